Source: an optimization exercise on an open RTL-to-GDS flow (aim: small area and a short achievable clock period). Production flows keep margins and buffers that such runs may drop. Where RTL was checked, it was by simulation tests only, not by an equivalence proof against the original. Runs are listed by start time; runs that overlapped did not see each other's results, and the first one shown may already differ from the original design. Not every run is shown, and edits may drop behaviour that the tests do not exercise. Function not checked in run 2: the RTL went through the layout flow alone. Power figures rest on the tool's default switching activity, not on a simulated workload.

File: design/flow/constraint.sdc
create_clock -name core_clock -period 5.0 [get_ports {clk_i}]
set_input_delay 1.0000 -clock core_clock [delete_from_list [all_inputs] [get_ports {clk_i}]]
set_output_delay 1.0000 -clock core_clock [all_outputs]
set_load 0.01 [all_outputs]
File: design/flow/run.sh
#!/bin/bash
# synth_recipe.tcl (not shown) runs the flow's synth.tcl, then flattens the netlist and writes it again
# the make line also repeats each setting of config.mk as NAME=value (left out here)
make -C /OpenROAD-flow-scripts/flow DESIGN_CONFIG=/design/flow/config.mk WORK_HOME=/design/flow/orfs CLKGATE_MAP_FILE= SYNTH_SCRIPT=/design/flow/synth_recipe.tcl finish
File: design/flow/design.v
`default_nettype none
package fpAddPkg;
    parameter int FpWidth = 32;
    parameter int ExpWidth = 8;
    parameter int ManWidth = 23;
    parameter int SigWidth = ManWidth + 1;
    parameter int LzcWidth = 5;
    typedef logic [FpWidth-1:0] fpWordT;
    typedef logic [ExpWidth-1:0] expT;
    typedef logic [ManWidth-1:0] manT;
    typedef logic [SigWidth-1:0] sigT;
    typedef logic [LzcWidth-1:0] lzcT;
    parameter fpWordT FpOne = 32'h3f80_0000;
    parameter fpWordT FpMinusOne = 32'hbf80_0000;
    parameter int PipeDepth = 6;
endpackage
`default_nettype wire
`timescale 1ns/1ps
`default_nettype none
import fpAddPkg::*;
module leadZeroCount (
    input  fpAddPkg::sigT sig_i,
    output fpAddPkg::lzcT count_o
);
    always_comb begin
        count_o = LzcWidth'(SigWidth);
        for (int i = 0; i < SigWidth; i++) begin
            if (sig_i[i]) begin
                count_o = LzcWidth'(SigWidth - 1 - i);
            end
        end
    end
endmodule
`default_nettype wire
`timescale 1ns/1ps
`default_nettype none
import fpAddPkg::*;
module fpOperandSplit (
    input  logic   clk_i,
    input  logic   rstn_i,
    input  logic   valid_i,
    input  fpAddPkg::fpWordT a_i,
    output logic   aSign_o,
    output fpAddPkg::expT    aExp_o,
    output fpAddPkg::sigT    aSig_o,
    output logic   vld_o
);
    fpAddPkg::expT aExp;
    fpAddPkg::manT aMan;
    logic aNormal;
    assign aExp = a_i[FpWidth-2 -: ExpWidth];
    assign aMan = a_i[ManWidth-1:0];
    assign aNormal = |aExp;
    always_ff @(posedge clk_i or negedge rstn_i) begin
        if (!rstn_i) begin
            vld_o <= 1'b0;
        end else begin
            vld_o <= valid_i;
        end
    end
    always_ff @(posedge clk_i) begin
        if (valid_i) begin
            aSign_o <= a_i[FpWidth-1];
            aExp_o <= aExp;
            aSig_o <= aNormal ? {1'b1, aMan} : '0;
        end
    end
endmodule
`default_nettype wire
`timescale 1ns/1ps
`default_nettype none
import fpAddPkg::*;
module fpConstAddLane #(
    parameter fpAddPkg::fpWordT LaneConst = fpAddPkg::FpOne
) (
    input  logic            clk_i,
    input  logic            rstn_i,
    input  logic            aSign_i,
    input  fpAddPkg::expT             aExp_i,
    input  fpAddPkg::sigT             aSig_i,
    input  logic            vld_i,
    output logic            sign_o,
    output fpAddPkg::expT             bigExp_o,
    output logic [fpAddPkg::SigWidth:0] sum_o,
    output logic            vld_o
);
    localparam logic KSign = LaneConst[FpWidth-1];
    localparam fpAddPkg::expT KExp = LaneConst[FpWidth-2 -: ExpWidth];
    localparam fpAddPkg::sigT KSig = {1'b1, LaneConst[ManWidth-1:0]};
    logic aBig;
    logic vld2, vld3, vld4;
    logic sign2, sub2;
    fpAddPkg::expT  bigExp2, smallExp2;
    fpAddPkg::sigT  bigSig2, smallSig2;
    logic sign3, sub3;
    fpAddPkg::expT  bigExp3, expDiff3;
    fpAddPkg::sigT  bigSig3, smallSig3;
    logic sign4, sub4;
    fpAddPkg::expT  bigExp4;
    fpAddPkg::sigT  bigSig4, alignSig4;
    assign aBig = (aExp_i > KExp) | ((aExp_i == KExp) & (aSig_i > KSig));
    always_ff @(posedge clk_i or negedge rstn_i) begin
        if (!rstn_i) begin
            vld2 <= 1'b0;
            vld3 <= 1'b0;
            vld4 <= 1'b0;
            vld_o <= 1'b0;
        end else begin
            vld2 <= vld_i;
            vld3 <= vld2;
            vld4 <= vld3;
            vld_o <= vld4;
        end
    end
    always_ff @(posedge clk_i) begin
        if (vld_i) begin
            sign2 <= aBig ? aSign_i : KSign;
            sub2 <= aSign_i ^ KSign;
            bigExp2 <= aBig ? aExp_i : KExp;
            smallExp2 <= aBig ? KExp : aExp_i;
            bigSig2 <= aBig ? aSig_i : KSig;
            smallSig2 <= aBig ? KSig : aSig_i;
        end
    end
    always_ff @(posedge clk_i) begin
        if (vld2) begin
            expDiff3 <= bigExp2 - smallExp2;
            sign3 <= sign2;
            sub3 <= sub2;
            bigExp3 <= bigExp2;
            bigSig3 <= bigSig2;
            smallSig3 <= smallSig2;
        end
    end
    always_ff @(posedge clk_i) begin
        if (vld3) begin
            alignSig4 <= (expDiff3 >= ExpWidth'(SigWidth)) ? '0 : (smallSig3 >> expDiff3);
            sign4 <= sign3;
            sub4 <= sub3;
            bigExp4 <= bigExp3;
            bigSig4 <= bigSig3;
        end
    end
    always_ff @(posedge clk_i) begin
        if (vld4) begin
            if (sub4) begin
                sum_o <= {1'b0, bigSig4} - {1'b0, alignSig4};
            end else begin
                sum_o <= {1'b0, bigSig4} + {1'b0, alignSig4};
            end
            sign_o <= sign4;
            bigExp_o <= bigExp4;
        end
    end
endmodule
`default_nettype wire
`timescale 1ns/1ps
`default_nettype none
import fpAddPkg::*;
module fpNormalizeBank #(
    parameter int NumLanes = 2
) (
    input  logic                            clk_i,
    input  logic                            rstn_i,
    input  logic                            vld_i,
    input  logic   [NumLanes-1:0]           sign_i,
    input  fpAddPkg::expT    [NumLanes-1:0]           bigExp_i,
    input  logic   [NumLanes-1:0][fpAddPkg::SigWidth:0] sum_i,
    output fpAddPkg::fpWordT [NumLanes-1:0]           result_o,
    output logic                            done_o
);
    always_ff @(posedge clk_i or negedge rstn_i) begin
        if (!rstn_i) begin
            done_o <= 1'b0;
        end else begin
            done_o <= vld_i;
        end
    end
    for (genvar g = 0; g < NumLanes; g++) begin : gLane
        fpAddPkg::lzcT    lzc;
        fpAddPkg::sigT    sig;
        fpAddPkg::sigT    shifted;
        logic   carry;
        fpAddPkg::fpWordT word;
        fpAddPkg::fpWordT resultQ;
        assign carry = sum_i[g][SigWidth];
        assign sig = sum_i[g][SigWidth-1:0];
        leadZeroCount i_leadZeroCount (
            .sig_i   (sig),
            .count_o (lzc)
        );
        assign shifted = sig << lzc;
        always_comb begin
            if (carry) begin
                word = {sign_i[g], bigExp_i[g] + 1'b1, sig[SigWidth-1:1]};
            end else if (sig == '0) begin
                word = '0;
            end else begin
                word = {sign_i[g], bigExp_i[g] - ExpWidth'(lzc), shifted[ManWidth-1:0]};
            end
        end
        always_ff @(posedge clk_i or negedge rstn_i) begin
            if (!rstn_i) begin
                resultQ <= '0;
            end else if (vld_i) begin
                resultQ <= word;
            end
        end
        assign result_o[g] = resultQ;
    end
endmodule
`default_nettype wire
`timescale 1ns/1ps
`default_nettype none
import fpAddPkg::*;
module fpAddConstTop #(
    parameter int NumLanes = 2,
    parameter logic [NumLanes*fpAddPkg::FpWidth-1:0] LaneConsts = {fpAddPkg::FpMinusOne, fpAddPkg::FpOne}
) (
    input  logic                  clk_i,
    input  logic                  rstn_i,
    input  logic                  valid_i,
    input  fpAddPkg::fpWordT                a_i,
    output fpAddPkg::fpWordT [NumLanes-1:0] result_o,
    output logic                  done_o
);
    logic aSign;
    fpAddPkg::expT  aExp;
    fpAddPkg::sigT  aSig;
    logic vld1;
    logic [NumLanes-1:0]             laneSign;
    fpAddPkg::expT  [NumLanes-1:0]             laneExp;
    logic [NumLanes-1:0][SigWidth:0] laneSum;
    logic [NumLanes-1:0]             laneVld;
    fpOperandSplit i_fpOperandSplit (
        .clk_i   (clk_i),
        .rstn_i  (rstn_i),
        .valid_i (valid_i),
        .a_i     (a_i),
        .aSign_o (aSign),
        .aExp_o  (aExp),
        .aSig_o  (aSig),
        .vld_o   (vld1)
    );
    for (genvar g = 0; g < NumLanes; g++) begin : gLane
        fpConstAddLane #(
            .LaneConst (LaneConsts[g*FpWidth +: FpWidth])
        ) i_fpConstAddLane (
            .clk_i    (clk_i),
            .rstn_i   (rstn_i),
            .aSign_i  (aSign),
            .aExp_i   (aExp),
            .aSig_i   (aSig),
            .vld_i    (vld1),
            .sign_o   (laneSign[g]),
            .bigExp_o (laneExp[g]),
            .sum_o    (laneSum[g]),
            .vld_o    (laneVld[g])
        );
    end
    fpNormalizeBank #(
        .NumLanes (NumLanes)
    ) i_fpNormalizeBank (
        .clk_i    (clk_i),
        .rstn_i   (rstn_i),
        .vld_i    (laneVld[0]),
        .sign_i   (laneSign),
        .bigExp_i (laneExp),
        .sum_i    (laneSum),
        .result_o (result_o),
        .done_o   (done_o)
    );
endmodule
`default_nettype wire
File: design/flow/config.mk
export PLATFORM = sky130hd
export DESIGN_NAME = fpAddConstTop
export DESIGN_NICKNAME = fpAddConstTop
export VERILOG_FILES = /design/flow/design.v
export SDC_FILE = /design/flow/constraint.sdc
export NUM_CORES = 4
export LEC_CHECK = 0
export CAP_MARGIN = 20
export CORE_MARGIN = 2
export CORE_UTILIZATION = 40
export SLEW_MARGIN = 20
==> results.tsv, run 1 <==
metric	value	unit
root buf cell	clkbuf_16	
Fmax	0.258	GHz
RSZ-0062 raised after global routing	no	
chip height	227	um
fillers	4556	
Power Dens Cells	396	nW/um2
clock skew	16.4	ps
NetSw	2.70	mW
core area	49100	um2
worst skew pair latency	560	ps
Tightest Pin Transition	880	ps
outcome	timing/DRC/antenna clean	
GP Congestion	0.913	
# H-tree levels	2	
Slowest-stage cell, CP	edfxtp_1	
Synth top area share	43.4	%
slowest stage delay, CP	500	ps
setup TNS	0	ps
Setup crit end kind	register	
Syn Nets	1928	
met2 wire length	23800	um
Yosys reg bits	358	
PostCTS Resize Cnt	0	
Peak VDD IR	0.240	mV
IO Port Bufs	99	
cts bufs inserted	41	
Pre-antenna DRT Iters	6	
Met3 Routed Length	2660	um
clock power share	34.1	%
crit path DAT	4320	ps
synthesis warning total	5	
DIE WIDTH	227	um
combinational power share	22.9	%
Seq pwr share	43.0	%
Max Cap Viol	0	
P&R area growth vs syn	15.0	%
largest net degree at the start of global routing	90	
row count	81	
Int Power	6.36	mW
number of remaining DRC errors	0	
CTS Sinks	358	
P_leak	8.84	nW
CTS Hold Bufs	0	
Slew headroom	41.3	%
cell count after synthesis	1820	
prevailing post-synth register cell	edfxtp_1	
Nets	1996	
Net Sw Frac	29.8	%
global-route wire length before repair	77200	um
grt total ovfl	0	
min Tclk post-route	3880	ps
CP Class	reg2reg	
CTS clk-pin slew, worst paths	60	ps
Critical Path RT	5450	ps
cell area after layout	22900	um2
Detail Route Antenna Nets	0	
Yosys cell types	80	
crit path launch type	register	
initial antenna violation count	0	
vias in the first global route	13618	
worst-path cell chain	nor2b_1 > nor4_4 > nand2b_1 > o21ai_4 > clkinv_2 > ha_1 > fa_1 > nor2b_1 > o21ai_0 > nand2b_1 > a211oi_1 > xor2_1 > a221oi_1 > nor2_1	
Syn Std Cell Area	19900	um2
DR vias	13991	
DRT iter0 DRCs	983	
Final Cycle Share	77.5	%
setup bufs post-CTS	0	
Fin. Hold Viols	0	
Met1 Wirelength	21500	um
total global-route track usage	19.4	%
share of layout cells above drive strength 1	8.13	%
full die area	51600	um2
Seq/Total Area, Yosys	52.2	%
Tightest Hold Check Type	reg2reg	
DP Area	21500	um2
Yosys top cell by area	edfxtp_1	
crit path max fanout	14	
Post-DP HPWL	37800	um
Initial Utilization	40.6	%
synth top area cells	edfxtp_1, dfrtp_1, mux2i_1	
wire per inst	19.1	um
Mean Syn Cell Area	10.9	um2
# IOs	100	
Pins Over Slew Limit	0	
vias per cell	5.41	
top sig layer	met4	
CTS tree	done	
EDFF count, synth	288	
Synth async-reset ratio	19.6	%
clock tree buffer depth	3	
WL final	49500	um
# setup viols final	0	
stage by stage:
stage | hold WS (ps) | instances | setup WS [ps] | utilization (%) | power, mW
after floorplan | 400 | 1820 | 1580 | - | 5.21
after global placement | 401 | 2509 | 1120 | 43.8 | 6.02
after detailed placement | 405 | 2509 | 1120 | 43.8 | 6.02
after CTS | 413 | 2583 | 1120 | 46.7 | 9.15
after global routing | 414 | 2583 | 850 | 46.7 | 9.51
final | 411 | 2584 | 1120 | 46.7 | 9.06
layout by cell type (no fill, tap or decap), drive strengths merged, types with 10 or more instances in the layout:
cell type        n
a211oi          28
nor4            25
or2             15
a221oi          20
o211ai          19
nand3           15
a22oi           12
ha              68
a21o            20
a31oi           17
and3            14
dfrtp           70
mux2i          134
inv             94
o21ai           76
nor2b           27
xnor2           50
or3             10
clkdlybuf4s50   98
edfxtp         288
buf             23
and2            77
nand2          102
nor2           180
clkinv          14
nor3            28
clkbuf          45
o21a            16
mux2            26
nand2b          35
xor2            14
o311ai          11
o22ai           15
a21oi          113
worst paths after layout:
| check | start | to | slack [ps] | depth (start not counted) |
|---|---|---|---|---|
| max | gLane[0].i_fpConstAddLane.sum_o[22] | i_fpNormalizeBank.gLane[0].resultQ[29] | 1120 | 14 |
| min | gLane[1].i_fpConstAddLane.bigSig3[1] | gLane[1].i_fpConstAddLane.bigSig4[1] | 410 | 0 |
| max reg2reg | gLane[0].i_fpConstAddLane.sum_o[22] | i_fpNormalizeBank.gLane[0].resultQ[29] | 1120 | 14 |
| min reg2reg | gLane[1].i_fpConstAddLane.bigSig3[1] | gLane[1].i_fpConstAddLane.bigSig4[1] | 410 | 0 |
| max in group asynchronous | rstn_i | gLane[1].i_fpConstAddLane.vld4 | 3710 | 2 |
| min in group asynchronous | rstn_i | i_fpNormalizeBank.gLane[0].resultQ[19] | 480 | 1 |
layout make-up:
type,count,area (um2),area share (%)
Tap cell,664,831,3.63
Timing Repair Buffer,121,1150,5.04
Antenna cell,1,2.50,0.0109
Multi-Input combinational cell,1274,8760,38.3
Sequential cell,358,10400,45.5
Inverter,92,347,1.51
Clock buffer,45,1040,4.55
Clock inverter,29,352,1.54
synth_stat cells (26+ instances only):
cell type and number:
nor2b_1 27, nor2_1 180, nand2b_1 35, mux2i_1 133, and2_1 77, o21ai_0 66, edfxtp_1 288, mux2_2 26
a211oi_1 28, clkbuf_1 66, a21oi_1 111, xnor2_1 50, inv_1 84, nand2_1 102, dfrtp_1 70, nor3_1 28
ha_1 68
logic make-up after synthesis:
logic type | share of synthesized area (%)
compound gates | 14.5
xor+xnor | 2.82
fa+ha+maj | 4.78
buf+inv | 3.76
flops | 52.2
mux | 8.23
other cells | 0.0188
simple gates | 13.7
routing by layer:
layer | vias up | GRT usage (%)
met5 | - | 0
met4 | 0 | 6.07
met3 | 91 | 3.45
met2 | 400 | 32.8
met1 | 6667 | 25.3
li1 | 6833 | -
flip-flops by register name (all words and copies together), names as in the netlist, 24 cells and up:
| register | flops |
|---|---|
| i_fpNormalizeBank.gLane.resultQ | 64 |
| gLane.i_fpConstAddLane.sum_o | 49 |
| gLane.i_fpConstAddLane.smallSig2 | 24 |
| gLane.i_fpConstAddLane.alignSig4 | 24 |
| gLane.i_fpConstAddLane.bigSig2 | 24 |
| gLane.i_fpConstAddLane.bigSig3 | 24 |
| gLane.i_fpConstAddLane.bigSig4 | 24 |
| gLane.i_fpConstAddLane.smallSig3 | 24 |
| i_fpOperandSplit.aSig_o | 24 |
critical path: cells and delay by family, from the launching register on:
| family | cells | cell delay, ps |
|---|---|---|
| AO/OA/AOI/OAI | 4 | 970 |
| XOR/XNOR | 1 | 170 |
| adder cells (fa/ha/maj) | 2 | 720 |
| buffers and inverters | 1 | 360 |
| flip-flops | 1 | 500 |
| AND/OR/NAND/NOR | 6 | 1040 |
power by group through the flow:
stage | sequential [mW] | combinational [mW] | clock (mW)
finish | 3.90 | 2.07 | 3.09
global route | 3.95 | 2.26 | 3.30
global placement | 3.95 | 2.07 | 0
floorplan | 3.89 | 1.32 | 0
CTS | 3.90 | 2.07 | 3.18
detailed placement | 3.96 | 2.06 | 0
==> inputs of run 2 (changes only) <==
==> design/flow/design.v (replaced) <==
`default_nettype none
package fpAddPkg;
    parameter int FpWidth = 32;
    parameter int ExpWidth = 8;
    parameter int ManWidth = 23;
    parameter int SigWidth = ManWidth + 1;
    parameter int LzcWidth = 5;
    typedef logic [FpWidth-1:0] fpWordT;
    typedef logic [ExpWidth-1:0] expT;
    typedef logic [ManWidth-1:0] manT;
    typedef logic [SigWidth-1:0] sigT;
    typedef logic [LzcWidth-1:0] lzcT;
    parameter fpWordT FpOne = 32'h3f80_0000;
    parameter fpWordT FpMinusOne = 32'hbf80_0000;
    parameter int PipeDepth = 6;
endpackage
`default_nettype wire
`timescale 1ns/1ps
`default_nettype none
module prefixOr #(
    parameter int W = 8
) (
    input  logic [W-1:0] x_i,
    output logic [W-1:0] y_o
);
    localparam int L = $clog2(W);
    logic [L:0][W-1:0] p;
    assign p[0] = x_i;
    for (genvar l = 0; l < L; l++) begin : gLvl
        for (genvar i = 0; i < W; i++) begin : gBit
            if ((i >> l) & 1) begin : gOp
                assign p[l+1][i] = p[l][i] | p[l][((i >> l) << l) - 1];
            end else begin : gPass
                assign p[l+1][i] = p[l][i];
            end
        end
    end
    assign y_o = p[L];
endmodule
module prefixAnd #(
    parameter int W = 8
) (
    input  logic [W-1:0] x_i,
    output logic [W-1:0] y_o
);
    logic [W-1:0] yn;
    prefixOr #(.W(W)) i_prefixOr (.x_i(~x_i), .y_o(yn));
    assign y_o = ~yn;
endmodule
module normShift #(
    parameter int W = 24
) (
    input  logic [W-1:0] x_i,
    output logic [W-1:0] y_o,
    output logic [$clog2(W)-1:0] count_o
);
    localparam int L = $clog2(W);
    logic [L:0][W-1:0] s;
    assign s[0] = x_i;
    for (genvar l = 0; l < L; l++) begin : gStage
        localparam int Sh = 1 << (L - 1 - l);
        assign count_o[L-1-l] = ~(|s[l][W-1 -: Sh]);
        assign s[l+1] = count_o[L-1-l] ? (s[l] << Sh) : s[l];
    end
    assign y_o = s[L];
endmodule
`default_nettype wire
`default_nettype none
module lzc32 (
    input  logic [31:0] x_i,
    output logic [4:0]  count_o
);
    logic [15:0]      z1;
    logic [15:0][0:0] c1;
    logic [7:0]       z2;
    logic [7:0][1:0]  c2;
    logic [3:0]       z3;
    logic [3:0][2:0]  c3;
    logic [1:0]       z4;
    logic [1:0][3:0]  c4;
    for (genvar g = 0; g < 16; g++) begin : gL1
        assign z1[g] = ~x_i[2*g+1] & ~x_i[2*g];
        assign c1[g] = ~x_i[2*g+1];
    end
    for (genvar g = 0; g < 8; g++) begin : gL2
        assign z2[g] = z1[2*g+1] & z1[2*g];
        assign c2[g] = z1[2*g+1] ? {1'b1, c1[2*g]} : {1'b0, c1[2*g+1]};
    end
    for (genvar g = 0; g < 4; g++) begin : gL3
        assign z3[g] = z2[2*g+1] & z2[2*g];
        assign c3[g] = z2[2*g+1] ? {1'b1, c2[2*g]} : {1'b0, c2[2*g+1]};
    end
    for (genvar g = 0; g < 2; g++) begin : gL4
        assign z4[g] = z3[2*g+1] & z3[2*g];
        assign c4[g] = z3[2*g+1] ? {1'b1, c3[2*g]} : {1'b0, c3[2*g+1]};
    end
    assign count_o = z4[1] ? {1'b1, c4[0]} : {1'b0, c4[1]};
endmodule
`default_nettype wire
`timescale 1ns/1ps
`default_nettype none
module fpAddConstTop #(
    parameter int NumLanes = 2,
    parameter logic [NumLanes*32-1:0] LaneConsts = {32'hbf80_0000, 32'h3f80_0000}
) (
    input  logic                   clk_i,
    input  logic                   rstn_i,
    input  logic                   valid_i,
    input  logic [31:0]            a_i,
    output logic [NumLanes-1:0][31:0] result_o,
    output logic                   done_o
);
    logic vld1, vld2, seen2;
    always_ff @(posedge clk_i or negedge rstn_i) begin
        if (!rstn_i) begin
            vld1 <= 1'b0;
            vld2 <= 1'b0;
            done_o <= 1'b0;
            seen2 <= 1'b0;
        end else begin
            vld1 <= valid_i;
            vld2 <= vld1;
            done_o <= vld2;
            if (vld1) seen2 <= 1'b1;
        end
    end
    logic [31:0] aQ;
    always_ff @(posedge clk_i) begin
        if (valid_i) aQ <= a_i;
    end
    logic        s;
    logic [7:0]  e;
    logic [22:0] m;
    assign s = aQ[31];
    assign e = aQ[30:23];
    assign m = aQ[22:0];
    logic eH, e127, eTiny;
    assign eH = e[7];
    assign e127 = (e == 8'd127);
    assign eTiny = ~e[7] & ~(e[6] & e[5] & (e[4] | e[3]));
    logic        hiIn;
    logic [22:0] hiMask;
    assign hiIn = eH & (e[6:0] <= 7'd22);
    always_comb begin
        for (int i = 0; i < 23; i++) begin
            hiMask[i] = hiIn & (e[4:0] >= 5'(22 - i));
        end
    end
    logic [22:0] cyRun, bwRun;
    prefixAnd #(.W(23)) i_cyRun (.x_i(m | ~hiMask), .y_o(cyRun));
    prefixAnd #(.W(23)) i_bwRun (.x_i(~m | ~hiMask), .y_o(bwRun));
    logic        cyOut, bwOut;
    logic [22:0] inc, dec;
    assign cyOut = hiMask[22] & cyRun[22];
    assign bwOut = hiMask[22] & bwRun[22];
    assign inc = m ^ (hiMask & {cyRun[21:0], 1'b1});
    assign dec = m ^ (hiMask & {bwRun[21:0], 1'b1});
    logic [7:0] eRun1, ePlus;
    prefixAnd #(.W(8)) i_eRun1 (.x_i(e), .y_o(eRun1));
    assign ePlus = e ^ {eRun1[6:0], 1'b1};
    logic [23:0] x24;
    assign x24 = eTiny ? 24'd0 : ({1'b1, m} >> (~e[4:0]));
    logic [22:0] xRun;
    logic [22:0] negX;
    prefixOr #(.W(23)) i_xRun (.x_i(x24[22:0]), .y_o(xRun));
    assign negX = x24[22:0] ^ {xRun[21:0], 1'b0};
    logic [7:0]  addExp;
    logic [22:0] addMan;
    always_comb begin
        if (eH) begin
            addExp = cyOut ? ePlus : e;
            addMan = cyOut ? {1'b0, inc[22:1]} : inc;
        end else if (e127) begin
            addExp = 8'd128;
            addMan = {1'b0, m[22:1]};
        end else begin
            addExp = 8'd127;
            addMan = x24[22:0];
        end
    end
    logic [23:0] subSig;
    always_comb begin
        if (eH) begin
            subSig = {~bwOut, dec};
        end else if (e127) begin
            subSig = {1'b0, m};
        end else begin
            subSig = {eTiny, negX};
        end
    end
    logic        sQ, hiQ, bigQ, zeroQ;
    logic [7:0]  eQ;
    logic [30:0] addQ;
    logic [23:0] subQ;
    always_ff @(posedge clk_i) begin
        sQ <= s;
        hiQ <= eH;
        bigQ <= eH | (e127 & (|m));
        zeroQ <= e127 & ~(|m);
        eQ <= e;
        addQ <= {addExp, addMan};
        subQ <= subSig;
    end
    logic [4:0] lz;
    lzc32 i_lzc32 (.x_i({subQ, 8'hff}), .count_o(lz));
    logic [23:0] subNorm;
    assign subNorm = subQ << lz;
    logic [7:0] eRun0, eMinus;
    prefixAnd #(.W(8)) i_eRun0 (.x_i(~eQ), .y_o(eRun0));
    assign eMinus = eQ ^ {eRun0[6:0], 1'b1};
    logic [7:0] subExp;
    assign subExp = hiQ ? (lz[0] ? eMinus : eQ) : {3'b011, ~lz};
    logic [30:0] subW;
    assign subW = {subExp, subNorm[22:0]};
    logic add0, sub0, add1, sub1;
    assign add0 = seen2 & ~sQ;
    assign sub0 = seen2 & sQ & ~zeroQ;
    assign add1 = seen2 & sQ;
    assign sub1 = seen2 & ~sQ & ~zeroQ;
    logic [63:0] resD;
    assign resD[31] = sub0 & bigQ;
    assign resD[30:0] = ({31{add0}} & addQ) | ({31{sub0}} & subW);
    assign resD[63] = add1 | (sub1 & ~bigQ);
    assign resD[62:32] = ({31{add1}} & addQ) | ({31{sub1}} & subW);
    always_ff @(posedge clk_i or negedge rstn_i) begin
        if (!rstn_i) begin
            result_o <= '0;
        end else begin
            result_o <= resD;
        end
    end
endmodule
`default_nettype wire
--- a/design/flow/config.mk
+++ b/design/flow/config.mk
@@ -9,3 +9,4 @@
 export CORE_MARGIN = 2
 export CORE_UTILIZATION = 40
+export SETUP_SLACK_MARGIN = 2.5
 export SLEW_MARGIN = 20
==> results.tsv, run 2 <==
metric	value	unit
outcome	timing/DRC/antenna clean	
Seq/Total Area, Yosys	37.4	%
setup TNS	0	ps
Power Dens Cells	342	nW/um2
# IOs	100	
CTS clk-pin slew, worst paths	80	ps
Fmax	0.289	GHz
GP Congestion	0.995	
Compound-Gate Fraction of Synth Area	23.2	%
Post-DP HPWL	27400	um
grt total ovfl	0	
CP Class	reg2reg	
min Tclk post-route	3470	ps
vias in the first global route	10458	
Max Cap Viol	0	
row count	59	
crit path launch type	register	
CTS Sinks	166	
clock tree buffer depth	2	
clock skew	15.4	ps
Syn Std Cell Area	10600	um2
root buf cell	clkbuf_16	
DR vias	11071	
Tightest Hold Check Type	reg2reg	
EDFF count, synth	32	
DP Area	12100	um2
post-synthesis xor/xnor area fraction	2.96	%
Hold Path Cell Cnt	0	
full die area	27900	um2
largest net degree at the start of global routing	69	
# setup viols final	0	
DRT iter0 DRCs	1029	
cell area after layout	15400	um2
WL final	41800	um
Mean Syn Cell Area	8.83	um2
simple-gate share of the synthesized area	18.8	%
cell count after synthesis	1205	
Hold Path Origin	vld2	
Regs by FF count	result_o x64, aQ x32, addQ x31	
global-route wire length before repair	62200	um
Initial Utilization	40.8	%
initial antenna violation count	0	
Pins Over Slew Limit	0	
cell with the most instances after synthesis	nand2_1	
adder-cell share of the synthesized area	1.88	%
worst reg2reg path endpoint	addQ[16]	
prevailing post-synth register cell	dfrtp_1	
Syn Nets	1256	
WHS Endpoint	done_o	
crit path max fanout	7	
chip height	167	um
CTS tree	done	
worst skew pair latency	450	ps
core area	26100	um2
# H-tree levels	4	
DIE WIDTH	167	um
cts bufs inserted	17	
reg2reg path depth	13	
Nets	1471	
Yosys reg bits	166	
Largest register FFs	64	
most frequent cells after synthesis	nand2_1, nor2_1, o21ai_0	
Pre-antenna DRT Iters	6	
synthesis warning total	1	
P_leak	5.99	nW
Synth top area share	16.0	%
Setup crit end kind	register	
commonest cells after routing, fill and taps aside	buf_4, nand2_1, clkdlybuf4s50_1, nor2_1, dfrtp_1	
wire per inst	23.6	um
RSZ-0062 raised after global routing	yes	
Detail Route Antenna Nets	0	
Peak VDD IR	0.280	mV
Reg with most FFs	result_o	
Reg2Reg Launch Point	aQ[24]	
most common cell after layout, fill and taps aside	buf_4	
crit path DAT	3840	ps
synth top area cells	dfrtp_1, dfxtp_1, edfxtp_1	
number of remaining DRC errors	0	
Critical Path RT	5380	ps
utilization after layout	59.1	%
vias per cell	6.26	
mux cell area share after synthesis	10.9	%
FF-to-FF setup slack	1530	ps
total global-route track usage	28.7	%
IO Port Bufs	99	
Synth async-reset ratio	41.0	%
Final Cycle Share	69.3	%
CTS Hold Bufs	0	
Tightest Pin Transition	874	ps
Slew headroom	41.5	%
largest family of logic cells by synthesized area	compound AO/OA/AOI/OAI gates	
ANT cells	0	
share of layout cells above drive strength 1	33.9	%
Yosys cell types	94	
Yosys top cell by area	dfrtp_1	
P&R area growth vs syn	44.8	%
Fin. Hold Viols	0	
-- run 2: how the worst max path moves through the flow --
stage | start | endpoint | slack (ps) | cells past startpoint
final | aQ[24] | addQ[16] | 1530 | 13
after global routing | aQ[24] | subQ[17] | 1450 | 17
after CTS | aQ[24] | subQ[17] | 1630 | 17
after detailed placement | aQ[24] | addQ[24] | 930 | 10
after global placement | aQ[24] | addQ[24] | 970 | 10
after floorplan | aQ[25] | addQ[6] | 1660 | 16
-- run 2: area by class of cell --
| class | count | area, um2 |
|---|---|---|
| clock inverter | 15 | 216 |
| tap | 335 | 419 |
| clock buffer | 17 | 425 |
| fill | 2193 | 10600 |
| sequential | 166 | 3990 |
| multi-input combinational | 927 | 7500 |
| timing repair buffer | 279 | 2720 |
| inverter | 29 | 136 |
-- run 2: repair_timing --
| item | 4_1_cts | 5_1_grt |
|---|---|---|
| endpoints found under the setup margin | 115 | 115 |
| pin swaps | 76 | 35 |
| resized for setup | 234 | 64 |
| setup buffers | 113 | 37 |
| gates cloned | 8 | 4 |
-- run 2: power breakdown --
| part | switching, mW | leakage, nW | internal (mW) |
|---|---|---|---|
| combinational | 1.05 | 3.99 | 1.01 |
| sequential | 0.221 | 1.69 | 1.58 |
| clock | 0.710 | 0.306 | 0.698 |
| total | 1.98 | 5.99 | 3.29 |
-- run 2: cells by family (layout without fill, tap and decap cells) --
logic type,after synthesis,in the layout
and+or+nand+nor,408,411
xor gates and xnor gates,36,36
adders and majority gates,16,16
DFF,166,166
buffers and inverters,118,340
muxes,85,85
AOI/OAI and AO/OA,376,379
-- run 2: worst max-delay path, cell delays in order (launching register included) --
cell,delay [ps]
edfxtp_1,430
buf_12,170
clkinv_8,50
ha_4,160
or3_4,330
o211a_1,230
o21ai_2,160
o2111ai_2,210
or4b_4,650
or3_4,540
buf_4,190
nor2_4,110
a21oi_1,70
o21ai_2,70
-- run 2: per-layer routing --
layer	GRT usage [%]	part of all wire, %
met5	0	0
met4	16.5	6.8
met2	46.3	46
met3	4.85	7.9
met1	36.4	39
-- run 2: metrics by stage --
stage / setup slack (ps) / hold slack [ps] / power, mW / std cells
6_report: 1530 / 353 / 5.28 / 1768
5_1_grt: 1450 / 365 / 5.48 / 1768
4_1_cts: 1630 / 356 / 5.07 / 1727
3_5_place_dp: 927 / 337 / 3.24 / 1574
3_3_place_gp: 970 / 328 / 3.23 / 1574
2_1_floorplan: 1660 / 323 / 2.68 / 1205
==> inputs of run 3 (changes only) <==
--- a/design/flow/design.v
+++ b/design/flow/design.v
@@ -24,5 +24,6 @@
     output logic [W-1:0] y_o
 );
-    localparam int L = $clog2(W);
+    localparam int L = (W <= 2) ? 1 : (W <= 4) ? 2 : (W <= 8) ? 3 :
+                       (W <= 16) ? 4 : (W <= 32) ? 5 : 6;
     logic [L:0][W-1:0] p;
     assign p[0] = x_i;
@@ -47,21 +48,4 @@
     prefixOr #(.W(W)) i_prefixOr (.x_i(~x_i), .y_o(yn));
     assign y_o = ~yn;
-endmodule
-module normShift #(
-    parameter int W = 24
-) (
-    input  logic [W-1:0] x_i,
-    output logic [W-1:0] y_o,
-    output logic [$clog2(W)-1:0] count_o
-);
-    localparam int L = $clog2(W);
-    logic [L:0][W-1:0] s;
-    assign s[0] = x_i;
-    for (genvar l = 0; l < L; l++) begin : gStage
-        localparam int Sh = 1 << (L - 1 - l);
-        assign count_o[L-1-l] = ~(|s[l][W-1 -: Sh]);
-        assign s[l+1] = count_o[L-1-l] ? (s[l] << Sh) : s[l];
-    end
-    assign y_o = s[L];
 endmodule
 `default_nettype wire
@@ -156,61 +140,55 @@
     assign inc = m ^ (hiMask & {cyRun[21:0], 1'b1});
     assign dec = m ^ (hiMask & {bwRun[21:0], 1'b1});
-    logic [7:0] eRun1, ePlus;
-    prefixAnd #(.W(8)) i_eRun1 (.x_i(e), .y_o(eRun1));
-    assign ePlus = e ^ {eRun1[6:0], 1'b1};
-    logic [23:0] x24;
-    assign x24 = eTiny ? 24'd0 : ({1'b1, m} >> (~e[4:0]));
-    logic [22:0] xRun;
-    logic [22:0] negX;
-    prefixOr #(.W(23)) i_xRun (.x_i(x24[22:0]), .y_o(xRun));
-    assign negX = x24[22:0] ^ {xRun[21:0], 1'b0};
-    logic [7:0]  addExp;
-    logic [22:0] addMan;
-    always_comb begin
-        if (eH) begin
-            addExp = cyOut ? ePlus : e;
-            addMan = cyOut ? {1'b0, inc[22:1]} : inc;
-        end else if (e127) begin
-            addExp = 8'd128;
-            addMan = {1'b0, m[22:1]};
-        end else begin
-            addExp = 8'd127;
-            addMan = x24[22:0];
-        end
-    end
-    logic [23:0] subSig;
-    always_comb begin
-        if (eH) begin
-            subSig = {~bwOut, dec};
-        end else if (e127) begin
-            subSig = {1'b0, m};
-        end else begin
-            subSig = {eTiny, negX};
-        end
-    end
-    logic        sQ, hiQ, bigQ, zeroQ;
+    logic [22:0] x23;
+    assign x23 = eTiny ? 23'd0 : 23'({1'b1, m} >> (~e[4:0]));
+    logic [21:0] yRun;
+    logic [22:0] w;
+    prefixOr #(.W(22)) i_yRun (.x_i(m[22:1]), .y_o(yRun));
+    assign w = e127 ? m : {~yRun[21], m[22:1] ^ {yRun[20:0], 1'b0}};
+    logic [4:0] wLz;
+    lzc32 i_lzc32 (.x_i({1'b0, w, 8'hff}), .count_o(wLz));
+    logic        sQ, hQ, nQ, tinyQ, zeroQ, bigQ, cyQ;
     logic [7:0]  eQ;
-    logic [30:0] addQ;
-    logic [23:0] subQ;
+    logic [22:0] addQ, subQ;
+    logic [4:0]  shQ;
     always_ff @(posedge clk_i) begin
         sQ <= s;
-        hiQ <= eH;
+        hQ <= eH;
+        nQ <= ~eH & (e[6:1] == 6'b111111);
+        tinyQ <= eTiny;
+        zeroQ <= e127 & ~(|m);
         bigQ <= eH | (e127 & (|m));
-        zeroQ <= e127 & ~(|m);
-        eQ <= e;
-        addQ <= {addExp, addMan};
-        subQ <= subSig;
-    end
-    logic [4:0] lz;
-    lzc32 i_lzc32 (.x_i({subQ, 8'hff}), .count_o(lz));
-    logic [23:0] subNorm;
-    assign subNorm = subQ << lz;
+        cyQ <= cyOut | e127;
+        eQ <= (eH | e127) ? e : 8'd127;
+        addQ <= (eH | e127) ? inc : x23;
+        subQ <= eH ? dec : w;
+        shQ <= eH ? {4'd0, bwOut} : wLz;
+    end
+    logic [7:0] eRun1, ePlus;
+    prefixAnd #(.W(8)) i_eRun1 (.x_i(eQ), .y_o(eRun1));
+    assign ePlus = eQ ^ {eRun1[6:0], 1'b1};
+    logic [30:0] addW;
+    assign addW = cyQ ? {ePlus, 1'b0, addQ[22:1]} : {eQ, addQ};
+    logic [22:0] subNorm;
+    assign subNorm = subQ << shQ;
+    logic [21:0] xRun;
+    logic [22:0] negL;
+    prefixOr #(.W(22)) i_xRun (.x_i(addQ[21:0]), .y_o(xRun));
+    assign negL = {addQ[21:0] ^ {xRun[20:0], 1'b0}, 1'b0};
     logic [7:0] eRun0, eMinus;
     prefixAnd #(.W(8)) i_eRun0 (.x_i(~eQ), .y_o(eRun0));
     assign eMinus = eQ ^ {eRun0[6:0], 1'b1};
-    logic [7:0] subExp;
-    assign subExp = hiQ ? (lz[0] ? eMinus : eQ) : {3'b011, ~lz};
     logic [30:0] subW;
-    assign subW = {subExp, subNorm[22:0]};
+    always_comb begin
+        if (hQ) begin
+            subW = {shQ[0] ? eMinus : eQ, subNorm};
+        end else if (nQ) begin
+            subW = {3'b011, ~shQ, subNorm};
+        end else if (tinyQ) begin
+            subW = {8'd127, 23'd0};
+        end else begin
+            subW = {8'd126, negL};
+        end
+    end
     logic add0, sub0, add1, sub1;
     assign add0 = seen2 & ~sQ;
@@ -220,7 +198,7 @@
     logic [63:0] resD;
     assign resD[31] = sub0 & bigQ;
-    assign resD[30:0] = ({31{add0}} & addQ) | ({31{sub0}} & subW);
+    assign resD[30:0] = ({31{add0}} & addW) | ({31{sub0}} & subW);
     assign resD[63] = add1 | (sub1 & ~bigQ);
-    assign resD[62:32] = ({31{add1}} & addQ) | ({31{sub1}} & subW);
+    assign resD[62:32] = ({31{add1}} & addW) | ({31{sub1}} & subW);
     always_ff @(posedge clk_i or negedge rstn_i) begin
         if (!rstn_i) begin
==> results.tsv, run 3 <==
metric	value	unit
outcome	timing/DRC/antenna clean	
CP delay by family, top	simple AND/OR/NAND/NOR gates	
DP Area	12600	um2
DRT iter0 DRCs	1353	
# IOs	100	
Pins Over Slew Limit	0	
Reg2Reg Launch Point	aQ[26]	
Yosys cell types	82	
slowest stage delay, CP	470	ps
commonest cells after routing, fill and taps aside	buf_4, clkdlybuf4s50_1, nand2_1, nor2_1, o22ai_1	
crit path launch type	register	
Regs by FF count	result_o x64, aQ x32	
Fin. Hold Viols	0	
Reg with most FFs	result_o	
WHS Endpoint	sQ	
DR vias	11490	
worst skew pair latency	450	ps
RSZ-0062 raised after global routing	yes	
Yosys top cell by area	dfrtp_1	
grt total ovfl	0	
Seq/Total Area, Yosys	35.2	%
full die area	29600	um2
cell count after synthesis	1300	
wire per inst	22.9	um
Max Cap Viol	0	
NetSw	1.63	mW
P_leak	5.62	nW
Mean Syn Cell Area	8.70	um2
CTS clk-pin slew, worst paths	80	ps
combinational power share	34.0	%
worst-path cell chain	buf_4 > buf_4 > buf_4 > a21oi_4 > nor2_2 > ha_2 > a311o_2 > or3_4 > or4_1 > a31oi_1	
ANT cells	0	
Peak VDD IR	0.193	mV
Nets	1501	
global-route wire length before repair	63700	um
root buf cell	clkbuf_16	
cts bufs inserted	17	
clock skew	16.3	ps
Hold Path Origin	aQ[31]	
Setup WS pre-CTS	1420	ps
Net Sw Frac	35.4	%
most frequent cells after synthesis	nand2_1, clkbuf_1, nor2_1	
Pre-antenna DRT Iters	5	
Tightest Hold Check Type	reg2reg	
clock power share	29.5	%
overall power	4.61	mW
clock tree buffer depth	2	
worst reg2reg path endpoint	subQ[22]	
Syn Std Cell Area	11300	um2
Int Power	2.98	mW
Synth async-reset ratio	41.0	%
chip height	172	um
IO Port Bufs	99	
row count	61	
Slowest-stage cell, CP	or4_1	
vias per cell	6.25	
most common cell after layout, fill and taps aside	buf_4	
Power Dens Cells	305	nW/um2
Final Cycle Share	55.8	%
min Tclk post-route	2790	ps
CTS Hold Bufs	0	
Synth top area share	15.0	%
core area	27800	um2
Most common cell on crit path	buf_4	
CTS tree	done	
crit path DAT	3150	ps
Initial Utilization	40.7	%
DIE WIDTH	172	um
number of remaining DRC errors	0	
CP Class	reg2reg	
Detail Route Antenna Nets	0	
largest net degree at the start of global routing	69	
CTS Sinks	166	
EDFF count, synth	32	
Critical Path RT	5360	ps
Seq pwr share	36.5	%
crit path buf inv count	3	
Yosys reg bits	166	
Post-DP HPWL	29100	um
hold_ws	350	ps
initial antenna violation count	1	
Tightest Pin Transition	807	ps
reg2reg path depth	10	
Slew headroom	45.6	%
synth top area cells	dfrtp_1, dfxtp_1, edfxtp_1	
# setup viols final	0	
Syn Nets	1353	
setup ws final	2210	ps
crit path max fanout	4	
prevailing post-synth register cell	dfrtp_1	
cell area after layout	15100	um2
FF-to-FF setup slack	2210	ps
Largest register FFs	64	
Setup crit end kind	register	
vias in the first global route	10684	
share of layout cells above drive strength 1	25.8	%
# H-tree levels	4	
total global-route track usage	28.6	%
cell with the most instances after synthesis	nand2_1	
P&R area growth vs syn	33.7	%
setup TNS	0	ps
WL final	42200	um
synthesis warning total	1	
Fmax	0.358	GHz
GP Congestion	0.998	
Hold Path Cell Cnt	0	
-- run 3: how the worst max path moves through the flow --
stage | start | endpoint | slack (ps) | cells past startpoint
floorplan | aQ[1] | shQ[1] | 2220 | 14
global placement | aQ[24] | shQ[2] | 1480 | 6
detailed placement | aQ[24] | subQ[19] | 1420 | 8
CTS | aQ[24] | subQ[22] | 2170 | 9
global route | aQ[26] | subQ[22] | 2140 | 10
finish | aQ[26] | subQ[22] | 2210 | 10
-- run 3: cell families after synthesis --
| logic type | synth area share, % |
|---|---|
| buf+inv | 5.74 |
| mux | 11.5 |
| fa+ha+maj | 1.99 |
| flops | 35.2 |
| simple gates | 18.2 |
| xor+xnor | 4.49 |
| compound gates | 22.9 |
-- run 3: what timing repair did --
action                                  in CTS  in global routing
pin swaps                                   42                 38
setup buffers                               97                 20
endpoints found under the setup margin      86                 72
endpoints found under the hold margin        0                  0
cloned                                       1                  0
gates resized for setup                    122                 74
-- run 3: through the flow --
| step | cells | utilization [%] |
|---|---|---|
| floorplan | 1300 | - |
| detailed placement | 1688 | 45.5 |
| CTS | 1818 | 52.5 |
| global route | 1839 | 54.4 |
| finish | 1839 | 54.4 |
| global placement | 1688 | 45.5 |
-- run 3: power groups by stage --
stage	registers [mW]	clock network [mW]	logic (mW)
floorplan	1.69	0	0.798
global placement	1.76	0	1.26
detailed placement	1.76	0	1.26
CTS	1.68	1.38	1.47
global route	1.70	1.44	1.67
finish	1.68	1.36	1.57
-- run 3: metal layers --
metal | track usage, % | part of all wire [%] | vias up
met5 | 0 | 0.031 | -
met3 | 4.21 | 8.5 | 145
met2 | 45.4 | 46 | 673
met4 | 14.4 | 5.3 | 2
met1 | 38.1 | 41 | 5479
li1 | - | - | 5191
-- run 3: layout make-up --
class	count	area, um2
Tap cell	378	473
Timing Repair Buffer	250	2270
Clock buffer	18	439
Inverter	46	180
Fill cell	2539	12700
Sequential cell	166	4000
Clock inverter	14	175
Multi-Input combinational cell	967	7580
==> inputs of run 4 (changes only) <==
--- a/design/flow/design.v
+++ b/design/flow/design.v
@@ -95,5 +95,5 @@
     output logic                   done_o
 );
-    logic vld1, vld2, seen2;
+    logic vld1, vld2, seen1;
     always_ff @(posedge clk_i or negedge rstn_i) begin
         if (!rstn_i) begin
@@ -101,32 +101,38 @@
             vld2 <= 1'b0;
             done_o <= 1'b0;
-            seen2 <= 1'b0;
+            seen1 <= 1'b0;
         end else begin
             vld1 <= valid_i;
             vld2 <= vld1;
             done_o <= vld2;
-            if (vld1) seen2 <= 1'b1;
-        end
-    end
-    logic [31:0] aQ;
-    always_ff @(posedge clk_i) begin
-        if (valid_i) aQ <= a_i;
-    end
-    logic        s;
-    logic [7:0]  e;
-    logic [22:0] m;
-    assign s = aQ[31];
-    assign e = aQ[30:23];
-    assign m = aQ[22:0];
-    logic eH, e127, eTiny;
-    assign eH = e[7];
-    assign e127 = (e == 8'd127);
-    assign eTiny = ~e[7] & ~(e[6] & e[5] & (e[4] | e[3]));
-    logic        hiIn;
-    logic [22:0] hiMask;
-    assign hiIn = eH & (e[6:0] <= 7'd22);
+            if (valid_i) seen1 <= 1'b1;
+        end
+    end
+    logic [7:0] eIn;
+    assign eIn = a_i[30:23];
+    logic        eHIn, e127In, eTinyIn, eNIn;
+    logic [22:0] hiMaskIn;
+    assign eHIn = eIn[7];
+    assign e127In = (eIn == 8'd127);
+    assign eTinyIn = ~eIn[7] & ~(eIn[6] & eIn[5] & (eIn[4] | eIn[3]));
+    assign eNIn = ~eIn[7] & (eIn[6:1] == 6'b111111);
     always_comb begin
         for (int i = 0; i < 23; i++) begin
-            hiMask[i] = hiIn & (e[4:0] >= 5'(22 - i));
+            hiMaskIn[i] = eIn[7] & (eIn[6:0] <= 7'd22) & (eIn[4:0] >= 5'(22 - i));
+        end
+    end
+    logic        s, eH, e127, eTiny, eN;
+    logic [7:0]  e;
+    logic [22:0] m, hiMask;
+    always_ff @(posedge clk_i) begin
+        if (valid_i) begin
+            s <= a_i[31];
+            e <= eIn;
+            m <= a_i[22:0];
+            eH <= eHIn;
+            e127 <= e127In;
+            eTiny <= eTinyIn;
+            eN <= eNIn;
+            hiMask <= hiMaskIn;
         end
     end
@@ -148,15 +154,17 @@
     logic [4:0] wLz;
     lzc32 i_lzc32 (.x_i({1'b0, w, 8'hff}), .count_o(wLz));
-    logic        sQ, hQ, nQ, tinyQ, zeroQ, bigQ, cyQ;
+    logic zero, big;
+    assign zero = e127 & ~(|m);
+    assign big = eH | (e127 & ~zero);
+    logic [1:0] laneAdd, laneSub;
+    assign laneAdd = {seen1 & s, seen1 & ~s};
+    assign laneSub = {seen1 & ~s & ~zero, seen1 & s & ~zero};
+    logic        cyQ, hQ;
     logic [7:0]  eQ;
     logic [22:0] addQ, subQ;
     logic [4:0]  shQ;
+    logic [1:0]  selAddQ, selNormQ, selLowQ, selTinyQ, signQ;
     always_ff @(posedge clk_i) begin
-        sQ <= s;
         hQ <= eH;
-        nQ <= ~eH & (e[6:1] == 6'b111111);
-        tinyQ <= eTiny;
-        zeroQ <= e127 & ~(|m);
-        bigQ <= eH | (e127 & (|m));
         cyQ <= cyOut | e127;
         eQ <= (eH | e127) ? e : 8'd127;
@@ -164,4 +172,9 @@
         subQ <= eH ? dec : w;
         shQ <= eH ? {4'd0, bwOut} : wLz;
+        selAddQ <= laneAdd;
+        selNormQ <= laneSub & {2{eH | eN}};
+        selLowQ <= laneSub & {2{~eH & ~eN & ~eTiny}};
+        selTinyQ <= laneSub & {2{eTiny}};
+        signQ <= {laneAdd[1] | (laneSub[1] & ~big), laneSub[0] & big};
     end
     logic [7:0] eRun1, ePlus;
@@ -172,33 +185,21 @@
     logic [22:0] subNorm;
     assign subNorm = subQ << shQ;
-    logic [21:0] xRun;
-    logic [22:0] negL;
-    prefixOr #(.W(22)) i_xRun (.x_i(addQ[21:0]), .y_o(xRun));
-    assign negL = {addQ[21:0] ^ {xRun[20:0], 1'b0}, 1'b0};
     logic [7:0] eRun0, eMinus;
     prefixAnd #(.W(8)) i_eRun0 (.x_i(~eQ), .y_o(eRun0));
     assign eMinus = eQ ^ {eRun0[6:0], 1'b1};
-    logic [30:0] subW;
-    always_comb begin
-        if (hQ) begin
-            subW = {shQ[0] ? eMinus : eQ, subNorm};
-        end else if (nQ) begin
-            subW = {3'b011, ~shQ, subNorm};
-        end else if (tinyQ) begin
-            subW = {8'd127, 23'd0};
-        end else begin
-            subW = {8'd126, negL};
-        end
-    end
-    logic add0, sub0, add1, sub1;
-    assign add0 = seen2 & ~sQ;
-    assign sub0 = seen2 & sQ & ~zeroQ;
-    assign add1 = seen2 & sQ;
-    assign sub1 = seen2 & ~sQ & ~zeroQ;
+    logic [30:0] normW;
+    assign normW = {hQ ? (shQ[0] ? eMinus : eQ) : {3'b011, ~shQ}, subNorm};
+    logic [21:0] xRun;
+    logic [30:0] lowW;
+    prefixOr #(.W(22)) i_xRun (.x_i(addQ[21:0]), .y_o(xRun));
+    assign lowW = {8'd126, addQ[21:0] ^ {xRun[20:0], 1'b0}, 1'b0};
     logic [63:0] resD;
-    assign resD[31] = sub0 & bigQ;
-    assign resD[30:0] = ({31{add0}} & addW) | ({31{sub0}} & subW);
-    assign resD[63] = add1 | (sub1 & ~bigQ);
-    assign resD[62:32] = ({31{add1}} & addW) | ({31{sub1}} & subW);
+    for (genvar g = 0; g < 2; g++) begin : gLane
+        assign resD[32*g+31] = signQ[g];
+        assign resD[32*g +: 31] = ({31{selAddQ[g]}} & addW)
+                                | ({31{selNormQ[g]}} & normW)
+                                | ({31{selLowQ[g]}} & lowW)
+                                | ({31{selTinyQ[g]}} & {8'd127, 23'd0});
+    end
     always_ff @(posedge clk_i or negedge rstn_i) begin
         if (!rstn_i) begin
==> results.tsv, run 4 <==
metric	value	unit
grt total ovfl	0	
Initial Utilization	40.5	%
DRT iter0 DRCs	1224	
Largest register FFs	64	
Syn Nets	1348	
Tightest Pin Transition	1000	ps
Setup crit end kind	register	
row count	63	
Nets	1431	
most frequent cells after synthesis	nand2_1, nor2_1, clkbuf_1	
Synth async-reset ratio	34.5	%
Peak VDD IR	0.187	mV
synth top area cells	edfxtp_1, dfrtp_1, dfxtp_1	
# setup viols final	0	
Pins Over Slew Limit	0	
# H-tree levels	4	
clock skew	22.3	ps
P_leak	5.60	nW
CP Class	reg2reg	
crit path max fanout	4	
prevailing post-synth register cell	dfxtp_1	
worst skew pair latency	460	ps
setup ws final	2360	ps
Mean Syn Cell Area	9.26	um2
share of layout cells above drive strength 1	17.3	%
GP Congestion	0.939	
Pre-antenna DRT Iters	6	
Max Cap Viol	0	
hold_ws	328	ps
Detail Route Antenna Nets	0	
Seq/Total Area, Yosys	40.5	%
root buf cell	clkbuf_16	
Critical Path RT	5310	ps
setup TNS	0	ps
largest net degree at the start of global routing	69	
most common cell after layout, fill and taps aside	nand2_1	
crit path DAT	2960	ps
P&R area growth vs syn	21.0	%
commonest cells after routing, fill and taps aside	nand2_1, clkdlybuf4s50_1, nor2_1, dfrtp_1, buf_4	
CTS tree	done	
Tightest Hold Check Type	reg2reg	
Cells after DPL	1695	
RSZ-0062 raised after global routing	yes	
initial antenna violation count	0	
vias in the first global route	9783	
EDFF count, synth	58	
Post-DP HPWL	26600	um
Setup WS pre-CTS	1930	ps
min Tclk post-route	2640	ps
vias per cell	5.96	
Fmax	0.378	GHz
synthesis warning total	1	
Power Dens Cells	338	nW/um2
# IOs	100	
outcome	timing/DRC/antenna clean	
Syn Std Cell Area	12000	um2
Synth top area share	14.5	%
wire per inst	21.1	um
cts bufs inserted	17	
total global-route track usage	23.7	%
Yosys top cell by area	edfxtp_1	
Yosys cell types	75	
clock tree buffer depth	2	
cell with the most instances after synthesis	nand2_1	
DR vias	10618	
number of remaining DRC errors	0	
ANT cells	0	
IO Port Bufs	99	
Fin. Hold Viols	0	
Post-Layout Cell Count	1783	
DIE WIDTH	177	um
utilization after layout	49.1	%
CTS Sinks	197	
Reg with most FFs	result_o	
CTS clk-pin slew, worst paths	70	ps
Final Cycle Share	52.9	%
Slew headroom	33.1	%
global-route wire length before repair	57200	um
cell count after synthesis	1297	
core area	29600	um2
chip height	177	um
crit path launch type	register	
Yosys reg bits	197	
WL final	37600	um
full die area	31400	um2
## run 4: final timing paths
kind | from | endpoint | slack [ps] | depth (start not counted)
min reg2reg | signQ[1] | result_o[63] | 330 | 0
min | signQ[1] | result_o[63] | 330 | 0
max | m[5] | shQ[1] | 2360 | 6
max reg2reg | m[5] | shQ[1] | 2360 | 6
max in group asynchronous | rstn_i | result_o[3] | 3740 | 2
min in group asynchronous | rstn_i | result_o[28] | 730 | 2
## run 4: metrics by stage
stage | area [um2] | power, mW
floorplan | 12000 | 2.88
global route | 14500 | 5.14
detailed placement | 13200 | 3.43
finish | 14500 | 4.91
global placement | 13200 | 3.42
CTS | 14300 | 4.90
## run 4: timing repair
item / CTS / global route
pin swaps: 13 / 15
setup endpoints to repair: 77 / 45
hold buffers: 0 / 0
gates resized for setup: 43 / 24
setup buffers: 47 / 9
## run 4: area by class of cell
type / count / area [um2]
Timing Repair Buffer: 169 / 1520
Inverter: 61 / 233
Multi-Input combinational cell: 934 / 6830
Clock inverter: 11 / 129
Fill cell: 2829 / 15100
Sequential cell: 197 / 4880
Tap cell: 390 / 488
Clock buffer: 21 / 460
## run 4: metal layers
metal  vias to the layer above  wire length [um]  global-route usage [%]
met3                        64              2470                    3.30
met1                      5099             16700                    33.2
li1                       4936                 -                       -
met5                         -                 0                       0
met2                       519             17300                    37.5
met4                         0              1070                    8.85
## run 4: kinds of logic after synthesis
family | synth area share (%)
AO/OA/AOI/OAI | 19.2
XOR/XNOR | 4.30
adder cells (fa/ha/maj) | 1.75
buffers and inverters | 5.37
flip-flops | 40.5
multiplexers | 11.8
AND/OR/NAND/NOR | 17.0
## run 4: power by group
part           switching (mW)  leakage [nW]  internal, mW
Clock                   0.661         0.292         0.736
Combinational           0.764          3.33         0.690
Sequential              0.199          1.98          1.86
Total                    1.62          5.60          3.29
## run 4: worst max-delay path, cell delays in order (launching register included)
cell and delay [ps]:
edfxtp_1 440, or4_4 590, or3_4 380, or4_4 440, a211o_4 380, o221ai_2 190
o41ai_2 100
==> inputs of run 5 (changes only) <==
==> design/flow/flow/run.sh (new file) <==
#!/bin/bash
# The standard layout, with plain buffers (sky130_fd_sc_hd__buf_1) on the
# ports instead of ORFS's default port buffer cell. Every input and output
# port still gets its own buffer.
set -euo pipefail
export BUFFER_PORTS_ARGS="-buffer_cell sky130_fd_sc_hd__buf_1"
bash standard.sh finish > standard_flow.log 2>&1
==> design/flow/standard.sh (new file) <==
#!/bin/bash
# synth_recipe.tcl (not shown) runs the flow's synth.tcl, then flattens the netlist and writes it again
# the make line also repeats each setting of config.mk as NAME=value (left out here)
make -C /OpenROAD-flow-scripts/flow DESIGN_CONFIG=/design/flow/config.mk WORK_HOME=/design/flow/orfs CLKGATE_MAP_FILE= SYNTH_SCRIPT=/design/flow/synth_recipe.tcl "${@:-finish}"
--- a/design/flow/config.mk
+++ b/design/flow/config.mk
@@ -6,4 +6,5 @@
 export NUM_CORES = 4
 export LEC_CHECK = 0
+export ABC_AREA = 1
 export CAP_MARGIN = 20
 export CORE_MARGIN = 2
removed: design/flow/run.sh
==> results.tsv, run 5 <==
metric	value	unit
clock skew	18.9	ps
Tightest Pin Transition	835	ps
Syn Nets	1678	
DR vias	11656	
Critical Path RT	5290	ps
Setup WS pre-CTS	1860	ps
# H-tree levels	4	
Yosys cell types	66	
crit path launch type	register	
EDFF count, synth	58	
# setup viols final	0	
DRT iter0 DRCs	1119	
Pins Over Slew Limit	0	
Pre-antenna DRT Iters	6	
synth top area cells	nand2_1, edfxtp_1, dfrtp_1	
CTS clk-pin slew, worst paths	80	ps
Hold Path Cell Cnt	0	
worst skew pair latency	450	ps
full die area	31100	um2
P&R area growth vs syn	14.6	%
cell with the most instances after synthesis	nand2_1	
CTS Sinks	197	
Fin. Hold Viols	0	
vias per cell	5.47	
GP Congestion	0.947	
Tightest Hold Check Type	reg2reg	
most frequent cells after synthesis	nand2_1, o21ai_0, inv_1	
Post-DP HPWL	30700	um
crit path max fanout	30	
Hold Path Origin	signQ[0]	
Detail Route Antenna Nets	0	
overall power	4.68	mW
reg2reg path depth	10	
Mean Syn Cell Area	7.31	um2
Max Cap Viol	0	
cts bufs inserted	17	
Cells after DPL	2045	
Yosys top cell by area	nand2_1	
ANT cells	0	
Seq/Total Area, Yosys	40.9	%
Fmax	0.402	GHz
Peak VDD IR	0.250	mV
share of layout cells above drive strength 1	10.5	%
DP Area	12500	um2
Setup crit end kind	register	
CP Class	reg2reg	
clock tree buffer depth	2	
Power Dens Cells	344	nW/um2
DIE WIDTH	176	um
core area	29500	um2
FF-to-FF setup slack	2510	ps
# IOs	100	
commonest cells after routing, fill and taps aside	nand2_1, o21ai_0, inv_1, nand3_1, buf_1	
Synth async-reset ratio	34.5	%
chip height	176	um
hold_ws	331	ps
root buf cell	clkbuf_16	
min Tclk post-route	2490	ps
RSZ-0062 raised after global routing	yes	
worst reg2reg path endpoint	addQ[13]	
total global-route track usage	25.7	%
grt total ovfl	0	
vias in the first global route	10413	
CTS tree	done	
global-route wire length before repair	60700	um
WHS Endpoint	result_o[31]	
largest net degree at the start of global routing	69	
cell area after layout	13600	um2
initial antenna violation count	0	
Slew headroom	44.3	%
setup TNS	0	ps
Reg with most FFs	result_o	
Yosys reg bits	197	
wire per inst	18.9	um
crit path DAT	2770	ps
setup ws final	2510	ps
WL final	40200	um
Final Cycle Share	49.7	%
utilization after layout	46.2	%
Largest register FFs	64	
prevailing post-synth register cell	dfxtp_1	
Syn Std Cell Area	11900	um2
IO Port Bufs	99	
Nets	1777	
Initial Utilization	40.3	%
Reg2Reg Launch Point	eH	
cell count after synthesis	1627	
Synth top area share	15.2	%
synthesis warning total	1	
P_leak	5.98	nW
most common cell after layout, fill and taps aside	nand2_1	
Post-Layout Cell Count	2129	
row count	63	
number of remaining DRC errors	0	
outcome	timing/DRC/antenna clean	
## run 5: cell count changes after synthesis, moves of 20 or more
cell	change
a21oi_1	-20
a22oi_1	-34
clkbuf_1	-32
inv_1	+83
mux2_2	-31
mux2i_1	-25
mux4_2	-29
nand2_1	+346
nand2b_1	-22
nand3_1	+103
o21ai_0	+97
xnor2_1	-30
## run 5: what timing repair did
item	CTS	global route
pin swaps	3	19
hold buffers	0	0
setup endpoints to repair	28	61
setup buffers	10	40
resized for setup	5	43
gates cloned	2	0
## run 5: how the worst max path moves through the flow
stage / end / slack, ps / startpoint / cells after the start
floorplan: shQ[0] / 2820 / m[1] / 15
global placement: addQ[13] / 1720 / eH / 10
detailed placement: addQ[13] / 1860 / eH / 10
CTS: addQ[13] / 2450 / eH / 10
global route: addQ[13] / 2410 / eH / 10
finish: addQ[13] / 2510 / eH / 10
## run 5: layer usage
layer  vias to the layer above  GRT usage, %  routed length (um)
met5                         -             0                   0
met4                         0          11.8                1930
met3                       114          3.17                2600
met2                       548          41.7               18400
met1                      5360          34.3               17300
li1                       5634             -                   -
## run 5: final cells by class
cell class | count | area (um2)
tap | 390 | 488
clock inverter | 13 | 151
fill | 3029 | 15900
sequential | 197 | 4870
clock buffer | 19 | 454
multi-input combinational | 1196 | 6190
timing repair inverter | 1 | 5.00
timing repair buffer | 163 | 873
inverter | 150 | 588
## run 5: cells by family (layout without fill, tap and decap cells)
group,count (synthesis),in the layout,synth area share (%)
AO/OA/AOI/OAI,330,330,16.2
XOR/XNOR,31,31,2.28
flip-flops,197,197,40.9
multiplexers,18,18,1.62
adder cells (fa/ha/maj),16,16,1.68
AND/OR/NAND/NOR,800,801,29.3
buffers and inverters,235,346,8.02
## run 5: critical path: stages (launching register included)
cell,delay [ps]
edfxtp_1,370
buf_4,260
nor2_4,200
clkinvlp_4,110
nor2_2,180
inv_1,180
nor2_4,240
clkinvlp_4,190
a21oi_1,160
o21ai_0,170
o21ai_0,260
## run 5: power breakdown
| group | switching (mW) | leakage [nW] | total [mW] | internal (mW) |
|---|---|---|---|---|
| combinational | 0.856 | 3.71 | 1.26 | 0.403 |
| sequential | 0.166 | 1.98 | 2.03 | 1.86 |
| clock | 0.691 | 0.297 | 1.40 | 0.706 |
| total | 1.71 | 5.98 | 4.68 | 2.97 |
==> inputs of run 6 (changes only) <==
==> design/flow/run.sh (new file) <==
#!/bin/bash
# synth_recipe.tcl (not shown) runs the flow's synth.tcl, then flattens the netlist and writes it again
# the make line also repeats each setting of config.mk as NAME=value (left out here)
make -C /OpenROAD-flow-scripts/flow DESIGN_CONFIG=/design/flow/config.mk WORK_HOME=/design/flow/orfs CLKGATE_MAP_FILE= SYNTH_SCRIPT=/design/flow/synth_recipe.tcl finish
removed: design/flow/flow/run.sh
removed: design/flow/standard.sh
==> results.tsv, run 6 <==
metric	value	unit
Power Dens Cells	337	nW/um2
Syn Std Cell Area	11900	um2
# setup viols final	0	
Yosys top cell by area	nand2_1	
synthesis warning total	1	
reg2reg path depth	13	
largest net degree at the start of global routing	69	
Seq/Total Area, Yosys	40.9	%
CTS Sinks	197	
DRT iter0 DRCs	1131	
Initial Utilization	40.3	%
Max Cap Viol	0	
total global-route track usage	25.7	%
FF-to-FF setup slack	2570	ps
Hold Path Cell Cnt	0	
Synth top area share	15.2	%
Cells after DPL	2043	
# IOs	100	
core area	29500	um2
Synth async-reset ratio	34.5	%
Yosys reg bits	197	
DIE WIDTH	176	um
setup TNS	0	ps
Nets	1776	
EDFF count, synth	58	
Setup crit end kind	register	
WHS Endpoint	result_o[31]	
Critical Path RT	5340	ps
worst reg2reg path endpoint	shQ[0]	
WL final	40300	um
vias per cell	5.46	
Fmax	0.411	GHz
IO Port Bufs	99	
worst skew pair latency	450	ps
clock tree buffer depth	2	
CP Class	reg2reg	
Post-Layout Cell Count	2128	
Tightest Hold Check Type	reg2reg	
Pins Over Slew Limit	0	
Mean Syn Cell Area	7.31	um2
wire per inst	18.9	um
crit path max fanout	5	
most frequent cells after synthesis	nand2_1, o21ai_0, inv_1	
P_leak	6.22	nW
global-route wire length before repair	60900	um
Syn Nets	1678	
clock skew	12.4	ps
Reg2Reg Launch Point	m[2]	
root buf cell	clkbuf_16	
Pre-antenna DRT Iters	8	
synth top area cells	nand2_1, edfxtp_1, dfrtp_1	
initial antenna violation count	0	
DR vias	11620	
GP Congestion	0.981	
min Tclk post-route	2430	ps
Detail Route Antenna Nets	0	
vias in the first global route	10752	
Final Cycle Share	48.6	%
Largest register FFs	64	
RSZ-0062 raised after global routing	yes	
share of layout cells above drive strength 1	10.8	%
Tightest Pin Transition	884	ps
grt total ovfl	0	
prevailing post-synth register cell	dfxtp_1	
cts bufs inserted	17	
most common cell after layout, fill and taps aside	nand2_1	
Hold Path Origin	signQ[0]	
Fin. Hold Viols	0	
ANT cells	0	
cell with the most instances after synthesis	nand2_1	
Reg with most FFs	result_o	
commonest cells after routing, fill and taps aside	nand2_1, o21ai_0, inv_1, nand3_1, clkdlybuf4s50_1	
full die area	31100	um2
crit path DAT	2770	ps
CTS clk-pin slew, worst paths	80	ps
P&R area growth vs syn	19.6	%
Slew headroom	41.0	%
outcome	timing/DRC/antenna clean	
crit path launch type	register	
chip height	176	um
Post-DP HPWL	30900	um
CTS tree	done	
Yosys cell types	66	
number of remaining DRC errors	0	
Peak VDD IR	0.208	mV
# H-tree levels	4	
row count	63	
cell count after synthesis	1627	
-- run 6: cell counts after synthesis --
Identical to the previous run, type by type.
-- run 6: worst max path at each step --
stage               startpoint        end  slack [ps]  depth (start not counted)
global route              m[2]     shQ[0]        2350                         15
floorplan                 m[1]     shQ[0]        2820                         15
detailed placement     a_i[25]  hiMask[7]        1810                          9
CTS                       e127     shQ[0]        2460                         10
global placement       a_i[24]  hiMask[7]        1880                          9
finish                    m[2]     shQ[0]        2570                         13
-- run 6: layout make-up --
cell class              instances  area, um2
repair inverters                3       15.0
flip-flops and latches        197       4870
repair buffers                160       1460
fillers                      2962      15300
multi-input cells            1196       6200
clock inverters                14        164
well taps                     390        488
inverters                     150        593
clock buffers                  18        429
-- run 6: critical path, stage by stage, from the launching register on --
cell and delay, ps:
edfxtp_1 410, inv_1 150, ha_2 240, ha_1 230, o21ai_0 240, inv_1 90
o21ai_0 400, nand4_1 150, nand3_1 120, nand3_1 80, nand2_1 80, inv_2 40
nand2_1 50, nand2_1 50
-- run 6: cell families (layout without fill, tap and decap cells) --
family	after synthesis	in the layout	synth area share (%)
simple gates	800	801	29.3
compound gates	330	330	16.2
buf+inv	235	345	8.02
flops	197	197	40.9
xor+xnor	31	31	2.28
mux	18	18	1.62
fa+ha+maj	16	16	1.68
-- run 6: report_power, final --
part	switching [mW]	leakage, nW	internal [mW]
Combinational	0.843	3.96	0.538
Clock	0.704	0.287	0.673
Sequential	0.175	1.98	1.86
Total	1.72	6.22	3.07
-- run 6: stage by stage --
step	setup WS, ps	util (%)	power (mW)	cell area (um2)	hold slack, ps
floorplan	2820	-	2.79	11900	316
global placement	1880	44.3	3.36	13100	318
detailed placement	1810	44.3	3.37	13100	320
CTS	2460	46.9	4.75	13800	330
global route	2350	48.2	5.04	14200	338
finish	2570	48.2	4.79	14200	330
-- run 6: routing by layer --
metal / up-vias / track usage (%) / part of all wire (%)
met3: 96 / 3.27 / 5.8
met2: 488 / 42.7 / 47
li1: 5638 / - / -
met5: - / 0 / 0
met4: 0 / 10.8 / 3.9
met1: 5398 / 33.8 / 43
-- run 6: what timing repair did --
action / CTS / global route
endpoints found under the setup margin: 56 / 58
hold buffers: 0 / 0
gates cloned: 2 / 2
pin swaps: 3 / 17
setup buffers: 16 / 33
resized for setup: 9 / 42
==> inputs of run 7 (changes only) <==
--- a/design/flow/design.v
+++ b/design/flow/design.v
@@ -112,17 +112,14 @@
     assign eIn = a_i[30:23];
     logic        eHIn, e127In, eTinyIn, eNIn;
-    logic [22:0] hiMaskIn;
     assign eHIn = eIn[7];
     assign e127In = (eIn == 8'd127);
     assign eTinyIn = ~eIn[7] & ~(eIn[6] & eIn[5] & (eIn[4] | eIn[3]));
     assign eNIn = ~eIn[7] & (eIn[6:1] == 6'b111111);
-    always_comb begin
-        for (int i = 0; i < 23; i++) begin
-            hiMaskIn[i] = eIn[7] & (eIn[6:0] <= 7'd22) & (eIn[4:0] >= 5'(22 - i));
-        end
-    end
+    logic hiInIn;
+    assign hiInIn = eIn[7] & (eIn[6:0] <= 7'd22);
     logic        s, eH, e127, eTiny, eN;
     logic [7:0]  e;
     logic [22:0] m, hiMask;
+    logic        hiIn;
     always_ff @(posedge clk_i) begin
         if (valid_i) begin
@@ -134,5 +131,10 @@
             eTiny <= eTinyIn;
             eN <= eNIn;
-            hiMask <= hiMaskIn;
+            hiIn <= hiInIn;
+        end
+    end
+    always_comb begin
+        for (int i = 0; i < 23; i++) begin
+            hiMask[i] = hiIn & (e[4:0] >= 5'(22 - i));
         end
     end
==> design/flow/flow/run.sh (new file) <==
#!/bin/bash
# The standard layout, with plain buffers (sky130_fd_sc_hd__buf_1) on the
# ports instead of ORFS's default port buffer cell. Every input and output
# port still gets its own buffer.
set -euo pipefail
export BUFFER_PORTS_ARGS="-buffer_cell sky130_fd_sc_hd__buf_1"
bash standard.sh finish > standard_flow.log 2>&1
==> design/flow/standard.sh (new file) <==
#!/bin/bash
# synth_recipe.tcl (not shown) runs the flow's synth.tcl, then flattens the netlist and writes it again
# the make line also repeats each setting of config.mk as NAME=value (left out here)
make -C /OpenROAD-flow-scripts/flow DESIGN_CONFIG=/design/flow/config.mk WORK_HOME=/design/flow/orfs CLKGATE_MAP_FILE= SYNTH_SCRIPT=/design/flow/synth_recipe.tcl "${@:-finish}"
--- a/design/flow/config.mk
+++ b/design/flow/config.mk
@@ -9,5 +9,5 @@
 export CAP_MARGIN = 20
 export CORE_MARGIN = 2
-export CORE_UTILIZATION = 40
+export CORE_UTILIZATION = 65
 export SETUP_SLACK_MARGIN = 2.5
 export SLEW_MARGIN = 20
removed: design/flow/run.sh
==> results.tsv, run 7 <==
metric	value	unit
outcome	timing/DRC/antenna clean	
clock skew	15.7	ps
Synth async-reset ratio	38.9	%
cell area after layout	13200	um2
Tightest Hold Check Type	reg2reg	
Pins Over Slew Limit	0	
crit path DAT	2820	ps
Initial Utilization	66.3	%
CTS Hold Bufs	0	
GP Congestion	1.04	
Mean Syn Cell Area	6.82	um2
Detail Route Antenna Nets	0	
Synth top area share	18.2	%
core area	17300	um2
Post-DP HPWL	27800	um
clock power share	29.9	%
clock tree buffer depth	2	
row count	48	
Nets	1849	
Seq pwr share	38.7	%
global-route wire length before repair	59200	um
RSZ-0062 raised after global routing	yes	
share of layout cells above drive strength 1	13.5	%
Slowest-stage cell, CP	edfxtp_1	
CTS clk-pin slew, worst paths	80	ps
chip height	137	um
largest net degree at the start of global routing	69	
root buf cell	clkbuf_16	
CP delay by family, top	simple AND/OR/NAND/NOR gates	
worst-path cell chain	buf_4 > nand2_2 > clkinv_1 > o21ai_2 > o21ai_1 > nor2_4 > nand2_4 > inv_4 > nand2_4 > inv_4 > nand3_2 > nand2_1 > inv_1 > o21ai_1 > nand2_1	
overall power	4.66	mW
fillers	1296	
worst skew pair latency	440	ps
Yosys top cell by area	nand2_1	
multi-input combinational cell area	6400	um2
Int Power	2.89	mW
P_leak	6.11	nW
total global-route track usage	41.7	%
Setup crit end kind	register	
DP Area	11900	um2
most frequent cells after synthesis	nand2_1, inv_1, o21ai_0	
crit path buf inv count	5	
Yosys cell types	60	
number of remaining DRC errors	0	
CP Class	reg2reg	
Power Dens Cells	353	nW/um2
commonest cells after routing, fill and taps aside	nand2_1, inv_1, o21ai_0, nand3_1, nor2_1	
cts bufs inserted	17	
full die area	18700	um2
grt total ovfl	0	
# setup viols final	0	
Syn Nets	1734	
DIE WIDTH	137	um
DRT iter0 DRCs	1797	
Reg with most FFs	result_o	
wire per inst	19.3	um
Fmax	0.398	GHz
Syn Std Cell Area	11500	um2
# IOs	100	
total area of sequential cells	4210	um2
min Tclk post-route	2510	ps
vias in the first global route	11021	
Seq/Total Area, Yosys	36.7	%
vias per cell	6.19	
DR vias	12592	
crit path launch type	register	
Largest register FFs	64	
CTS Sinks	175	
Slew headroom	34.4	%
P&R area growth vs syn	14.9	%
crit path max fanout	9	
setup TNS	0	ps
cell with the most instances after synthesis	nand2_1	
# H-tree levels	4	
Cells after DPL	1936	
Peak VDD IR	0.273	mV
IO Port Bufs	99	
EDFF count, synth	36	
Critical Path RT	5310	ps
Tightest Pin Transition	984	ps
Fin. Hold Viols	0	
Yosys reg bits	175	
synth top area cells	nand2_1, dfrtp_1, dfxtp_1	
cell count after synthesis	1681	
prevailing post-synth register cell	dfxtp_1	
NetSw	1.77	mW
Post-Layout Cell Count	2035	
WL final	39200	um
Pre-antenna DRT Iters	6	
initial antenna violation count	0	
most common cell after layout, fill and taps aside	nand2_1	
slowest stage delay, CP	500	ps
Max Cap Viol	0	
combinational power share	31.3	%
CTS tree	done	
hold_ws	325	ps
synthesis warning total	1	
Setup WS pre-CTS	1910	ps
Final Cycle Share	50.3	%
Net Sw Frac	37.9	%
setup ws final	2490	ps
utilization after layout	76.2	%
run 7: changes by cell type after synthesis, moves of 5 or more:
cell and delta:
a31oi_1 -7, nor2_1 +12, edfxtp_1 -22, o221ai_1 +5
inv_1 +9, a21oi_1 -15, inv_2 +12, o21ai_2 +9
nand2_2 +5, o21ai_0 -23, nand2_1 +73, o21ai_1 +5
mux2i_1 -9
run 7: what timing repair did:
| action | in CTS | in global routing |
|---|---|---|
| setup endpoints to repair | 63 | 50 |
| cloned | 1 | 1 |
| setup buffers | 29 | 35 |
| gates resized for setup | 22 | 54 |
| pin swaps | 4 | 20 |
run 7: worst register-to-register path, cell delays in order, from the launching register on:
cell and delay [ps]:
edfxtp_1 500, buf_4 210, nand2_2 150, clkinv_1 150, o21ai_2 230, o21ai_1 140, nor2_4 180, nand2_4 110
inv_4 100, nand2_4 80, inv_4 110, nand3_2 80, nand2_1 60, inv_1 30, o21ai_1 140, nand2_1 100
run 7: logic make-up after synthesis:
| logic type | Yosys count | share of synthesized area [%] |
|---|---|---|
| AO/OA/AOI/OAI | 296 | 15.5 |
| buffers and inverters | 257 | 9.03 |
| AND/OR/NAND/NOR | 899 | 34.0 |
| multiplexers | 8 | 0.698 |
| flip-flops | 175 | 36.7 |
| XOR/XNOR | 28 | 2.14 |
| adder cells (fa/ha/maj) | 18 | 1.96 |
run 7: final timing paths:
check                              start            to  slack (ps)  depth (start not counted)
worst min-delay path            signQ[0]  result_o[31]         330                          0
worst max register to register      e[1]      addQ[22]        2490                         15
max in group asynchronous         rstn_i  result_o[49]        3700                          2
worst min register to register  signQ[0]  result_o[31]         330                          0
min in group asynchronous         rstn_i  result_o[24]         750                          2
worst max-delay path                e[1]      addQ[22]        2490                         15
run 7: per-layer routing:
metal	vias up	GRT usage [%]	routed length (um)
met5	-	0	0
met4	0	25.1	2930
met3	246	7.48	4530
met2	1021	66.5	17500
met1	5578	52.9	14200
li1	5747	-	-
run 7: power by group through the flow:
stage	logic [mW]	clock network, mW	registers, mW
after floorplan	0.871	0	1.82
final	1.46	1.39	1.80
after detailed placement	1.27	0	1.85
after CTS	1.33	1.39	1.80
after global routing	1.59	1.46	1.82
after global placement	1.25	0	1.84
run 7: cell type report:
type,instances,share of cell area [%]
Multi-Input combinational cell,1249,48.5
Inverter,174,5.20
Clock inverter,13,1.29
Antenna cell,1,0.0190
Timing Repair inverter,2,0.0759
Clock buffer,19,3.36
Sequential cell,175,31.9
Tap cell,225,2.14
Timing Repair Buffer,177,7.50
==> inputs of run 8 (changes only) <==
--- a/design/flow/design.v
+++ b/design/flow/design.v
@@ -159,12 +159,9 @@
     assign zero = e127 & ~(|m);
     assign big = eH | (e127 & ~zero);
-    logic [1:0] laneAdd, laneSub;
-    assign laneAdd = {seen1 & s, seen1 & ~s};
-    assign laneSub = {seen1 & ~s & ~zero, seen1 & s & ~zero};
     logic        cyQ, hQ;
     logic [7:0]  eQ;
     logic [22:0] addQ, subQ;
     logic [4:0]  shQ;
-    logic [1:0]  selAddQ, selNormQ, selLowQ, selTinyQ, signQ;
+    logic        sQ, seenQ, zeroQ, bigQ, normQ, lowQ, tinyQ;
     always_ff @(posedge clk_i) begin
         hQ <= eH;
@@ -174,9 +171,11 @@
         subQ <= eH ? dec : w;
         shQ <= eH ? {4'd0, bwOut} : wLz;
-        selAddQ <= laneAdd;
-        selNormQ <= laneSub & {2{eH | eN}};
-        selLowQ <= laneSub & {2{~eH & ~eN & ~eTiny}};
-        selTinyQ <= laneSub & {2{eTiny}};
-        signQ <= {laneAdd[1] | (laneSub[1] & ~big), laneSub[0] & big};
+        sQ <= s;
+        seenQ <= seen1;
+        zeroQ <= zero;
+        bigQ <= big;
+        normQ <= eH | eN;
+        lowQ <= ~eH & ~eN & ~eTiny;
+        tinyQ <= eTiny;
     end
     logic [7:0] eRun1, ePlus;
@@ -196,4 +195,11 @@
     prefixOr #(.W(22)) i_xRun (.x_i(addQ[21:0]), .y_o(xRun));
     assign lowW = {8'd126, addQ[21:0] ^ {xRun[20:0], 1'b0}, 1'b0};
+    logic [1:0] selAddQ, laneSub, selNormQ, selLowQ, selTinyQ, signQ;
+    assign selAddQ = {seenQ & sQ, seenQ & ~sQ};
+    assign laneSub = {seenQ & ~sQ & ~zeroQ, seenQ & sQ & ~zeroQ};
+    assign selNormQ = laneSub & {2{normQ}};
+    assign selLowQ = laneSub & {2{lowQ}};
+    assign selTinyQ = laneSub & {2{tinyQ}};
+    assign signQ = {selAddQ[1] | (laneSub[1] & ~bigQ), laneSub[0] & bigQ};
     logic [63:0] resD;
     for (genvar g = 0; g < 2; g++) begin : gLane
==> results.tsv, run 8 <==
metric	value	unit
Seq/Total Area, Yosys	36.1	%
chip height	137	um
cell count after synthesis	1694	
FF-to-FF setup slack	2340	ps
Synth async-reset ratio	39.5	%
Fmax	0.376	GHz
multi-input combinational cell area	6640	um2
P_leak	6.12	nW
Post-DP HPWL	28600	um
min Tclk post-route	2660	ps
clock power share	28.7	%
P&R area growth vs syn	15.2	%
commonest cells after routing, fill and taps aside	nand2_1, o21ai_0, nand3_1, inv_1, buf_1	
number of remaining DRC errors	0	
NetSw	1.85	mW
Max Cap Viol	0	
Int Power	2.76	mW
crit path max fanout	6	
Critical Path End	shQ[1]	
outcome	timing/DRC/antenna clean	
Nets	1863	
Synth top area share	19.7	%
reg2reg path depth	15	
Setup crit end kind	register	
DP Area	11900	um2
cell with the most instances after synthesis	nand2_1	
Tightest Pin Transition	1020	ps
EDFF count, synth	36	
Net Sw Frac	40.1	%
clock skew	16.5	ps
Yosys reg bits	172	
# IOs	100	
Syn Nets	1747	
Slew headroom	32.2	%
Yosys top cell by area	nand2_1	
worst skew pair latency	450	ps
CTS Sinks	172	
vias in the first global route	11123	
CTS tree	done	
RSZ-0062 raised after global routing	yes	
Syn Std Cell Area	11500	um2
fillers	1287	
hold_ws	351	ps
initial antenna violation count	2	
Detail Route Antenna Nets	0	
Yosys cell types	59	
combinational power share	32.7	%
setup TNS	0	ps
utilization after layout	76.5	%
row count	48	
core area	17300	um2
wire per inst	19.8	um
Initial Utilization	66.4	%
IO Port Bufs	99	
DRT iter0 DRCs	2103	
GP Congestion	1.07	
global-route wire length before repair	60400	um
crit path launch type	register	
Largest register FFs	64	
Critical Path RT	5380	ps
# setup viols final	0	
DR vias	12884	
CP Class	reg2reg	
Reg2Reg Launch Point	m[6]	
Final Cycle Share	53.2	%
Pins Over Slew Limit	0	
synth top area cells	nand2_1, dfrtp_1, dfxtp_1	
crit path DAT	3040	ps
cell area after layout	13200	um2
share of layout cells above drive strength 1	13.3	%
synthesis warning total	1	
WL final	40600	um
cts bufs inserted	17	
Reg with most FFs	result_o	
most frequent cells after synthesis	nand2_1, o21ai_0, nand3_1	
grt total ovfl	0	
root buf cell	clkbuf_16	
Pre-antenna DRT Iters	10	
total global-route track usage	42.4	%
DIE WIDTH	137	um
Power Dens Cells	348	nW/um2
# H-tree levels	4	
total area of sequential cells	4150	um2
largest net degree at the start of global routing	69	
most common cell after layout, fill and taps aside	nand2_1	
CTS clk-pin slew, worst paths	70	ps
Fin. Hold Viols	0	
CP Launch Point	m[6]	
Seq pwr share	38.5	%
vias per cell	6.29	
CTS Hold Bufs	0	
Mean Syn Cell Area	6.78	um2
prevailing post-synth register cell	dfxtp_1	
Tightest Hold Check Type	reg2reg	
Peak VDD IR	0.252	mV
full die area	18800	um2
worst reg2reg path endpoint	shQ[1]	
clock tree buffer depth	2	
-- run 8: logic make-up after synthesis --
logic type                 Yosys count  synth area share, %
and+or+nand+nor                    940                 35.6
AOI/OAI and AO/OA                  288                 15.0
buffers and inverters              237                 8.32
DFF                                172                 36.1
xor gates and xnor gates            28                 2.13
adders and majority gates           18                 1.96
muxes                               11                0.959
-- run 8: worst min path at each step --
stage | start | end | slack [ps] | cells after the start
floorplan | s | sQ | 320 | 0
CTS | vld2 | done_o | 370 | 0
finish | vld2 | done_o | 350 | 0
detailed placement | vld2 | done_o | 350 | 0
global placement | s | sQ | 320 | 0
global route | vld2 | done_o | 370 | 0
-- run 8: layer usage --
| layer | track usage (%) | routed length [um] | up-vias |
|---|---|---|---|
| met5 | 0 | 13 | - |
| met2 | 66.8 | 17600 | 1095 |
| met1 | 52.4 | 14600 | 5682 |
| li1 | - | - | 5801 |
| met4 | 24.7 | 3250 | 2 |
| met3 | 11.2 | 5190 | 304 |
-- run 8: per-stage QoR --
| step | instances | total power, mW | setup slack [ps] |
|---|---|---|---|
| after floorplan | 1694 | 2.68 | 2550 |
| after global placement | 1954 | 3.10 | 1860 |
| after detailed placement | 1954 | 3.13 | 1860 |
| after CTS | 2013 | 4.47 | 2470 |
| after global routing | 2048 | 4.81 | 2300 |
| final | 2049 | 4.60 | 2340 |
-- run 8: timing repair --
| action | CTS | global route |
|---|---|---|
| hold endpoints to repair | 0 | 0 |
| resized for setup | 35 | 53 |
| gates cloned | 2 | 2 |
| setup buffers | 25 | 33 |
| pin swaps | 14 | 25 |
| setup endpoints to repair | 49 | 63 |
-- run 8: layout make-up --
| cell class | count | share of cell area [%] |
|---|---|---|
| Antenna cell | 1 | 0.0189 |
| Timing Repair inverter | 2 | 0.0946 |
| Timing Repair Buffer | 170 | 7.19 |
| Inverter | 160 | 4.67 |
| Clock buffer | 17 | 3.22 |
| Sequential cell | 172 | 31.4 |
| Tap cell | 225 | 2.13 |
| Clock inverter | 15 | 1.14 |
| Multi-Input combinational cell | 1287 | 50.2 |
-- run 8: power groups by stage --
| stage | combinational (mW) | sequential (mW) | clock (mW) |
|---|---|---|---|
| after CTS | 1.38 | 1.77 | 1.32 |
| after global placement | 1.30 | 1.80 | 0 |
| after detailed placement | 1.32 | 1.81 | 0 |
| after global routing | 1.64 | 1.79 | 1.39 |
| final | 1.51 | 1.77 | 1.32 |
| after floorplan | 0.887 | 1.79 | 0 |
-- run 8: worst max-delay path, stage by stage, from the launching register on --
cell and delay [ps]:
edfxtp_1 480, nor2_4 200, buf_4 150, nand2_2 80, nor2_4 230, buf_4 160, nand2_1 40, nand2_1 60
nand2_1 60, a21boi_2 220, nand2_1 120, a21boi_0 460, nand2_2 100, nand2_1 90, nand2_1 50, nand2_1 70
==> inputs of run 9 (changes only) <==
--- a/design/flow/config.mk
+++ b/design/flow/config.mk
@@ -9,5 +9,5 @@
 export CAP_MARGIN = 20
 export CORE_MARGIN = 2
-export CORE_UTILIZATION = 65
-export SETUP_SLACK_MARGIN = 2.5
+export CORE_UTILIZATION = 55
+export SETUP_SLACK_MARGIN = 2.6
 export SLEW_MARGIN = 20
==> results.tsv, run 9 <==
metric	value	unit
Yosys top cell by area	nand2_1	
# IOs	100	
EDFF count, synth	36	
IO Port Bufs	99	
P&R area growth vs syn	18.1	%
Initial Utilization	56.4	%
DRT iter0 DRCs	1482	
synthesis warning total	1	
GP Congestion	1.03	
cell count after synthesis	1694	
CP delay by family, top	simple AND/OR/NAND/NOR gates	
Largest register FFs	64	
row count	52	
crit path DAT	2840	ps
Pins Over Slew Limit	0	
# H-tree levels	4	
cell with the most instances after synthesis	nand2_1	
share of layout cells above drive strength 1	15.2	%
slowest stage delay, CP	430	ps
synth top area cells	nand2_1, dfrtp_1, dfxtp_1	
Peak VDD IR	0.264	mV
Post-DP HPWL	29100	um
crit path max fanout	35	
Power Dens Cells	340	nW/um2
Reg with most FFs	result_o	
Nets	1887	
worst skew pair latency	440	ps
Final Cycle Share	50.2	%
ANT cells	0	
crit path buf inv count	2	
setup TNS	0	ps
DR vias	12395	
crit path launch type	register	
cell area after layout	13600	um2
total global-route track usage	35.3	%
Cells after DPL	2002	
Fmax	0.399	GHz
DP Area	12000	um2
CTS tree	done	
Slew headroom	40.9	%
# setup viols final	0	
Tightest Hold Check Type	reg2reg	
chip height	149	um
Setup crit end kind	register	
vias per cell	5.85	
RSZ-0062 raised after global routing	yes	
Post-Layout Cell Count	2117	
Seq/Total Area, Yosys	36.1	%
root buf cell	clkbuf_16	
min Tclk post-route	2510	ps
core area	20400	um2
Max Cap Viol	0	
CP Class	reg2reg	
clock tree buffer depth	2	
initial antenna violation count	1	
wire per inst	18.9	um
Detail Route Antenna Nets	0	
prevailing post-synth register cell	dfxtp_1	
grt total ovfl	0	
vias in the first global route	10671	
outcome	timing/DRC/antenna clean	
worst-path cell chain	buf_4 > inv_1 > o21ai_0 > nand2_1 > nor3_1 > nand3_1 > nand3_1 > nand3_1 > nand3_1 > nand2_1	
Critical Path RT	5330	ps
commonest cells after routing, fill and taps aside	nand2_1, o21ai_0, nand3_1, inv_1, buf_1	
Yosys reg bits	172	
most frequent cells after synthesis	nand2_1, o21ai_0, nand3_1	
clock skew	16.1	ps
Synth top area share	19.7	%
DIE WIDTH	149	um
WL final	40000	um
Tightest Pin Transition	886	ps
Syn Nets	1747	
Fin. Hold Viols	0	
utilization after layout	66.6	%
global-route wire length before repair	59500	um
full die area	22100	um2
Synth async-reset ratio	39.5	%
Yosys cell types	59	
Syn Std Cell Area	11500	um2
most common cell after layout, fill and taps aside	nand2_1	
CTS clk-pin slew, worst paths	70	ps
FF-to-FF setup slack	2490	ps
fillers	1812	
Setup WS pre-CTS	2180	ps
P_leak	6.25	nW
largest net degree at the start of global routing	69	
Slowest-stage cell, CP	inv_1	
Mean Syn Cell Area	6.78	um2
Most common cell on crit path	nand3_1	
setup ws final	2490	ps
cts bufs inserted	17	
CTS Sinks	172	
Pre-antenna DRT Iters	7	
number of remaining DRC errors	0	
## run 9: cell counts after synthesis
No cell type changed its count.
## run 9: per-layer routing
layer	up-vias	share of wire, %	GRT usage [%]
met5	-	0	0
met4	0	6.9	19.5
met3	177	9.8	6.38
met2	823	43	53.6
met1	5560	40	47.6
li1	5835	-	-
## run 9: layout make-up
type / count / area [um2] / share of cell area (%)
Multi-Input combinational cell: 1287 / 6730 / 49.6
Sequential cell: 172 / 4140 / 30.5
Timing Repair Buffer: 194 / 1150 / 8.46
Inverter: 160 / 629 / 4.64
Clock buffer: 17 / 425 / 3.14
Tap cell: 270 / 338 / 2.49
Clock inverter: 15 / 144 / 1.06
Timing Repair inverter: 2 / 10.0 / 0.0738
## run 9: report_power, final
part / switching, mW / internal [mW] / leakage (nW)
clock network: 0.631 / 0.663 / 0.280
logic: 1.07 / 0.494 / 4.23
registers: 0.128 / 1.63 / 1.74
total: 1.82 / 2.79 / 6.25
## run 9: stage by stage
stage | total power, mW | hold slack (ps)
finish | 4.61 | 344
global placement | 3.14 | 325
CTS | 4.47 | 348
global route | 4.83 | 360
floorplan | 2.68 | 323
detailed placement | 3.15 | 329
## run 9: path summary, 6_finish.rpt
path | start | end | cells past startpoint
max | e127 | shQ[0] | 10
min | s | sQ | 0
max reg2reg | e127 | shQ[0] | 10
min reg2reg | s | sQ | 0
max in group asynchronous | rstn_i | result_o[19] | 2
min in group asynchronous | rstn_i | result_o[56] | 2
## run 9: cells by family after synthesis
family / synth area share, %
buf+inv: 8.32
xor+xnor: 2.13
compound gates: 15.0
simple gates: 35.6
flops: 36.1
mux: 0.959
fa+ha+maj: 1.96
## run 9: repair_timing
| item | in CTS | in global routing |
|---|---|---|
| endpoints found under the setup margin | 57 | 60 |
| setup buffers | 39 | 39 |
| gates resized for setup | 29 | 73 |
| hold buffers | 0 | 0 |
| pin swaps | 17 | 29 |
| cloned | 1 | 4 |
==> inputs of run 10 (changes only) <==
--- a/design/flow/config.mk
+++ b/design/flow/config.mk
@@ -9,5 +9,5 @@
 export CAP_MARGIN = 20
 export CORE_MARGIN = 2
-export CORE_UTILIZATION = 55
-export SETUP_SLACK_MARGIN = 2.6
+export CORE_UTILIZATION = 50
+export SETUP_SLACK_MARGIN = 2.5
 export SLEW_MARGIN = 20
==> results.tsv, run 10 <==
metric	value	unit
outcome	timing/DRC/antenna clean	
Initial Utilization	50.9	%
most frequent cells after synthesis	nand2_1, o21ai_0, nand3_1	
Max Cap Viol	0	
Tightest Pin Transition	966	ps
setup TNS	0	ps
slowest stage delay, CP	480	ps
P&R area growth vs syn	16.0	%
cell with the most instances after synthesis	nand2_1	
crit path DAT	2770	ps
worst reg2reg path endpoint	addQ[14]	
Syn Std Cell Area	11500	um2
CTS clk-pin slew, worst paths	80	ps
Slowest-stage cell, CP	nor3_1	
multi-input combinational cell area	6620	um2
# IOs	100	
total area of sequential cells	4140	um2
Setup crit end kind	register	
wire per inst	19.6	um
Fmax	0.403	GHz
ANT cells	0	
Yosys top cell by area	nand2_1	
Pre-antenna DRT Iters	8	
cell count after synthesis	1694	
DR vias	12119	
chip height	156	um
# setup viols final	0	
Post-Layout Cell Count	2113	
fillers	2167	
core area	22600	um2
vias per cell	5.74	
Synth async-reset ratio	39.5	%
Yosys reg bits	172	
CP Class	reg2reg	
full die area	24200	um2
initial antenna violation count	0	
Nets	1868	
Mean Syn Cell Area	6.78	um2
Most common cell on crit path	nand2_4	
Yosys cell types	59	
most common cell after layout, fill and taps aside	nand2_1	
FF-to-FF setup slack	2520	ps
Final Cycle Share	49.7	%
crit path launch type	register	
WL final	41500	um
DRT iter0 DRCs	1298	
DIE WIDTH	156	um
min Tclk post-route	2480	ps
Cells after DPL	2018	
number of remaining DRC errors	0	
Power Dens Cells	345	nW/um2
GP Congestion	1.07	
Synth top area share	19.7	%
CTS Sinks	172	
vias in the first global route	10949	
prevailing post-synth register cell	dfxtp_1	
root buf cell	clkbuf_16	
Largest register FFs	64	
Syn Nets	1747	
synthesis warning total	1	
Slew headroom	35.5	%
Pins Over Slew Limit	0	
hold_ws	357	ps
row count	55	
Hold Path Origin	vld2	
Critical Path RT	5280	ps
# H-tree levels	4	
commonest cells after routing, fill and taps aside	nand2_1, nand3_1, o21ai_0, inv_1, buf_1	
RSZ-0062 raised after global routing	yes	
global-route wire length before repair	62500	um
clock skew	21.8	ps
clock tree buffer depth	2	
IO Port Bufs	99	
Fin. Hold Viols	0	
worst skew pair latency	450	ps
EDFF count, synth	36	
Tightest Hold Check Type	reg2reg	
Detail Route Antenna Nets	0	
Peak VDD IR	0.195	mV
cts bufs inserted	17	
worst-path cell chain	buf_8 > nand2_4 > a21oi_1 > ha_1 > inv_1 > nand2_1 > nor2_4 > nand2_4 > nor3_1 > o22ai_1	
CTS tree	done	
grt total ovfl	0	
total global-route track usage	33.9	%
Hold Path Cell Cnt	0	
crit path max fanout	26	
Seq/Total Area, Yosys	36.1	%
share of layout cells above drive strength 1	12.9	%
Post-DP HPWL	31200	um
largest net degree at the start of global routing	49	
P_leak	6.15	nW
synth top area cells	nand2_1, dfrtp_1, dfxtp_1	
Reg with most FFs	result_o	
Reg2Reg Launch Point	e[1]	
reg2reg path depth	10	
WHS Endpoint	done_o	
-- run 10: cell counts after synthesis --
Identical to the previous run, type by type.
-- run 10: metrics by stage --
stage | instance area [um2] | power [mW] | util (%) | worst slack, ps
after floorplan | 11500 | 2.68 | - | 2550
after global placement | 12000 | 3.16 | 53.1 | 1980
after detailed placement | 12000 | 3.17 | 53.1 | 2040
after CTS | 12900 | 4.52 | 57.0 | 2490
after global routing | 13300 | 4.83 | 59.1 | 2380
final | 13300 | 4.60 | 59.1 | 2520
-- run 10: kinds of logic (layout without fill, tap and decap cells) --
| kind of cell | Yosys count | in the layout | synth area share, % |
|---|---|---|---|
| multiplexers | 11 | 11 | 0.959 |
| buffers and inverters | 237 | 369 | 8.32 |
| AND/OR/NAND/NOR | 940 | 942 | 35.6 |
| adder cells (fa/ha/maj) | 18 | 18 | 1.96 |
| AO/OA/AOI/OAI | 288 | 288 | 15.0 |
| XOR/XNOR | 28 | 28 | 2.13 |
| flip-flops | 172 | 172 | 36.1 |
-- run 10: metal layers --
metal | vias up | GRT usage, % | part of all wire (%)
met1 | 5483 | 43.9 | 40
met4 | 0 | 16.6 | 5.5
met3 | 135 | 6.86 | 9.3
met2 | 694 | 54.4 | 45
li1 | 5807 | - | -
met5 | - | 0 | 0
-- run 10: what timing repair did --
action,4_1_cts,5_1_grt
setup endpoints to repair,43,57
gates resized for setup,32,50
hold buffers,0,0
gates cloned,2,2
setup buffers,24,35
pin swaps,14,15
-- run 10: power by group --
part	switching, mW	internal (mW)	total, mW
clock network	0.638	0.680	1.32
registers	0.126	1.63	1.75
logic	1.06	0.470	1.53
total	1.82	2.78	4.60
-- run 10: area by class of cell --
cell class / count / area share [%]
tap: 285 / 2.68
timing repair inverter: 2 / 0.0939
timing repair buffer: 175 / 7.47
clock buffer: 18 / 3.29
sequential: 172 / 31.1
inverter: 160 / 4.68
multi-input combinational: 1287 / 49.6
clock inverter: 14 / 1.07
-- run 10: worst max-delay path: cells and delay by family (launching register included) --
| kind | cells | cell delay (ps) |
|---|---|---|
| AOI/OAI and AO/OA | 2 | 280 |
| and+or+nand+nor | 5 | 1120 |
| adders and majority gates | 1 | 200 |
| DFF | 1 | 430 |
| buffers and inverters | 2 | 270 |
-- run 10: worst max-delay path by stage --
stage,to,slack [ps],depth (start not counted),start
CTS,shQ[2],2490,15,m[2]
global placement,addQ[16],1980,8,e127
floorplan,shQ[2],2550,15,m[2]
detailed placement,shQ[2],2040,15,m[2]
global route,shQ[1],2380,16,m[2]
finish,addQ[14],2520,10,e[1]

-- separate check: timing with driven ports --
In the flow no input, the clock included, has a driving cell. The finished layouts below were timed again as built, in two steps. Step 1, drivers: a clkbuf_16 drives clk_i and a buf_2 each remaining input, both assumed. Step 2 adds t to the input delays and takes it off the output delays; t is the mean of the earliest and latest rising clock arrival at the registers after step 1. Input paths then give back, and output paths get back, about the clock's delay inside the block. Slacks: ideal / step 1 / step 2; pairs: ideal / step 1.
| run | shift t [ns] | setup WS [ns] | hold WS [ns] | worst setup path at the end | slew at the worst register clock pin (ns) |
|---|---|---|---|---|---|
| run 1 | 0.607 | 1.123 / 1.123 / 1.123 | 0.411 / 0.411 / 0.411 | register to register | 0.06 / 0.06 |
| run 2 | 0.494 | 1.535 / 1.535 / 1.535 | 0.353 / 0.353 / 0.353 | register to register | 0.08 / 0.08 |
| run 3 | 0.486 | 2.209 / 2.209 / 2.209 | 0.350 / 0.350 / 0.350 | register to register | 0.08 / 0.08 |
| run 4 | 0.494 | 2.356 / 2.356 / 2.068 | 0.328 / 0.328 / 0.328 | input to register | 0.09 / 0.09 |
| run 5 | 0.489 | 2.514 / 2.514 / 2.305 | 0.331 / 0.331 / 0.331 | input to register | 0.08 / 0.08 |
| run 6 | 0.497 | 2.569 / 2.568 / 2.226 | 0.330 / 0.330 / 0.330 | input to register | 0.08 / 0.08 |
| run 7 | 0.483 | 2.487 / 2.487 / 2.487 | 0.325 / 0.325 / 0.325 | register to register | 0.08 / 0.08 |
| run 8 | 0.496 | 2.341 / 2.341 / 2.341 | 0.351 / 0.351 / 0.351 | register to register | 0.08 / 0.08 |
| run 9 | 0.480 | 2.491 / 2.491 / 2.491 | 0.344 / 0.344 / 0.344 | register to register | 0.08 / 0.08 |
| run 10 | 0.485 | 2.516 / 2.516 / 2.516 | 0.357 / 0.357 / 0.357 | register to register | 0.08 / 0.08 |
After both steps setup and hold are still met in every run listed. For run 6, which loses most, drivers alone change the setup slack by -0.001 ns; drivers and shift together by -0.343 ns.
